Context: an optimization exercise on an open-source flow, tuned for small area, a short achievable clock period and few clock cycles per item. The choices shown serve that exercise and are no tape-out recipe.
RTL that was checked went through simulation tests only; none was proved equivalent to the original.
Runs are listed by start time; runs that overlapped did not see each other's results, and the first one shown may already differ from the original design.
Not every run is shown, and edits may drop behaviour that the tests do not exercise.
For run 1, only the layout was checked, not whether the RTL still works.

### design.v
`timescale 1ns/1ps
package flit_pkg;
  typedef struct packed {
    logic                  vc;
    logic                  x_dir;
    logic                  y_dir;
    logic [(64 - 3 - 2 * 4 - 48)-1:0]    reserved;
    logic [4-1:0]     hop_x;
    logic [4-1:0]     hop_y;
    logic [48-1:0] payload;
  } flit_t;
endpackage
`timescale 1ns/1ps
package router_pkg;
  typedef enum logic [2:0] {
    PORT_UP    = 3'd0,
    PORT_DOWN  = 3'd1,
    PORT_LEFT  = 3'd2,
    PORT_RIGHT = 3'd3,
    PORT_NIC   = 3'd4
  } port_e;
  typedef struct packed {
    logic            valid;
    logic [64-1:0] flit;
  } link_t;
  typedef struct packed {
    logic [5-1:0] dest;
    logic [64-1:0]    flit;
  } req_t;
  function automatic [5-1:0] port_bit(input logic [2:0] p);
    port_bit    = '0;
    port_bit[p] = 1'b1;
  endfunction
endpackage
`timescale 1ns/1ps
module elastic_buffer (
  input  logic            clk,
  input  logic            reset,
  input  logic            in_valid,
  input  flit_pkg::flit_t in_data,
  output logic            in_ready,
  output logic            out_valid,
  output flit_pkg::flit_t out_data,
  input  logic            out_ready
);
  logic  full;
  flit_pkg::flit_t data_q;
  logic  push;
  logic  pop;
  assign pop      = full && out_ready;
  assign in_ready = !full || pop;
  assign push     = in_valid && in_ready;
  always_ff @(posedge clk or posedge reset) begin
    if (reset) begin
      full <= 1'b0;
    end else if (push) begin
      full <= 1'b1;
    end else if (pop) begin
      full <= 1'b0;
    end
  end
  always_ff @(posedge clk) begin
    if (push) begin
      data_q <= in_data;
    end
  end
  assign out_valid = full;
  assign out_data  = data_q;
endmodule
`timescale 1ns/1ps
module input_port (
  input  logic              clk,
  input  logic              reset,
  input  logic              in_valid,
  input  flit_pkg::flit_t   in_flit,
  output logic              in_ready,
  output router_pkg::req_t  req,
  input  logic              accept
);
  flit_pkg::flit_t nxt_flit;
  router_pkg::port_e route;
  always_comb begin
    nxt_flit = in_flit;
    route    = router_pkg::PORT_NIC;
    if (in_flit.hop_x != '0) begin
      route          = in_flit.x_dir ? router_pkg::PORT_LEFT : router_pkg::PORT_RIGHT;
      nxt_flit.hop_x = in_flit.hop_x - 1'b1;
    end else if (in_flit.hop_y != '0) begin
      route          = in_flit.y_dir ? router_pkg::PORT_DOWN : router_pkg::PORT_UP;
      nxt_flit.hop_y = in_flit.hop_y - 1'b1;
    end
  end
  assign req.dest = in_valid ? router_pkg::port_bit(route) : '0;
  assign req.flit = nxt_flit;
  assign in_ready = accept;
endmodule
`timescale 1ns/1ps
module output_port (
  input  logic                  clk,
  input  logic                  reset,
  input  logic                  polarity,
  input  logic [5-1:0] req_valid,
  input  logic [5*64-1:0] req_flit,
  output logic [5-1:0] grant_accept,
  output logic                  out_valid,
  output flit_pkg::flit_t       out_flit,
  input  logic                  out_ready
);
  localparam int N = 5;
  logic [N-1:0] ptr;
  logic [N-1:0] lock;
  logic [N-1:0] elig;
  logic [N-1:0] arb;
  logic [N-1:0] grant;
  logic         xfer;
  always_comb begin
    for (int i = 0; i < N; i++) begin
      elig[i] = req_valid[i] && (req_flit[64*i + 64 - 1] != polarity);
    end
  end
  always_comb begin
    arb = '0;
    for (int i = 0; i < N; i++) begin
      if (ptr[i]) begin
        for (int k = N - 1; k >= 0; k--) begin
          if (elig[(i + k) % N]) begin
            arb              = '0;
            arb[(i + k) % N] = 1'b1;
          end
        end
      end
    end
  end
  assign grant     = (|lock) ? lock : arb;
  assign out_valid = |grant;
  assign xfer      = out_valid && out_ready;
  assign grant_accept = out_ready ? grant : '0;
  always_comb begin
    out_flit = '0;
    for (int i = 0; i < N; i++) begin
      if (grant[i]) begin
        out_flit = out_flit | req_flit[64*i +: 64];
      end
    end
  end
  always_ff @(posedge clk or posedge reset) begin
    if (reset) begin
      ptr  <= {{(N - 1){1'b0}}, 1'b1};
      lock <= '0;
    end else begin
      lock <= out_ready ? '0 : grant;
      if (xfer) begin
        ptr <= {grant[N-2:0], grant[N-1]};
      end
    end
  end
endmodule
`timescale 1ns/1ps
module mesh_router (
  input  logic                          clk,
  input  logic                          reset,
  input  logic [5-1:0]         in_valid,
  input  logic [5*64-1:0] in_flit,
  output logic [5-1:0]         in_ready,
  output logic [5-1:0]         out_valid,
  output logic [5*64-1:0] out_flit,
  input  logic [5-1:0]         out_ready,
  output logic                          polarity_to_nic
);
  localparam int N = 5;
  logic                  polarity;
  logic [N*N-1:0]        req_dest;
  logic [N*64-1:0]  req_flit;
  logic [N*N-1:0]        req_col;
  logic [N*N-1:0]        grant_acc;
  logic [N-1:0]          accept;
  always_ff @(posedge clk or posedge reset) begin
    if (reset) begin
      polarity <= 1'b0;
    end else begin
      polarity <= ~polarity;
    end
  end
  assign polarity_to_nic = polarity;
  for (genvar p = 0; p < N; p++) begin : g_port
    router_pkg::req_t req_p;
    input_port i_in (
      .clk      (clk),
      .reset    (reset),
      .in_valid (in_valid[p]),
      .in_flit  (in_flit[64*p +: 64]),
      .in_ready (in_ready[p]),
      .req      (req_p),
      .accept   (accept[p])
    );
    assign req_dest[N*p +: N]           = req_p.dest;
    assign req_flit[64*p +: 64] = req_p.flit;
    for (genvar i = 0; i < N; i++) begin : g_col
      assign req_col[N*p + i] = req_dest[N*i + p];
    end
    output_port i_out (
      .clk          (clk),
      .reset        (reset),
      .polarity     (polarity),
      .req_valid    (req_col[N*p +: N]),
      .req_flit     (req_flit),
      .grant_accept (grant_acc[N*p +: N]),
      .out_valid    (out_valid[p]),
      .out_flit     (out_flit[64*p +: 64]),
      .out_ready    (out_ready[p])
    );
  end
  always_comb begin
    accept = '0;
    for (int p = 0; p < N; p++) begin
      accept = accept | grant_acc[N*p +: N];
    end
  end
endmodule
### config.mk
export PLATFORM = sky130hd
export DESIGN_NAME = mesh_router
export DESIGN_NICKNAME = mesh_router
export VERILOG_FILES = /design/flow/design.v
export SDC_FILE = /design/flow/constraint.sdc
export NUM_CORES = 4
export LEC_CHECK = 0
export CAP_MARGIN = 20
export CORE_MARGIN = 2
export CORE_UTILIZATION = 40
export SLEW_MARGIN = 20
### run.sh
#!/bin/bash
# synth_recipe.tcl (not shown) runs the flow's synth.tcl, then flattens the netlist and writes it again
# the make line also repeats each setting of config.mk as NAME=value (left out here)
make -C /OpenROAD-flow-scripts/flow DESIGN_CONFIG=/design/flow/config.mk WORK_HOME=/design/flow/orfs CLKGATE_MAP_FILE= SYNTH_SCRIPT=/design/flow/synth_recipe.tcl finish
### constraint.sdc
create_clock -name core_clock -period 5.5 [get_ports {clk}]
set_input_delay 1.1000 -clock core_clock [delete_from_list [all_inputs] [get_ports {clk}]]
set_output_delay 1.1000 -clock core_clock [all_outputs]
set_load 0.01 [all_outputs]
==> results of run 1 <==
-- kinds of logic after synthesis --
| family | Yosys count |
|---|---|
| AOI/OAI and AO/OA | 758 |
| xor gates and xnor gates | 23 |
| adders and majority gates | 15 |
| buffers and inverters | 262 |
| DFF | 51 |
| muxes | 3 |
| and+or+nand+nor | 697 |
==> run notes, run 1 <==
largest family of logic cells by synthesized area compound AO/OA/AOI/OAI gates; mux share of post-synthesis cell area 0.252%; Cells after Synth 1809; error message [ERROR PPL-0024] Number of IO pins (663) exceeds maximum number of available positions (646). Increase the die perimeter from 721.10um to 901.68um.; asr flop ratio synth 100%; most numerous cell in the Yosys netlist nand2_1; row cnt 64; post-synthesis sequential area ratio 10.3%; Die Span X 180 microns; top post-synthesis cells by count 425 x nand2_1, 322 x a222oi_1, 264 x a22oi_1; leading post-synthesis cells by cell area a222oi_1 26%, a22oi_1 16%, nand2_1 13%; Synth cell types 70; predominant post-synthesis flop cell dfrtp_1; compound-cell area share of the yosys netlist 52.2%; adder-cell share of the synthesized area 1.51%; die height 180 microns; Seq cells post-synth 51; Synth Cell Area 0.0124 sq mm; simple-gate share of the synthesized area 25.4%; xor/xnor share of the synthesized area 1.62%; Mean Syn Cell Area 6.87 sq um; Ys Warns 3; starting density of the core 40.6%; stopping stage I/O pin placement (3_2_place_iop); EDFF count, synth 0; Yosys top cell area share 25.9%; dominant cell type by area after synthesis a222oi_1; status stopped before the end
==> inputs of run 2 (changes only) <==
--- a/design.v
+++ b/design.v
@@ -77,80 +77,106 @@
   output router_pkg::req_t  req,
   input  logic              accept
 );
-  flit_pkg::flit_t nxt_flit;
   router_pkg::port_e route;
   always_comb begin
-    nxt_flit = in_flit;
     route    = router_pkg::PORT_NIC;
     if (in_flit.hop_x != '0) begin
-      route          = in_flit.x_dir ? router_pkg::PORT_LEFT : router_pkg::PORT_RIGHT;
-      nxt_flit.hop_x = in_flit.hop_x - 1'b1;
+      route = in_flit.x_dir ? router_pkg::PORT_LEFT : router_pkg::PORT_RIGHT;
     end else if (in_flit.hop_y != '0) begin
-      route          = in_flit.y_dir ? router_pkg::PORT_DOWN : router_pkg::PORT_UP;
-      nxt_flit.hop_y = in_flit.hop_y - 1'b1;
+      route = in_flit.y_dir ? router_pkg::PORT_DOWN : router_pkg::PORT_UP;
     end
   end
   assign req.dest = in_valid ? router_pkg::port_bit(route) : '0;
-  assign req.flit = nxt_flit;
+  assign req.flit = in_flit;
   assign in_ready = accept;
 endmodule
 `timescale 1ns/1ps
-module output_port (
+module output_port #(
+  parameter int PORT = 0
+) (
   input  logic                  clk,
   input  logic                  reset,
   input  logic                  polarity,
+  input  logic [5-1:0] prio,
   input  logic [5-1:0] req_valid,
   input  logic [5*64-1:0] req_flit,
-  output logic [5-1:0] grant_accept,
+  output logic [5-1:0] grant,
   output logic                  out_valid,
   output flit_pkg::flit_t       out_flit,
   input  logic                  out_ready
 );
   localparam int N = 5;
-  logic [N-1:0] ptr;
-  logic [N-1:0] lock;
-  logic [N-1:0] elig;
-  logic [N-1:0] arb;
-  logic [N-1:0] grant;
-  logic         xfer;
-  always_comb begin
-    for (int i = 0; i < N; i++) begin
-      elig[i] = req_valid[i] && (req_flit[64*i + 64 - 1] != polarity);
-    end
-  end
-  always_comb begin
-    arb = '0;
-    for (int i = 0; i < N; i++) begin
-      if (ptr[i]) begin
-        for (int k = N - 1; k >= 0; k--) begin
-          if (elig[(i + k) % N]) begin
-            arb              = '0;
-            arb[(i + k) % N] = 1'b1;
+  logic [N-1:0] cand;
+  logic [N-1:0] beats [N];
+  logic [N-1:0] pick;
+  flit_pkg::flit_t adj_flit;
+  logic [N*64-1:0] adj_all;
+  always_comb begin
+    for (int i = 0; i < N; i++) begin
+      cand[i] = req_valid[i] && !grant[i]
+             && (req_flit[64*i + 64 - 1] == polarity);
+    end
+  end
+  always_comb begin
+    for (int i = 0; i < N; i++) begin
+      for (int j = 0; j < N; j++) begin
+        beats[i][j] = 1'b0;
+        for (int k = 0; k < N; k++) begin
+          if (prio[k] && (((j - k + N) % N) < ((i - k + N) % N))) begin
+            beats[i][j] = 1'b1;
           end
         end
       end
     end
   end
-  assign grant     = (|lock) ? lock : arb;
-  assign out_valid = |grant;
-  assign xfer      = out_valid && out_ready;
-  assign grant_accept = out_ready ? grant : '0;
-  always_comb begin
-    out_flit = '0;
-    for (int i = 0; i < N; i++) begin
-      if (grant[i]) begin
-        out_flit = out_flit | req_flit[64*i +: 64];
-      end
+  always_comb begin
+    for (int i = 0; i < N; i++) begin
+      pick[i] = cand[i] && !(|(cand & beats[i]));
     end
   end
   always_ff @(posedge clk or posedge reset) begin
     if (reset) begin
-      ptr  <= {{(N - 1){1'b0}}, 1'b1};
-      lock <= '0;
-    end else begin
-      lock <= out_ready ? '0 : grant;
-      if (xfer) begin
-        ptr <= {grant[N-2:0], grant[N-1]};
+      grant <= '0;
+    end else if (!(out_valid && !out_ready)) begin
+      grant <= pick;
+    end
+  end
+  assign out_valid = |grant;
+  always_comb begin
+    for (int i = 0; i < N; i++) begin
+      adj_flit = req_flit[64*i +: 64];
+      case (PORT)
+        0: begin
+          adj_flit.hop_x = '0;
+          adj_flit.y_dir = 1'b0;
+          adj_flit.hop_y = adj_flit.hop_y - 1'b1;
+        end
+        1: begin
+          adj_flit.hop_x = '0;
+          adj_flit.y_dir = 1'b1;
+          adj_flit.hop_y = adj_flit.hop_y - 1'b1;
+        end
+        2: begin
+          adj_flit.x_dir = 1'b1;
+          adj_flit.hop_x = adj_flit.hop_x - 1'b1;
+        end
+        3: begin
+          adj_flit.x_dir = 1'b0;
+          adj_flit.hop_x = adj_flit.hop_x - 1'b1;
+        end
+        default: begin
+          adj_flit.hop_x = '0;
+          adj_flit.hop_y = '0;
+        end
+      endcase
+      adj_all[64*i +: 64] = adj_flit;
+    end
+  end
+  always_comb begin
+    out_flit = '0;
+    for (int i = 0; i < N; i++) begin
+      if (grant[i]) begin
+        out_flit = out_flit | adj_all[64*i +: 64];
       end
     end
   end
@@ -169,16 +195,19 @@
 );
   localparam int N = 5;
   logic                  polarity;
+  logic [N-1:0]          prio;
   logic [N*N-1:0]        req_dest;
   logic [N*64-1:0]  req_flit;
   logic [N*N-1:0]        req_col;
-  logic [N*N-1:0]        grant_acc;
+  logic [N*N-1:0]        grant;
   logic [N-1:0]          accept;
   always_ff @(posedge clk or posedge reset) begin
     if (reset) begin
       polarity <= 1'b0;
+      prio     <= {{(N - 1){1'b0}}, 1'b1};
     end else begin
       polarity <= ~polarity;
+      prio     <= {prio[N-2:0], prio[N-1]};
     end
   end
   assign polarity_to_nic = polarity;
@@ -198,22 +227,23 @@
     for (genvar i = 0; i < N; i++) begin : g_col
       assign req_col[N*p + i] = req_dest[N*i + p];
     end
-    output_port i_out (
-      .clk          (clk),
-      .reset        (reset),
-      .polarity     (polarity),
-      .req_valid    (req_col[N*p +: N]),
-      .req_flit     (req_flit),
-      .grant_accept (grant_acc[N*p +: N]),
-      .out_valid    (out_valid[p]),
-      .out_flit     (out_flit[64*p +: 64]),
-      .out_ready    (out_ready[p])
+    output_port #(.PORT(p)) i_out (
+      .clk       (clk),
+      .reset     (reset),
+      .polarity  (polarity),
+      .prio      ({prio[N-2:0], prio[N-1]}),
+      .req_valid (req_col[N*p +: N]),
+      .req_flit  (req_flit),
+      .grant     (grant[N*p +: N]),
+      .out_valid (out_valid[p]),
+      .out_flit  (out_flit[64*p +: 64]),
+      .out_ready (out_ready[p])
     );
   end
   always_comb begin
     accept = '0;
     for (int p = 0; p < N; p++) begin
-      accept = accept | grant_acc[N*p +: N];
-    end
-  end
-endmodule
+      accept = accept | (out_ready[p] ? grant[N*p +: N] : '0);
+    end
+  end
+endmodule
==> flow/run.sh (new file) <==
#!/bin/bash
# Standard layout, with plain buf_1 cells as the port buffers and the flit
# pins grouped by bit along the die edge
export BUFFER_PORTS_ARGS="-buffer_cell sky130_fd_sc_hd__buf_1"
export PRE_IO_PLACEMENT_TCL="$(pwd)/flow/io.tcl"
export PLACE_PINS_ARGS="-min_distance 1.2"
bash standard.sh > standard_flow.log 2>&1
==> flow/io.tcl (new file) <==
# Bit-sliced pin placement: bit b of every input and output flit shares one
# stretch of the die edge, so each bit of the crossbar stays local
set die [ord::get_die_area]
set w [expr {[lindex $die 2] - [lindex $die 0]}]
set h [expr {[lindex $die 3] - [lindex $die 1]}]
set edges [list bottom $w right $h top $w left $h]
set per_edge 16
set b 0
foreach {edge len} $edges {
  set seg [expr {($len - 8.0) / $per_edge}]
  for {set k 0} {$k < $per_edge} {incr k} {
    set names {}
    for {set p 0} {$p < 5} {incr p} {
      set i [expr {64 * $p + $b}]
      foreach port [list in_flit\[$i\] out_flit\[$i\]] {
        if {[llength [get_ports -quiet $port]]} { lappend names $port }
      }
    }
    set lo [expr {4.0 + $k * $seg}]
    set hi [expr {$lo + $seg}]
    set_io_pin_constraint -pin_names $names -region $edge:[format %.2f $lo]-[format %.2f $hi]
    incr b
  }
}
==> standard.sh (new file) <==
#!/bin/bash
# synth_recipe.tcl (not shown) runs the flow's synth.tcl, then flattens the netlist and writes it again
# the make line also repeats each setting of config.mk as NAME=value (left out here)
make -C /OpenROAD-flow-scripts/flow DESIGN_CONFIG=/design/flow/config.mk WORK_HOME=/design/flow/orfs CLKGATE_MAP_FILE= SYNTH_SCRIPT=/design/flow/synth_recipe.tcl "${@:-finish}"
--- a/config.mk
+++ b/config.mk
@@ -6,6 +6,7 @@
 export NUM_CORES = 4
 export LEC_CHECK = 0
 export CAP_MARGIN = 20
-export CORE_MARGIN = 2
-export CORE_UTILIZATION = 40
+export CORE_AREA = 2 2 258 258
+export DIE_AREA = 0 0 260 260
+export PLACE_DENSITY = 0.4
 export SLEW_MARGIN = 20
removed: run.sh
==> run 2 against run 1 <==
Compared with the run above: the run now finishes clean; synthesized area shrank 17%; synthesized cell count fell by 18%.
==> run notes, run 2 <==
status no timing/DRC/antenna violations; asr flop ratio synth 100%; Cells after Synth 1479; largest net degree at the start of global routing 69; Die Span X 260 microns; final antenna-violating net count 0; initial antenna violation count 2; max_cap viols 0; worst slew pin tran 1.20 ns; post-CTS setup buffers 0; starting density of the core 15.9%; WP data arrival 2.52 ns; post-synthesis sequential area ratio 7.57%; slew margin rel. 19.7%; final hold vios 0; min cycle time layout 3.62 ns; Req. time, crit path 4.40 ns; row cnt 93; Fmax 277 MHz; I/O pin count 663; P&R area growth vs syn 29.5%; ratio of cells with drive above 1 in the final layout 3.63%; Core Area 0.0646 sq mm; CTS tree built; element type at the critical path end output pin; Sink Count 31; commonest non-fill, non-tap cell in the layout buf_1; Ys Warns 12; DP Area 0.0131 sq mm; Worst Hold Class register to register; Biggest register g_port.i_out.grant; EDFF count, synth 0; Max Slew Vio Count 0; dominant cell type by area after synthesis a222oi_1; most numerous cell in the Yosys netlist nand2_1; dpl ws 1.91 ns; H-tree Lvls 2; hold_buf cts 0; DP Wirelength 50.5 mm; routed via count 17600; leading post-synthesis cells by cell area a222oi_1 30%, a22oi_1 22%, nand2_1 11%; Final Skew 0.00726 ns; first-pass GRT wire length 106 mm; highest-count cells in the layout ignoring fill and taps 644 x buf_1, 310 x nand2_1, 305 x a222oi_1; Total GRT Usage 20.4%; die height 260 microns; Final Cell Area 0.0133 sq mm; WL/cell 26.9 microns; remaining global-route overflow 0; Worst Setup Slack, final 1.88 ns; Mean Syn Cell Area 6.94 sq um; crit path launch type register; predominant post-synthesis flop cell dfrtp_1; # DRC 0; top post-synthesis cells by count 310 x nand2_1, 305 x a222oi_1, 295 x a22oi_1; final setup fails 0; Synth Cell Area 0.0103 sq mm; n_diodes 0; CP max FO 36; total CTS buffers 5; Fin Setup TNS 0 ns; initial DRC count 4518; max reg flops 25; routed wire length 75.7 mm; CTS Buffer Depth 2; Yosys top cell area share 29.7%; Worst-path clk slew 0.05 ns; CP Class register to output pin; IO Port Bufs 644; Final Cycle Share 65.8%; Top Registers g_port.i_out.grant (25), prio (5), polarity (1); RSZ-0062 raised after global routing false; die area 0.0676 sq mm; Final GP Congestion 0.928; drt pass-1 iters 22; clock root buffer clkbuf_16; Seq cells post-synth 31; Synth cell types 60; Vias/cell 6.24; fin nets 2302; Post-CTS Resized 0; vias in the first global route 16400; clock latency (worst-skew pair) 0.29 ns
[run 2: changes by cell type after synthesis, moves of 17 or more]
| cell | before | now |
|---|---|---|
| nor2_1 | 54 | 28 |
| nor2b_1 | 26 | 2 |
| nand2_1 | 425 | 310 |
| nand3_1 | 73 | 10 |
| a22oi_1 | 264 | 295 |
| buf_4 | 11 | 28 |
| buf_2 | 20 | 0 |
| a222oi_1 | 322 | 305 |
[run 2: path summary, 6_finish.rpt]
path                                                from  cells past startpoint  slack [ns]                       end
worst max-delay path            g_port[1].i_out.grant[0]                      4        1.88             out_flit[125]
worst min-delay path                             prio[0]                      0        0.51                   prio[1]
worst max register to register  g_port[4].i_out.grant[2]                      6        2.76  g_port[4].i_out.grant[0]
worst min register to register                   prio[0]                      0        0.51                   prio[1]
max in group asynchronous                          reset                      3        4.26  g_port[0].i_out.grant[0]
min in group asynchronous                          reset                      3        0.89  g_port[3].i_out.grant[3]
[run 2: metrics by stage]
step | hold slack [ns] | std cells | utilization [%]
5_1_grt | 0.518 | 2811 | 20.6
3_5_place_dp | 0.505 | 2803 | 20.3
4_1_cts | 0.506 | 2811 | 20.6
6_report | 0.512 | 2811 | 20.6
3_3_place_gp | 0.501 | 2803 | 20.3
2_1_floorplan | 0.352 | 1496 | -
[run 2: routing by layer]
layer	global-route usage (%)	wire, microns	part of all wire [%]
met2	33.6	34800	46
met4	5.99	1960	2.6
met1	26.9	29700	39
met3	3.50	9220	12
met5	0	0	0
[run 2: cell type report]
| cell class | instances | area, sq um |
|---|---|---|
| well taps | 855 | 1070 |
| clock inverters | 2 | 35.0 |
| inverters | 57 | 214 |
| repair buffers | 663 | 2560 |
| clock buffers | 6 | 139 |
| multi-input cells | 1197 | 8440 |
| fillers | 7479 | 51300 |
| flip-flops and latches | 31 | 841 |
[run 2: critical path: stages (launching register included)]
cell     delay [ns]
dfrtp_2        0.87
buf_4          0.59
nor3_1         0.14
nand3_1        0.21
buf_1          0.38
[run 2: cells by family after synthesis]
group | count (synthesis) | synth area share [%]
AO/OA/AOI/OAI | 702 | 58.7
AND/OR/NAND/NOR | 436 | 18.7
buffers and inverters | 268 | 10.9
flip-flops | 31 | 7.57
XOR/XNOR | 26 | 2.29
adder cells (fa/ha/maj) | 15 | 1.83
other | 1 | 0.0365
Testbench counts for the RTL of run 2, summed over its fixed seeds: cycles 9,340, flits 16,000.
Power of run 2 is not shown: the default activity estimate is doubtful for this run.
==> inputs of run 3 (changes only) <==
--- a/design.v
+++ b/design.v
@@ -111,6 +111,7 @@
   logic [N-1:0] pick;
   flit_pkg::flit_t adj_flit;
   logic [N*64-1:0] adj_all;
+  logic [4-1:0]    hop_dec;
   always_comb begin
     for (int i = 0; i < N; i++) begin
       cand[i] = req_valid[i] && !grant[i]
@@ -136,12 +137,13 @@
   end
   always_ff @(posedge clk or posedge reset) begin
     if (reset) begin
-      grant <= '0;
+      grant     <= '0;
+      out_valid <= 1'b0;
     end else if (!(out_valid && !out_ready)) begin
-      grant <= pick;
-    end
-  end
-  assign out_valid = |grant;
+      grant     <= pick;
+      out_valid <= |pick;
+    end
+  end
   always_comb begin
     for (int i = 0; i < N; i++) begin
       adj_flit = req_flit[64*i +: 64];
@@ -149,20 +151,16 @@
         0: begin
           adj_flit.hop_x = '0;
           adj_flit.y_dir = 1'b0;
-          adj_flit.hop_y = adj_flit.hop_y - 1'b1;
         end
         1: begin
           adj_flit.hop_x = '0;
           adj_flit.y_dir = 1'b1;
-          adj_flit.hop_y = adj_flit.hop_y - 1'b1;
         end
         2: begin
           adj_flit.x_dir = 1'b1;
-          adj_flit.hop_x = adj_flit.hop_x - 1'b1;
         end
         3: begin
           adj_flit.x_dir = 1'b0;
-          adj_flit.hop_x = adj_flit.hop_x - 1'b1;
         end
         default: begin
           adj_flit.hop_x = '0;
@@ -173,12 +171,29 @@
     end
   end
   always_comb begin
+    logic [4-1:0] h;
+    logic              z;
     out_flit = '0;
+    hop_dec  = '0;
     for (int i = 0; i < N; i++) begin
       if (grant[i]) begin
         out_flit = out_flit | adj_all[64*i +: 64];
       end
-    end
+      h = (PORT == 0 || PORT == 1) ? req_flit[64*i + 48 +: 4]
+                                   : req_flit[64*i + 48 + 4 +: 4];
+      for (int k = 0; k < 4; k++) begin
+        z = 1'b1;
+        for (int m = 0; m < k; m++) begin
+          z = z & !h[m];
+        end
+        hop_dec[k] = hop_dec[k] | (grant[i] & h[k] & !z) | (grant[i] & !h[k] & z);
+      end
+    end
+    case (PORT)
+      0, 1: out_flit.hop_y = hop_dec;
+      2, 3: out_flit.hop_x = hop_dec;
+      default: ;
+    endcase
   end
 endmodule
 `timescale 1ns/1ps
--- a/config.mk
+++ b/config.mk
@@ -6,7 +6,10 @@
 export NUM_CORES = 4
 export LEC_CHECK = 0
 export CAP_MARGIN = 20
+export CELL_PAD_IN_SITES_DETAIL_PLACEMENT = 2
+export CELL_PAD_IN_SITES_GLOBAL_PLACEMENT = 2
 export CORE_AREA = 2 2 258 258
 export DIE_AREA = 0 0 260 260
 export PLACE_DENSITY = 0.4
+export SETUP_SLACK_MARGIN = 2.2
 export SLEW_MARGIN = 20
==> run 3 against run 2 <==
Compared with the run above: critical path depth rose by 2; count of clock-buffer cells in the layout fell by 1; sequential cell count rose by 5; first-iteration DRC count fell by 37%; wire length rose by 40%; synthesized area rose by 3.1%; cell count rose by 2.9%; register-to-register slack got worse by 0.18 ns; worst setup slack improved by 0.26 ns; via count rose by 3.2%; hold slack improved by 0.015 ns.
==> run notes, run 3 <==
status no timing/DRC/antenna violations; Mean Syn Cell Area 6.91 sq um; initial DRC count 2868; Fmax 298 MHz; commonest non-fill, non-tap cell in the layout buf_1; Final Cycle Share 61.0%; Req. time, crit path 4.40 ns; final hold vios 0; Core Area 0.0646 sq mm; clock latency (worst-skew pair) 0.29 ns; Worst-path clk slew 0.06 ns; remaining global-route overflow 0; hold_sp prio[0]; Ys Warns 12; Cells after Synth 1532; Yosys top cell area share 28.8%; routed via count 18100; Worst Hold Class register to register; top post-synthesis cells by count 342 x nand2_1, 305 x a222oi_1, 302 x a22oi_1; Synth Cell Area 0.0106 sq mm; highest-count cells in the layout ignoring fill and taps 601 x buf_1, 332 x nand2_1, 305 x a222oi_1; max_cap viols 0; final antenna-violating net count 0; hold_buf cts 0; Seq cells post-synth 36; I/O pin count 663; Vias/cell 6.26; DP Wirelength 71.9 mm; crit path launch type primary input; CTS tree built; drt pass-1 iters 10; starting density of the core 16.4%; Die Span X 260 microns; Synth cell types 68; element type at the critical path end output pin; asr flop ratio synth 100%; most numerous cell in the Yosys netlist nand2_1; total CTS buffers 5; Final GP Congestion 0.862; worst slew pin tran 1.18 ns; first-pass GRT wire length 146 mm; predominant post-synthesis flop cell dfrtp_1; IO Port Bufs 644; leading post-synthesis cells by cell area a222oi_1 29%, a22oi_1 21%, nand2_1 12%; CP Class primary input to output pin; RSZ-0062 raised after global routing true; slew margin rel. 20.8%; ratio of cells with drive above 1 in the final layout 9.83%; Fin Setup TNS 0 ns; max reg flops 25; # DRC 0; Sink Count 36; clock root buffer clkbuf_16; die height 260 microns; CP startpoint in_flit[112]; reg2reg start g_port[3].i_out.grant[1]; Max Slew Vio Count 0; Total GRT Usage 29.4%; die area 0.0676 sq mm; H-tree Lvls 2; final setup fails 0; CTS Buffer Depth 2; Top Registers g_port.i_out.grant (25), g_port.i_out.out_valid (5), prio (5); EDFF count, synth 0; Final Skew 0.00484 ns; WP data arrival 2.25 ns; Biggest register g_port.i_out.grant; post-synthesis sequential area ratio 8.52%; P&R area growth vs syn 37.4%; initial antenna violation count 8; routed wire length 106 mm; vias in the first global route 18900; min cycle time layout 3.35 ns; largest net degree at the start of global routing 64; fin nets 2365; CP max FO 5; WL/cell 36.6 microns; row cnt 93; dominant cell type by area after synthesis a222oi_1
-- run 3: cell count changes after synthesis, sizes merged, moves of 10 or more --
| cell | change |
|---|---|
| mux2 | +11 |
| o31ai | +11 |
| inv | -37 |
| or4 | +11 |
| nand4 | +13 |
| nand2 | +32 |
| ha | -15 |
| nor2 | +18 |
| buf | +10 |
-- run 3: per-stage QoR --
step / setup WS (ns) / util (%) / instances / hold slack, ns / area (sq um)
2_1_floorplan: 2.21 / - / 1549 / 0.388 / 10700
3_3_place_gp: 1.73 / 20.9 / 2856 / 0.514 / 13500
3_5_place_dp: 1.69 / 20.9 / 2856 / 0.513 / 13500
4_1_cts: 2.14 / 22.1 / 2882 / 0.524 / 14300
5_1_grt: 2.11 / 22.5 / 2892 / 0.541 / 14500
6_report: 2.15 / 22.5 / 2892 / 0.527 / 14500
-- run 3: path summary, 6_finish.rpt --
| path | to | slack, ns | depth (start not counted) |
|---|---|---|---|
| max | out_flit[115] | 2.15 | 6 |
| min | prio[1] | 0.53 | 0 |
| max reg2reg | g_port[3].i_out.out_valid | 2.58 | 6 |
| min reg2reg | prio[1] | 0.53 | 0 |
| max in group asynchronous | g_port[0].i_out.grant[2] | 4.19 | 3 |
| min in group asynchronous | g_port[4].i_out.grant[4] | 0.89 | 3 |
-- run 3: cells by family after synthesis --
kind of cell | after synthesis | share of synthesized area (%)
XOR/XNOR | 27 | 2.23
other | 1 | 0.0354
flip-flops | 36 | 8.52
AND/OR/NAND/NOR | 517 | 22.0
AO/OA/AOI/OAI | 694 | 56.2
buffers and inverters | 245 | 9.76
multiplexers | 12 | 1.26
-- run 3: cell type report --
cell class,count,area (sq um)
diodes,3,7.51
flip-flops and latches,36,976
multi-input cells,1268,8970
well taps,855,1070
clock buffers,5,125
repair buffers,702,3280
fillers,7862,50000
clock inverters,3,42.5
inverters,20,75.1
-- run 3: worst max-delay path, stage by stage --
cell and delay [ns]:
buf_12 0.11, or4_4 0.55, nand2_4 0.08, a222oi_1 0.08
nand2_1 0.17, buf_2 0.15
-- run 3: timing repair --
action,4_1_cts,5_1_grt
pin swaps,22,19
gates resized for setup,118,58
cloned,0,1
setup buffers,18,6
endpoints found under the setup margin,273,52
-- run 3: per-layer routing --
metal / share of wire (%) / track usage (%) / vias up
li1: - / - / 7541
met2: 49 / 51.0 / 959
met1: 42 / 38.0 / 9496
met3: 7.3 / 4.67 / 112
met4: 1.7 / 6.21 / 10
met5: 0.060 / 0 / -
Testbench counts for the RTL of run 3, summed over its fixed seeds: cycles 9,340, flits 16,000.
Power of run 3 is not shown: the default activity estimate is doubtful for this run.
==> inputs of run 4 (changes only) <==
--- a/design.v
+++ b/design.v
@@ -98,50 +98,90 @@
   input  logic                  reset,
   input  logic                  polarity,
   input  logic [5-1:0] prio,
+  input  logic [5-1:0] fresh,
   input  logic [5-1:0] req_valid,
   input  logic [5*64-1:0] req_flit,
-  output logic [5-1:0] grant,
+  output logic [5-1:0] take,
+  output logic [5-1:0] listen,
   output logic                  out_valid,
   output flit_pkg::flit_t       out_flit,
   input  logic                  out_ready
 );
   localparam int N = 5;
+  logic [N-1:0] sel;
+  logic         old_q;
+  logic         new_q;
+  logic [N-1:0] fits;
   logic [N-1:0] cand;
   logic [N-1:0] beats [N];
+  logic [N-1:0] fbeats [N];
   logic [N-1:0] pick;
+  logic [N-1:0] fpick;
+  logic         hold;
   flit_pkg::flit_t adj_flit;
   logic [N*64-1:0] adj_all;
   logic [4-1:0]    hop_dec;
   always_comb begin
     for (int i = 0; i < N; i++) begin
-      cand[i] = req_valid[i] && !grant[i]
+      listen[i] = sel[i] && (old_q || (new_q && fits[i]));
+    end
+  end
+  always_comb begin
+    for (int i = 0; i < N; i++) begin
+      fits[i] = req_valid[i] && (req_flit[64*i + 64 - 1] != polarity);
+    end
+  end
+  always_comb begin
+    for (int i = 0; i < N; i++) begin
+      take[i] = sel[i] && out_ready && (old_q || (new_q && fits[i]));
+    end
+  end
+  assign out_valid = old_q || (new_q && |(sel & fits));
+  assign hold      = out_valid && !out_ready;
+  always_comb begin
+    for (int i = 0; i < N; i++) begin
+      cand[i] = req_valid[i] && !(sel[i] && old_q)
              && (req_flit[64*i + 64 - 1] == polarity);
     end
   end
   always_comb begin
     for (int i = 0; i < N; i++) begin
       for (int j = 0; j < N; j++) begin
-        beats[i][j] = 1'b0;
+        beats[i][j]  = 1'b0;
+        fbeats[i][j] = 1'b0;
         for (int k = 0; k < N; k++) begin
           if (prio[k] && (((j - k + N) % N) < ((i - k + N) % N))) begin
             beats[i][j] = 1'b1;
           end
+          if (prio[k] && (((j - k - PORT + 2 * N) % N) < ((i - k - PORT + 2 * N) % N))) begin
+            fbeats[i][j] = 1'b1;
+          end
         end
       end
     end
   end
   always_comb begin
     for (int i = 0; i < N; i++) begin
-      pick[i] = cand[i] && !(|(cand & beats[i]));
+      pick[i]  = cand[i] && !(|(cand & beats[i]));
+      fpick[i] = fresh[i] && !(|(fresh & fbeats[i]));
     end
   end
   always_ff @(posedge clk or posedge reset) begin
     if (reset) begin
-      grant     <= '0;
-      out_valid <= 1'b0;
-    end else if (!(out_valid && !out_ready)) begin
-      grant     <= pick;
-      out_valid <= |pick;
+      sel   <= '0;
+      old_q <= 1'b0;
+      new_q <= 1'b0;
+    end else if (hold) begin
+      old_q <= 1'b1;
+      new_q <= 1'b0;
+    end else if (|pick) begin
+      sel   <= pick;
+      old_q <= 1'b1;
+      new_q <= 1'b0;
+    end else begin
+      sel   <= fpick;
+      old_q <= 1'b0;
+      new_q <= |fpick;
     end
   end
   always_comb begin
@@ -176,7 +216,7 @@
     out_flit = '0;
     hop_dec  = '0;
     for (int i = 0; i < N; i++) begin
-      if (grant[i]) begin
+      if (sel[i]) begin
         out_flit = out_flit | adj_all[64*i +: 64];
       end
       h = (PORT == 0 || PORT == 1) ? req_flit[64*i + 48 +: 4]
@@ -186,7 +226,7 @@
         for (int m = 0; m < k; m++) begin
           z = z & !h[m];
         end
-        hop_dec[k] = hop_dec[k] | (grant[i] & h[k] & !z) | (grant[i] & !h[k] & z);
+        hop_dec[k] = hop_dec[k] | (sel[i] & h[k] & !z) | (sel[i] & !h[k] & z);
       end
     end
     case (PORT)
@@ -214,8 +254,10 @@
   logic [N*N-1:0]        req_dest;
   logic [N*64-1:0]  req_flit;
   logic [N*N-1:0]        req_col;
-  logic [N*N-1:0]        grant;
+  logic [N*N-1:0]        take;
   logic [N-1:0]          accept;
+  logic [N-1:0]          fresh;
+  logic [N*N-1:0]        listen;
   always_ff @(posedge clk or posedge reset) begin
     if (reset) begin
       polarity <= 1'b0;
@@ -247,9 +289,11 @@
       .reset     (reset),
       .polarity  (polarity),
       .prio      ({prio[N-2:0], prio[N-1]}),
+      .fresh     (fresh),
       .req_valid (req_col[N*p +: N]),
       .req_flit  (req_flit),
-      .grant     (grant[N*p +: N]),
+      .take      (take[N*p +: N]),
+      .listen    (listen[N*p +: N]),
       .out_valid (out_valid[p]),
       .out_flit  (out_flit[64*p +: 64]),
       .out_ready (out_ready[p])
@@ -257,8 +301,10 @@
   end
   always_comb begin
     accept = '0;
+    fresh  = ~in_valid;
     for (int p = 0; p < N; p++) begin
-      accept = accept | (out_ready[p] ? grant[N*p +: N] : '0);
+      accept = accept | take[N*p +: N];
+      fresh  = fresh  | listen[N*p +: N];
     end
   end
 endmodule
==> run 4 against run 3 <==
Compared with the run above: non-clock buffer count up 54; critical path depth rose by 2; worst setup slack got worse by 0.96 ns; register-to-register slack got worse by 0.53 ns; final area rose by 19%; critical path type unchanged; critical endpoint is now out_valid[0]; highest routed layer unchanged.
==> run notes, run 4 <==
status no timing/DRC/antenna violations; ratio of cells with drive above 1 in the final layout 14.8%; Biggest register g_port.i_out.sel; die area 0.0676 sq mm; H-tree Lvls 2; clock root buffer clkbuf_16; vias in the first global route 22100; RSZ-0062 raised after global routing true; Final Cycle Share 78.3%; Yosys top cell area share 24.1%; DP Wirelength 78.6 mm; starting density of the core 19.4%; first-pass GRT wire length 162 mm; WP data arrival 3.21 ns; Worst Hold Class register to register; Mean Syn Cell Area 6.75 sq um; Hold Slack 0.645 ns; I/O pin count 663; final setup fails 0; Vias/cell 6.57; top post-synthesis cells by count 394 x nand2_1, 302 x a22oi_1, 301 x a222oi_1; R2R setup slack 2.05 ns; drt pass-1 iters 13; Fin Setup TNS 0 ns; Final GP Congestion 0.942; Fmax 232 MHz; # DRC 0; DP Area 0.0154 sq mm; commonest non-fill, non-tap cell in the layout buf_1; IO Port Bufs 644; max_cap viols 0; element type at the critical path end output pin; Final Cell Area 0.0173 sq mm; initial antenna violation count 7; GRT Max-Usage Layer met2; max reg flops 25; predominant post-synthesis flop cell dfrtp_1; Req. time, crit path 4.40 ns; hold_buf cts 0; P&R area growth vs syn 38.4%; Cells after Synth 1852; met1 Track Usage GR 42.1%; clock latency (worst-skew pair) 0.30 ns; Synth Cell Area 0.0125 sq mm; EDFF count, synth 0; row cnt 93; slew margin rel. 40.7%; CTS tree built; Ys Warns 17; dominant cell type by area after synthesis a222oi_1; remaining global-route overflow 0; min cycle time layout 4.31 ns; Seq cells post-synth 41; routed wire length 116 mm; Sink Count 41; met3 usage 4.87%; grt met2 use 53.4%; Max Slew Vio Count 0; largest net degree at the start of global routing 59; routed via count 21200; leading post-synthesis cells by cell area a222oi_1 24%, a22oi_1 18%, nand2_1 12%; die height 260 microns; worst slew pin tran 0.889 ns; Core Area 0.0646 sq mm; final hold vios 0; final antenna-violating net count 0; Worst-path clk slew 0.06 ns; Die Span X 260 microns; asr flop ratio synth 100%; fin nets 2695; post-synthesis sequential area ratio 8.22%; CP max FO 3; CTS Buffer Depth 2; CP Class primary input to output pin; initial DRC count 3205; crit path launch type primary input; highest-count cells in the layout ignoring fill and taps 583 x buf_1, 392 x nand2_1, 301 x a222oi_1; Final Skew 0.00719 ns; total CTS buffers 5; Synth cell types 82; WL/cell 36.0 microns; most numerous cell in the Yosys netlist nand2_1; Total GRT Usage 31.8%
==> run 4: cell types whose count changed after synthesis, moves of 11 or more <==
cell      change
clkbuf_1     +19
a21oi_1      +55
nand3_1      +32
mux2_2       -11
mux2i_1      +16
nor2_1       +19
nand2_1      +52
o21ai_0      +20
==> run 4: worst max-delay path, stage by stage <==
cell and delay (ns):
buf_6 0.09, or4_4 0.56, or4_4 0.61, o32ai_4 0.32
a21oi_2 0.06, a31oi_2 0.19, or2_4 0.17, buf_6 0.10
==> run 4: path summary, 6_finish.rpt <==
check / to / depth (start not counted) / start
max in group asynchronous: g_port[3].i_out.sel[4] / 3 / reset
min in group asynchronous: g_port[2].i_out.old_q / 3 / reset
max reg2reg: g_port[0].i_out.sel[0] / 10 / polarity
max: out_valid[0] / 8 / in_flit[55]
min: prio[1] / 0 / prio[0]
min reg2reg: prio[1] / 0 / prio[0]
==> run 4: cells by family after synthesis <==
family                    share of synthesized area (%)
AOI/OAI and AO/OA                                  55.7
and+or+nand+nor                                    21.9
buffers and inverters                              10.6
DFF                                                8.22
xor gates and xnor gates                           2.10
muxes                                              1.36
other                                            0.0300
==> run 4: repair_timing <==
item | CTS | global route
gates resized for setup | 219 | 95
cloned | 1 | 1
pin swaps | 51 | 40
endpoints found under the setup margin | 309 | 114
setup buffers | 45 | 23
==> run 4: per-layer routing <==
| metal | routed length [microns] | vias to the layer above |
|---|---|---|
| met5 | 55 | - |
| met3 | 8850 | 167 |
| met2 | 54400 | 1209 |
| met1 | 49900 | 11000 |
| met4 | 2700 | 8 |
| li1 | - | 8753 |
==> run 4: layout make-up <==
class                           instances  area (sq um)
Sequential cell                        41          1100
Fill cell                            7821         47300
Antenna cell                            4          10.0
Tap cell                              855          1070
Clock inverter                          1          5.00
Multi-Input combinational cell       1530         11100
Clock buffer                            7           133
Timing Repair Buffer                  756          3780
Inverter                               29           109
==> run 4: per-stage QoR <==
stage	worst slack, ns	utilization, %	std cells
after floorplan	1.47	-	1869
after global placement	0.943	23.8	3141
after detailed placement	0.959	23.8	3141
after CTS	1.21	25.8	3195
after global routing	1.13	26.8	3222
final	1.19	26.8	3223
Testbench counts for the RTL of run 4, summed over its fixed seeds: cycles 8,157, flits 16,000.
Power of run 4 is not shown: the default activity estimate is doubtful for this run.
==> inputs of run 5 (changes only) <==
--- a/design.v
+++ b/design.v
@@ -98,90 +98,67 @@
   input  logic                  reset,
   input  logic                  polarity,
   input  logic [5-1:0] prio,
-  input  logic [5-1:0] fresh,
   input  logic [5-1:0] req_valid,
   input  logic [5*64-1:0] req_flit,
-  output logic [5-1:0] take,
-  output logic [5-1:0] listen,
+  output logic [5-1:0] grant,
   output logic                  out_valid,
   output flit_pkg::flit_t       out_flit,
   input  logic                  out_ready
 );
   localparam int N = 5;
-  logic [N-1:0] sel;
-  logic         old_q;
-  logic         new_q;
-  logic [N-1:0] fits;
   logic [N-1:0] cand;
   logic [N-1:0] beats [N];
-  logic [N-1:0] fbeats [N];
   logic [N-1:0] pick;
-  logic [N-1:0] fpick;
-  logic         hold;
   flit_pkg::flit_t adj_flit;
   logic [N*64-1:0] adj_all;
-  logic [4-1:0]    hop_dec;
-  always_comb begin
-    for (int i = 0; i < N; i++) begin
-      listen[i] = sel[i] && (old_q || (new_q && fits[i]));
-    end
-  end
-  always_comb begin
-    for (int i = 0; i < N; i++) begin
-      fits[i] = req_valid[i] && (req_flit[64*i + 64 - 1] != polarity);
-    end
-  end
-  always_comb begin
-    for (int i = 0; i < N; i++) begin
-      take[i] = sel[i] && out_ready && (old_q || (new_q && fits[i]));
-    end
-  end
-  assign out_valid = old_q || (new_q && |(sel & fits));
-  assign hold      = out_valid && !out_ready;
-  always_comb begin
-    for (int i = 0; i < N; i++) begin
-      cand[i] = req_valid[i] && !(sel[i] && old_q)
+  logic [4-1:0]    pick_hop;
+  logic [4-1:0]    hop_q;
+  always_comb begin
+    for (int i = 0; i < N; i++) begin
+      cand[i] = req_valid[i] && !grant[i]
              && (req_flit[64*i + 64 - 1] == polarity);
     end
   end
   always_comb begin
     for (int i = 0; i < N; i++) begin
       for (int j = 0; j < N; j++) begin
-        beats[i][j]  = 1'b0;
-        fbeats[i][j] = 1'b0;
+        beats[i][j] = 1'b0;
         for (int k = 0; k < N; k++) begin
           if (prio[k] && (((j - k + N) % N) < ((i - k + N) % N))) begin
             beats[i][j] = 1'b1;
           end
-          if (prio[k] && (((j - k - PORT + 2 * N) % N) < ((i - k - PORT + 2 * N) % N))) begin
-            fbeats[i][j] = 1'b1;
-          end
         end
       end
     end
   end
   always_comb begin
     for (int i = 0; i < N; i++) begin
-      pick[i]  = cand[i] && !(|(cand & beats[i]));
-      fpick[i] = fresh[i] && !(|(fresh & fbeats[i]));
+      pick[i] = cand[i] && !(|(cand & beats[i]));
     end
   end
   always_ff @(posedge clk or posedge reset) begin
     if (reset) begin
-      sel   <= '0;
-      old_q <= 1'b0;
-      new_q <= 1'b0;
-    end else if (hold) begin
-      old_q <= 1'b1;
-      new_q <= 1'b0;
-    end else if (|pick) begin
-      sel   <= pick;
-      old_q <= 1'b1;
-      new_q <= 1'b0;
-    end else begin
-      sel   <= fpick;
-      old_q <= 1'b0;
-      new_q <= |fpick;
+      grant     <= '0;
+      out_valid <= 1'b0;
+    end else if (!(out_valid && !out_ready)) begin
+      grant     <= pick;
+      out_valid <= |pick;
+    end
+  end
+  always_comb begin
+    logic [4-1:0] h;
+    pick_hop = '0;
+    for (int i = 0; i < N; i++) begin
+      h = (PORT == 0 || PORT == 1) ? req_flit[64*i + 48 +: 4]
+                                   : req_flit[64*i + 48 + 4 +: 4];
+      if (pick[i]) begin
+        pick_hop = pick_hop | (h - 1'b1);
+      end
+    end
+  end
+  always_ff @(posedge clk) begin
+    if (!(out_valid && !out_ready)) begin
+      hop_q <= pick_hop;
     end
   end
   always_comb begin
@@ -211,27 +188,15 @@
     end
   end
   always_comb begin
-    logic [4-1:0] h;
-    logic              z;
     out_flit = '0;
-    hop_dec  = '0;
-    for (int i = 0; i < N; i++) begin
-      if (sel[i]) begin
+    for (int i = 0; i < N; i++) begin
+      if (grant[i]) begin
         out_flit = out_flit | adj_all[64*i +: 64];
       end
-      h = (PORT == 0 || PORT == 1) ? req_flit[64*i + 48 +: 4]
-                                   : req_flit[64*i + 48 + 4 +: 4];
-      for (int k = 0; k < 4; k++) begin
-        z = 1'b1;
-        for (int m = 0; m < k; m++) begin
-          z = z & !h[m];
-        end
-        hop_dec[k] = hop_dec[k] | (sel[i] & h[k] & !z) | (sel[i] & !h[k] & z);
-      end
     end
     case (PORT)
-      0, 1: out_flit.hop_y = hop_dec;
-      2, 3: out_flit.hop_x = hop_dec;
+      0, 1: out_flit.hop_y = hop_q;
+      2, 3: out_flit.hop_x = hop_q;
       default: ;
     endcase
   end
@@ -254,10 +219,8 @@
   logic [N*N-1:0]        req_dest;
   logic [N*64-1:0]  req_flit;
   logic [N*N-1:0]        req_col;
-  logic [N*N-1:0]        take;
+  logic [N*N-1:0]        grant;
   logic [N-1:0]          accept;
-  logic [N-1:0]          fresh;
-  logic [N*N-1:0]        listen;
   always_ff @(posedge clk or posedge reset) begin
     if (reset) begin
       polarity <= 1'b0;
@@ -289,11 +252,9 @@
       .reset     (reset),
       .polarity  (polarity),
       .prio      ({prio[N-2:0], prio[N-1]}),
-      .fresh     (fresh),
       .req_valid (req_col[N*p +: N]),
       .req_flit  (req_flit),
-      .take      (take[N*p +: N]),
-      .listen    (listen[N*p +: N]),
+      .grant     (grant[N*p +: N]),
       .out_valid (out_valid[p]),
       .out_flit  (out_flit[64*p +: 64]),
       .out_ready (out_ready[p])
@@ -301,10 +262,8 @@
   end
   always_comb begin
     accept = '0;
-    fresh  = ~in_valid;
     for (int p = 0; p < N; p++) begin
-      accept = accept | take[N*p +: N];
-      fresh  = fresh  | listen[N*p +: N];
-    end
-  end
-endmodule
+      accept = accept | (out_ready[p] ? grant[N*p +: N] : '0);
+    end
+  end
+endmodule
--- a/config.mk
+++ b/config.mk
@@ -11,5 +11,5 @@
 export CORE_AREA = 2 2 258 258
 export DIE_AREA = 0 0 260 260
 export PLACE_DENSITY = 0.4
-export SETUP_SLACK_MARGIN = 2.2
+export SETUP_SLACK_MARGIN = 2.3
 export SLEW_MARGIN = 20
==> run 5 against run 4 <==
Compared with the run above: synthesized area fell by 11%; final area is 9.2% lower; first-iteration DRC count shrank 10%; count of clock-buffer cells in the layout fell by 1; critical path type is now primary input to register; critical endpoint is now g_port[1].i_out.hop_q[3]; largest cell class unchanged.
==> run notes, run 5 <==
status no timing/DRC/antenna violations; Synth cell types 66; predominant post-synthesis flop cell dfrtp_1; Req. time, crit path 5.56 ns; Worst-path clk slew 0.09 ns; Final Cycle Share 59.6%; Cells after Synth 1549; Max Slew Vio Count 0; FF+latch area 0.00147 sq mm; vias in the first global route 18800; slew margin rel. 42.3%; CP Class primary input to register; initial DRC count 2883; Mean Syn Cell Area 7.18 sq um; Fin Setup TNS 0 ns; routed wire length 110 mm; CTS tree built; Multi-input gate area 0.00912 sq mm; total CTS buffers 5; Sink Count 52; # DRC 0; Core Area 0.0646 sq mm; Filler Cell Count 7869; max_cap viols 0; EDFF count, synth 16; ratio of cells with drive above 1 in the final layout 12.3%; clock root buffer clkbuf_16; crit path cell chain buf_8, inv_6, ha_4, nor3b_4, nand3b_1, buf_6, nor4b_4, buf_4, a21oi_4, o211ai_1, buf_4, o22ai_2, or3_1; asr flop ratio synth 69.2%; die height 260 microns; largest net degree at the start of global routing 42; drt pass-1 iters 12; CP max stage cell nor4b_4; IO Port Bufs 644; final antenna-violating net count 0; commonest non-fill, non-tap cell in the layout buf_1; P&R area growth vs syn 41.1%; Die Span X 260 microns; element type at the critical path end register; CP max FO 4; Worst path most repeated cell buf_4; routed via count 18600; Seq cells post-synth 52; post-synthesis sequential area ratio 12.4%; WP data arrival 3.34 ns; highest-count cells in the layout ignoring fill and taps 620 x buf_1, 337 x nand2_1, 290 x a222oi_1, 290 x a22oi_1, 86 x buf_4; Fmax 305 MHz; row cnt 93; max reg flops 25; die area 0.0676 sq mm; DP Wirelength 75.7 mm; clock latency (worst-skew pair) 0.32 ns; initial antenna violation count 20; final hold vios 0; worst slew pin tran 0.864 ns; leading post-synthesis cells by cell area a222oi_1 26%, a22oi_1 20%, nand2_1 11%; CTS Buffer Depth 2; Total GRT Usage 30.2%; RSZ-0062 raised after global routing true; H-tree Lvls 2; Top Registers g_port.i_out.grant (25), g_port.i_out.hop_q (16); Critical Path Max Stage Delay 0.36 ns; starting density of the core 17.2%; Final Skew 0.0142 ns; dominant cell type by area after synthesis a222oi_1; WL/cell 36.9 microns; Ys Warns 12; crit path launch type primary input; remaining global-route overflow 0; Biggest register g_port.i_out.grant; Synth Cell Area 0.0111 sq mm; most numerous cell in the Yosys netlist nand2_1; Vias/cell 6.22; min cycle time layout 3.28 ns; Yosys top cell area share 26.1%; fin nets 2476; final setup fails 0; top post-synthesis cells by count 339 x nand2_1, 291 x a22oi_1, 290 x a222oi_1; Final GP Congestion 0.922; first-pass GRT wire length 150 mm; I/O pin count 663; Worst Hold Class register to register
## run 5: stage by stage
stage	util (%)	instances	hold slack [ns]	area (sq um)	worst slack [ns]
4_1_cts	23.3	2945	0.585	15000	2.20
6_report	24.3	2989	0.582	15700	2.22
2_1_floorplan	-	1566	0.349	11200	2.29
3_3_place_gp	21.8	2893	0.563	14100	1.56
3_5_place_dp	21.8	2893	0.567	14100	1.43
5_1_grt	24.3	2988	0.595	15700	2.13
## run 5: logic make-up (layout without fill, tap and decap cells)
group	after synthesis	count (layout)	synth area share, %
mux	6	6	0.596
flops	52	52	12.4
buf+inv	243	807	9.32
other cells	1	22	0.0337
xor+xnor	25	25	2.24
compound gates	701	701	52.9
simple gates	506	506	20.8
fa+ha+maj	15	15	1.69
## run 5: worst paths after layout
path / cells after the start / slack [ns] / end / startpoint
worst max-delay path: 13 / 2.22 / g_port[1].i_out.hop_q[3] / in_flit[116]
worst min register to register: 0 / 0.58 / prio[1] / prio[0]
worst max register to register: 10 / 2.40 / g_port[1].i_out.hop_q[3] / polarity
max in group asynchronous: 3 / 4.13 / g_port[4].i_out.grant[4] / reset
worst min-delay path: 0 / 0.58 / prio[1] / prio[0]
min in group asynchronous: 2 / 0.63 / g_port[0].i_out.out_valid / reset
## run 5: area by class of cell
cell class	instances	area share (%)
flip-flops and latches	52	9.35
clock inverters	2	0.104
inverters	32	0.813
well taps	855	6.81
multi-input cells	1271	58.1
diodes	4	0.0637
repair buffers	767	23.9
clock buffers	6	0.821
## run 5: routing by layer
layer,global-route usage (%),vias to the layer above,share of wire [%]
met1,41.3,9670,43
met2,49.9,1062,46
met3,5.38,133,8.4
li1,-,7692,-
met4,5.20,20,1.8
met5,0,-,0.11
## run 5: timing repair
action / 4_1_cts / 5_1_grt
gates resized for setup: 76 / 79
pin swaps: 14 / 38
hold buffers: 0 / 0
endpoints found under the setup margin: 310 / 81
setup buffers: 44 / 40
## run 5: worst max-delay path, delay by kind of cell
kind	cells	cell delay [ns]
compound gates	3	0.30
fa+ha+maj	1	0.12
buf+inv	5	0.66
simple gates	4	1.15
Testbench counts for the RTL of run 5, summed over its fixed seeds: cycles 9,340, flits 16,000.
Power of run 5 is not shown: the default activity estimate is doubtful for this run.
==> inputs of run 6 (changes only) <==
--- a/design.v
+++ b/design.v
@@ -111,8 +111,6 @@
   logic [N-1:0] pick;
   flit_pkg::flit_t adj_flit;
   logic [N*64-1:0] adj_all;
-  logic [4-1:0]    pick_hop;
-  logic [4-1:0]    hop_q;
   always_comb begin
     for (int i = 0; i < N; i++) begin
       cand[i] = req_valid[i] && !grant[i]
@@ -138,29 +136,12 @@
   end
   always_ff @(posedge clk or posedge reset) begin
     if (reset) begin
-      grant     <= '0;
-      out_valid <= 1'b0;
+      grant <= '0;
     end else if (!(out_valid && !out_ready)) begin
-      grant     <= pick;
-      out_valid <= |pick;
-    end
-  end
-  always_comb begin
-    logic [4-1:0] h;
-    pick_hop = '0;
-    for (int i = 0; i < N; i++) begin
-      h = (PORT == 0 || PORT == 1) ? req_flit[64*i + 48 +: 4]
-                                   : req_flit[64*i + 48 + 4 +: 4];
-      if (pick[i]) begin
-        pick_hop = pick_hop | (h - 1'b1);
-      end
-    end
-  end
-  always_ff @(posedge clk) begin
-    if (!(out_valid && !out_ready)) begin
-      hop_q <= pick_hop;
-    end
-  end
+      grant <= pick;
+    end
+  end
+  assign out_valid = |grant;
   always_comb begin
     for (int i = 0; i < N; i++) begin
       adj_flit = req_flit[64*i +: 64];
@@ -168,16 +149,20 @@
         0: begin
           adj_flit.hop_x = '0;
           adj_flit.y_dir = 1'b0;
+          adj_flit.hop_y = adj_flit.hop_y - 1'b1;
         end
         1: begin
           adj_flit.hop_x = '0;
           adj_flit.y_dir = 1'b1;
+          adj_flit.hop_y = adj_flit.hop_y - 1'b1;
         end
         2: begin
           adj_flit.x_dir = 1'b1;
+          adj_flit.hop_x = adj_flit.hop_x - 1'b1;
         end
         3: begin
           adj_flit.x_dir = 1'b0;
+          adj_flit.hop_x = adj_flit.hop_x - 1'b1;
         end
         default: begin
           adj_flit.hop_x = '0;
@@ -194,11 +179,6 @@
         out_flit = out_flit | adj_all[64*i +: 64];
       end
     end
-    case (PORT)
-      0, 1: out_flit.hop_y = hop_q;
-      2, 3: out_flit.hop_x = hop_q;
-      default: ;
-    endcase
   end
 endmodule
 `timescale 1ns/1ps
--- a/config.mk
+++ b/config.mk
@@ -11,5 +11,5 @@
 export CORE_AREA = 2 2 258 258
 export DIE_AREA = 0 0 260 260
 export PLACE_DENSITY = 0.4
-export SETUP_SLACK_MARGIN = 2.3
+export SETUP_SLACK_MARGIN = 1.9
 export SLEW_MARGIN = 20
==> run 6 against run 5 <==
Compared with the run above: hold slack worse by 0.050 ns; sequential share of layout area shrank 3.1 points; non-clock buffer count is 86 lower; clock skew down 0.0061 ns; via count is 4.5% lower; critical endpoint is now out_flit[114]; highest routed layer unchanged.
==> run notes, run 6 <==
largest net degree at the start of global routing 42; EDFF count, synth 0; remaining global-route overflow 0; clock root buffer clkbuf_16; Mean Syn Cell Area 6.94 sq um; final setup fails 0; FF+latch area 843 sq um; total CTS buffers 5; Biggest register g_port.i_out.grant; Ys Warns 12; CP Class primary input to output pin; status no timing/DRC/antenna violations; worst slew pin tran 1.08 ns; Worst-path clk slew 0.05 ns; Final GP Congestion 0.866; die height 260 microns; post-synthesis sequential area ratio 7.57%; initial DRC count 3085; WP data arrival 2.46 ns; initial antenna violation count 11; starting density of the core 15.9%; leading post-synthesis cells by cell area a222oi_1 30%, a22oi_1 22%, nand2_1 11%; Core Area 0.0646 sq mm; vias in the first global route 18200; RSZ-0062 raised after global routing true; grt met2 use 49.2%; Util after Layout 20.9%; top post-synthesis cells by count 310 x nand2_1, 305 x a222oi_1, 295 x a22oi_1; GRT Max-Usage Layer met2; Max Slew Vio Count 0; Top Registers g_port.i_out.grant (25), prio (5), polarity (1); min cycle time layout 3.56 ns; final hold vios 0; max_cap viols 0; CP max FO 4; asr flop ratio synth 100%; predominant post-synthesis flop cell dfrtp_1; CP max stage cell a222oi_1; routed wire length 103 mm; routed via count 17700; dominant cell type by area after synthesis a222oi_1; fin nets 2320; highest-count cells in the layout ignoring fill and taps 634 x buf_1, 310 x nand2_1, 305 x a222oi_1; Final Skew 0.00812 ns; IO Port Bufs 644; met3 usage 4.47%; Total GRT Usage 28.8%; row cnt 93; Synth Cell Area 0.0103 sq mm; final non-filler cell total 2835; Die Span X 260 microns; ratio of cells with drive above 1 in the final layout 5.27%; crit path cell chain clkbuf_2, inv_1, ha_1, xor2_1, a222oi_1, nand2_1, clkbuf_2; commonest non-fill, non-tap cell in the layout buf_1; Yosys top cell area share 29.7%; Sink Count 31; P&R area growth vs syn 31.5%; Vias/cell 6.26; I/O pin count 663; # DRC 0; R2R setup slack 2.68 ns; CTS Buffer Depth 2; dpl ws 1.79 ns; Synth cell types 60; Critical Path Max Stage Delay 0.34 ns; DP Wirelength 73.4 mm; met1 Track Usage GR 38.3%; final antenna-violating net count 0; clock latency (worst-skew pair) 0.28 ns; Fin Setup TNS 0 ns; Fmax 281 MHz; CTS tree built; Worst Setup Slack, final 1.94 ns; max reg flops 25; Filler Cell Count 7893; DP Cell Count 2821; H-tree Lvls 2; Req. time, crit path 4.40 ns; crit path launch type primary input; Cells after Synth 1479; Worst Hold Class register to register; slew margin rel. 28.1%; post-CTS setup buffers 0; die area 0.0676 sq mm; Final Cycle Share 64.7%; first-pass GRT wire length 143 mm; WL/cell 36.4 microns; most numerous cell in the Yosys netlist nand2_1; element type at the critical path end output pin; Worst path most repeated cell clkbuf_2; drt pass-1 iters 11; Seq cells post-synth 31; Multi-input gate area 0.00847 sq mm
[run 6: cell count changes after synthesis, sizes merged, moves of 12 or more]
cell	change
nand2	-29
inv	+25
nor2	-17
o22ai	-17
edfxtp	-16
a222oi	+15
o221ai	+15
o21ai	-14
xor2	+13
xnor2	-12
[run 6: final cells by class]
type                            instances  area share [%]
Multi-Input combinational cell       1197            62.8
Timing Repair Buffer                  681            20.4
Tap cell                              855            7.92
Sequential cell                        31            6.25
Inverter                               57            1.58
Clock buffer                            7           0.982
Antenna cell                            6           0.111
Clock inverter                          1          0.0371
[run 6: critical path: cells and delay by family]
family	cells	cell delay [ns]
buffers and inverters	3	0.40
AO/OA/AOI/OAI	1	0.34
adder cells (fa/ha/maj)	1	0.24
AND/OR/NAND/NOR	1	0.20
XOR/XNOR	1	0.16
[run 6: layer usage]
| metal | vias to the layer above | part of all wire (%) |
|---|---|---|
| met1 | 9275 | 43 |
| met2 | 1045 | 48 |
| met5 | - | 0.066 |
| met3 | 110 | 7.8 |
| li1 | 7306 | - |
| met4 | 10 | 1.5 |
[run 6: per-stage QoR]
step / hold WS, ns / cell area (sq um)
final: 0.532 / 13500
after global routing: 0.536 / 13500
after CTS: 0.527 / 13400
after detailed placement: 0.521 / 13300
after global placement: 0.522 / 13300
after floorplan: 0.352 / 10300
[run 6: timing repair]
action | CTS | global route
gates resized for setup | 5 | 22
hold buffers | 0 | 0
pin swaps | 0 | 4
cloned | 0 | 0
endpoints found under the setup margin | 8 | 30
[run 6: worst paths after layout]
kind                                           from                       end  depth (start not counted)
max                                    in_flit[304]             out_flit[114]                          7
min                                         prio[0]                   prio[1]                          0
max reg2reg                g_port[2].i_out.grant[1]  g_port[2].i_out.grant[2]                          6
min reg2reg                                 prio[0]                   prio[1]                          0
max in group asynchronous                     reset  g_port[0].i_out.grant[4]                          3
min in group asynchronous                     reset  g_port[1].i_out.grant[4]                          3
[run 6: cells by family (layout without fill, tap and decap cells)]
| group | count (synthesis) | in the layout | synth area share (%) |
|---|---|---|---|
| adders and majority gates | 15 | 15 | 1.83 |
| xor gates and xnor gates | 26 | 26 | 2.29 |
| other | 1 | 24 | 0.0365 |
| AOI/OAI and AO/OA | 702 | 702 | 58.7 |
| and+or+nand+nor | 436 | 436 | 18.7 |
| DFF | 31 | 31 | 7.57 |
| buffers and inverters | 268 | 746 | 10.9 |
Testbench counts for the RTL of run 6, summed over its fixed seeds: cycles 9,340, flits 16,000.
Power of run 6 is not shown: the default activity estimate is doubtful for this run.
==> inputs of run 7 (changes only) <==
==> run.sh (new file) <==
#!/bin/bash
# synth_recipe.tcl (not shown) runs the flow's synth.tcl, then flattens the netlist and writes it again
# the make line also repeats each setting of config.mk as NAME=value (left out here)
make -C /OpenROAD-flow-scripts/flow DESIGN_CONFIG=/design/flow/config.mk WORK_HOME=/design/flow/orfs CLKGATE_MAP_FILE= SYNTH_SCRIPT=/design/flow/synth_recipe.tcl finish
--- a/config.mk
+++ b/config.mk
@@ -11,5 +11,4 @@
 export CORE_AREA = 2 2 258 258
 export DIE_AREA = 0 0 260 260
 export PLACE_DENSITY = 0.4
-export SETUP_SLACK_MARGIN = 1.9
 export SLEW_MARGIN = 20
removed: flow/run.sh
removed: flow/io.tcl
removed: standard.sh
==> run 7 against run 6 <==
Compared with the run above: still clean on timing, DRC and antenna; count of clock-buffer cells in the layout unchanged; maximum frequency shrank 20%; global-route usage grew 3.2 points.
==> run notes, run 7 <==
status no timing/DRC/antenna violations; drt pass-1 iters 11; Die Span X 260 microns; Worst Hold Class register to register; I/O pin count 663; final non-filler cell total 2850; crit path cell chain clkdlybuf4s50_1, inv_1, ha_1, inv_1, a222oi_1, o221ai_1, clkdlybuf4s50_1; vias in the first global route 18200; highest-count cells in the layout ignoring fill and taps 644 x clkdlybuf4s50_1, 310 x nand2_1, 305 x a222oi_1; final setup fails 0; top post-synthesis cells by count 310 x nand2_1, 305 x a222oi_1, 295 x a22oi_1; clock root buffer clkbuf_16; most numerous cell in the Yosys netlist nand2_1; WL/cell 40.4 microns; reg2reg start g_port[2].i_out.grant[2]; Synth Cell Area 0.0103 sq mm; DP Wirelength 81.6 mm; predominant post-synthesis flop cell dfrtp_1; largest net degree at the start of global routing 64; Ys Warns 12; row cnt 93; worst slew pin tran 1.22 ns; Final Cycle Share 80.7%; Cells after Synth 1479; Sink Count 31; first-pass GRT wire length 156 mm; RSZ-0062 raised after global routing false; Max Slew Vio Count 0; Fin Setup TNS 0 ns; initial antenna violation count 25; Core Area 0.0646 sq mm; CTS Buffer Depth 2; max reg flops 25; hold_buf cts 0; Mean Syn Cell Area 6.94 sq um; Total GRT Usage 32.0%; Synth cell types 60; DP Cell Count 2825; ratio of cells with drive above 1 in the final layout 4.60%; dominant cell type by area after synthesis a222oi_1; # DRC 0; DP Area 0.0174 sq mm; Seq cells post-synth 31; final antenna-violating net count 0; leading post-synthesis cells by cell area a222oi_1 30%, a22oi_1 22%, nand2_1 11%; die area 0.0676 sq mm; CTS tree built; P&R area growth vs syn 71.6%; starting density of the core 15.9%; H-tree Lvls 2; max_cap viols 0; Final Cell Area 0.0176 sq mm; element type at the critical path end output pin; Biggest register g_port.i_out.grant; Util after Layout 27.3%; routed wire length 115 mm; slew margin rel. 18.8%; total CTS buffers 5; Req. time, crit path 4.40 ns; Top Registers g_port.i_out.grant (25), prio (5), polarity (1); CP Class primary input to output pin; remaining global-route overflow 0; post-CTS setup buffers 0; IO Port Bufs 644; asr flop ratio synth 100%; die height 260 microns; Worst Hold Depth 0; Worst-path clk slew 0.06 ns; Critical Path Max Stage Delay 0.69 ns; worst reg2reg path depth 5; R2R setup slack 2.36 ns; post-synthesis sequential area ratio 7.57%; routed via count 17900; clock latency (worst-skew pair) 0.29 ns; Final Skew 0.00272 ns; fin nets 2324; Vias/cell 6.29; CP max stage cell clkdlybuf4s50_1; WP data arrival 3.34 ns; CP max FO 4; crit path launch type primary input; Final GP Congestion 0.895; CP startpoint in_flit[304]; final hold vios 0; min cycle time layout 4.44 ns; hold_sp prio[0]; initial DRC count 3044; commonest non-fill, non-tap cell in the layout clkdlybuf4s50_1; Yosys top cell area share 29.7%; EDFF count, synth 0; Post-CTS Resized 0; Fmax 225 MHz
==> run 7: cell counts after synthesis <==
Identical to the previous run, type by type.
==> run 7: critical path: cells and delay by family <==
kind                     cells  cell delay [ns]
AO/OA/AOI/OAI                2             0.54
adder cells (fa/ha/maj)      1             0.29
buffers and inverters        4             1.40
==> run 7: path summary, 6_finish.rpt <==
check	endpoint
max reg2reg	g_port[2].i_out.grant[4]
min	prio[1]
max in group asynchronous	g_port[4].i_out.grant[0]
min reg2reg	prio[1]
min in group asynchronous	g_port[0].i_out.grant[0]
max	out_flit[113]
==> run 7: final cells by class <==
cell class / instances / area [sq um]
Multi-Input combinational cell: 1197 / 8440
Clock buffer: 7 / 143
Clock inverter: 1 / 5.00
Antenna cell: 17 / 42.5
Tap cell: 855 / 1070
Fill cell: 7404 / 47000
Timing Repair Buffer: 685 / 6900
Sequential cell: 31 / 811
Inverter: 57 / 214
==> run 7: metrics by stage <==
step | setup WS, ns | hold WS [ns]
finish | 1.06 | 0.519
global route | 1.02 | 0.520
CTS | 1.07 | 0.515
detailed placement | 1.08 | 0.511
global placement | 1.08 | 0.517
floorplan | 2.43 | 0.352
==> run 7: cell families after synthesis <==
kind of cell / Yosys count / synth area share [%]
and+or+nand+nor: 436 / 18.7
xor gates and xnor gates: 26 / 2.29
other: 1 / 0.0365
DFF: 31 / 7.57
AOI/OAI and AO/OA: 702 / 58.7
adders and majority gates: 15 / 1.83
buffers and inverters: 268 / 10.9
==> run 7: per-layer routing <==
layer,global-route usage (%),share of wire [%]
met1,40.0,40
met2,54.9,48
met4,8.38,2.6
met3,7.05,9.1
met5,0,0.065
Power of run 7 is not shown: the default activity estimate is doubtful for this run.
==> inputs of run 8 (changes only) <==
--- a/design.v
+++ b/design.v
@@ -75,6 +75,7 @@
   input  flit_pkg::flit_t   in_flit,
   output logic              in_ready,
   output router_pkg::req_t  req,
+  output logic [2*4-1:0] hop_dec,
   input  logic              accept
 );
   router_pkg::port_e route;
@@ -88,6 +89,9 @@
   end
   assign req.dest = in_valid ? router_pkg::port_bit(route) : '0;
   assign req.flit = in_flit;
+  always_ff @(posedge clk) begin
+    hop_dec <= {in_flit.hop_x - 1'b1, in_flit.hop_y - 1'b1};
+  end
   assign in_ready = accept;
 endmodule
 `timescale 1ns/1ps
@@ -100,6 +104,7 @@
   input  logic [5-1:0] prio,
   input  logic [5-1:0] req_valid,
   input  logic [5*64-1:0] req_flit,
+  input  logic [5*2*4-1:0] req_dec,
   output logic [5-1:0] grant,
   output logic                  out_valid,
   output flit_pkg::flit_t       out_flit,
@@ -149,20 +154,20 @@
         0: begin
           adj_flit.hop_x = '0;
           adj_flit.y_dir = 1'b0;
-          adj_flit.hop_y = adj_flit.hop_y - 1'b1;
+          adj_flit.hop_y = req_dec[2*4*i +: 4];
         end
         1: begin
           adj_flit.hop_x = '0;
           adj_flit.y_dir = 1'b1;
-          adj_flit.hop_y = adj_flit.hop_y - 1'b1;
+          adj_flit.hop_y = req_dec[2*4*i +: 4];
         end
         2: begin
           adj_flit.x_dir = 1'b1;
-          adj_flit.hop_x = adj_flit.hop_x - 1'b1;
+          adj_flit.hop_x = req_dec[2*4*i + 4 +: 4];
         end
         3: begin
           adj_flit.x_dir = 1'b0;
-          adj_flit.hop_x = adj_flit.hop_x - 1'b1;
+          adj_flit.hop_x = req_dec[2*4*i + 4 +: 4];
         end
         default: begin
           adj_flit.hop_x = '0;
@@ -198,6 +203,7 @@
   logic [N-1:0]          prio;
   logic [N*N-1:0]        req_dest;
   logic [N*64-1:0]  req_flit;
+  logic [N*2*4-1:0] req_dec;
   logic [N*N-1:0]        req_col;
   logic [N*N-1:0]        grant;
   logic [N-1:0]          accept;
@@ -220,6 +226,7 @@
       .in_flit  (in_flit[64*p +: 64]),
       .in_ready (in_ready[p]),
       .req      (req_p),
+      .hop_dec  (req_dec[2*4*p +: 2*4]),
       .accept   (accept[p])
     );
     assign req_dest[N*p +: N]           = req_p.dest;
@@ -234,6 +241,7 @@
       .prio      ({prio[N-2:0], prio[N-1]}),
       .req_valid (req_col[N*p +: N]),
       .req_flit  (req_flit),
+      .req_dec   (req_dec),
       .grant     (grant[N*p +: N]),
       .out_valid (out_valid[p]),
       .out_flit  (out_flit[64*p +: 64]),
==> flow/run.sh (new file) <==
#!/bin/bash
# Standard layout, with plain buf_1 cells as the port buffers and the flit
# pins grouped by bit along the die edge
export BUFFER_PORTS_ARGS="-buffer_cell sky130_fd_sc_hd__buf_1"
export PRE_IO_PLACEMENT_TCL="$(pwd)/flow/io.tcl"
export PLACE_PINS_ARGS="-min_distance 1.2"
bash standard.sh > standard_flow.log 2>&1
==> flow/io.tcl (new file) <==
# Bit-sliced pin placement: bit b of every input and output flit shares one
# stretch of the die edge, so each bit of the crossbar stays local
set die [ord::get_die_area]
set w [expr {[lindex $die 2] - [lindex $die 0]}]
set h [expr {[lindex $die 3] - [lindex $die 1]}]
set edges [list bottom $w right $h top $w left $h]
set per_edge 16
set b 0
foreach {edge len} $edges {
  set seg [expr {($len - 8.0) / $per_edge}]
  for {set k 0} {$k < $per_edge} {incr k} {
    set names {}
    for {set p 0} {$p < 5} {incr p} {
      set i [expr {64 * $p + $b}]
      foreach port [list in_flit\[$i\] out_flit\[$i\]] {
        if {[llength [get_ports -quiet $port]]} { lappend names $port }
      }
    }
    set lo [expr {4.0 + $k * $seg}]
    set hi [expr {$lo + $seg}]
    set_io_pin_constraint -pin_names $names -region $edge:[format %.2f $lo]-[format %.2f $hi]
    incr b
  }
}
==> standard.sh (new file) <==
#!/bin/bash
# synth_recipe.tcl (not shown) runs the flow's synth.tcl, then flattens the netlist and writes it again
# the make line also repeats each setting of config.mk as NAME=value (left out here)
make -C /OpenROAD-flow-scripts/flow DESIGN_CONFIG=/design/flow/config.mk WORK_HOME=/design/flow/orfs CLKGATE_MAP_FILE= SYNTH_SCRIPT=/design/flow/synth_recipe.tcl "${@:-finish}"
--- a/config.mk
+++ b/config.mk
@@ -11,4 +11,5 @@
 export CORE_AREA = 2 2 258 258
 export DIE_AREA = 0 0 260 260
 export PLACE_DENSITY = 0.4
+export SETUP_SLACK_MARGIN = 2.3
 export SLEW_MARGIN = 20
removed: run.sh
==> run 8 against run 7 <==
Compared with the run above: cell count is 2.7% higher; worst setup slack gained 1.3 ns; synthesized area grew 7.9%; global-route usage is 1.3 points lower; maximum frequency rose by 40%; register-to-register slack better by 0.61 ns; core utilization decreased by 3.5 points; highest routed layer unchanged; count of clock-buffer cells in the layout is 6 higher; hold slack improved by 0.027 ns; sequential share of layout area grew 6.3 points; sequential cell count grew 40; die area stayed put.
==> run notes, run 8 <==
status no timing/DRC/antenna violations; CP Class primary input to output pin; post-synthesis sequential area ratio 14.2%; Req. time, crit path 4.40 ns; commonest non-fill, non-tap cell in the layout buf_1; Worst Hold Class register to register; Mean Syn Cell Area 7.26 sq um; min cycle time layout 3.18 ns; Final Skew 0.0102 ns; critical path endpoint out_flit[62]; final non-filler cell total 2927; final setup fails 0; Vias/cell 6.21; end of the worst register-to-register path g_port[0].i_out.grant[1]; IO Port Bufs 644; final antenna-violating net count 0; Die Span X 260 microns; top post-synthesis cells by count 326 x nand2_1, 307 x a22oi_1, 305 x a222oi_1; Core Area 0.0646 sq mm; R2R setup slack 2.97 ns; clock latency (worst-skew pair) 0.35 ns; worst reg2reg path depth 5; Final Cell Area 0.0153 sq mm; WP depth 4; Bufs and invs on worst path 2; Final Cycle Share 57.8%; worst slew pin tran 1.14 ns; initial antenna violation count 10; Biggest register g_port.i_in.hop_dec; CP startpoint in_flit[318]; crit path launch type primary input; WP data arrival 2.08 ns; RSZ-0062 raised after global routing false; max reg flops 40; routed via count 18200; element type at the critical path end output pin; row cnt 93; starting density of the core 17.2%; drt pass-1 iters 8; vias in the first global route 18900; remaining global-route overflow 0; Synth Cell Area 0.0111 sq mm; DP Wirelength 72.6 mm; P&R area growth vs syn 38.4%; hold_buf cts 0; Critical Path Max Stage Delay 0.44 ns; EDFF count, synth 0; CTS Buffer Depth 2; routed wire length 112 mm; DP Cell Count 2863; final hold vios 0; Ys Warns 12; crit-path leading delay family buffers and inverters; crit path cell chain buf_1, a222oi_1, nand2_1, buf_1; CP max FO 5; Cells after Synth 1527; Yosys top cell area share 27.5%; DP Area 0.0141 sq mm; Final GP Congestion 0.828; initial DRC count 2988; Fin Setup TNS 0 ns; dominant cell type by area after synthesis a222oi_1; Max Slew Vio Count 0; leading post-synthesis cells by cell area a222oi_1 28%, a22oi_1 21%, nand2_1 11%; H-tree Lvls 3; CP max stage cell buf_1; Filler Cell Count 7804; ratio of cells with drive above 1 in the final layout 7.25%; most numerous cell in the Yosys netlist nand2_1; highest-count cells in the layout ignoring fill and taps 629 x buf_1, 326 x nand2_1, 307 x a22oi_1; clock root buffer clkbuf_16; total CTS buffers 9; Sink Count 71; Top Registers g_port.i_in.hop_dec (40), g_port.i_out.grant (25), prio (5); fin nets 2412; Worst-path clk slew 0.06 ns; hold_sp prio[0]; predominant post-synthesis flop cell dfxtp_1; # DRC 0; Worst path most repeated cell buf_1; asr flop ratio synth 43.7%; Total GRT Usage 30.7%; max_cap viols 0; Util after Layout 23.8%; I/O pin count 663; largest net degree at the start of global routing 40; first-pass GRT wire length 151 mm; CTS tree built; die height 260 microns; die area 0.0676 sq mm; WL/cell 38.2 microns; Seq cells post-synth 71; slew margin rel. 23.7%; Fmax 314 MHz; Synth cell types 58; reg2reg start polarity
==> run 8: cell count changes after synthesis, sizes merged, moves of 5 or more <==
| cell | delta |
|---|---|
| nand3 | -6 |
| o32ai | -8 |
| o21ai | -5 |
| nand4 | +6 |
| clkbuf | -6 |
| o221ai | -11 |
| a32o | +7 |
| nand2 | +16 |
| dfxtp | +40 |
| buf | +10 |
| a22oi | +12 |
==> run 8: per-layer routing <==
layer	vias up	GRT usage, %	share of wire, %
met5	-	0	0.081
met4	12	5.99	1.9
met3	117	4.67	7.4
met2	1010	50.8	46
met1	9510	41.9	44
li1	7534	-	-
==> run 8: cell families after synthesis <==
family	count (synthesis)	synth area share, %
other	1	0.0338
flip-flops	71	14.2
AND/OR/NAND/NOR	446	17.7
XOR/XNOR	27	2.13
adder cells (fa/ha/maj)	15	1.69
AO/OA/AOI/OAI	698	54.1
buffers and inverters	269	10.1
==> run 8: timing repair <==
action,4_1_cts,5_1_grt
setup buffers,28,18
gates resized for setup,44,22
pin swaps,1,6
endpoints found under the setup margin,311,53
==> run 8: worst min-delay path by stage <==
stage,endpoint,cells past startpoint
CTS,prio[1],0
global route,prio[1],0
finish,prio[1],0
global placement,prio[1],0
floorplan,prio[2],0
detailed placement,prio[1],0
==> run 8: final cells by class <==
cell class | count | area, sq um | share of cell area [%]
multi-input cells | 1204 | 8480 | 55.2
inverters | 54 | 203 | 1.32
repair buffers | 725 | 3590 | 23.4
clock inverters | 3 | 47.5 | 0.310
well taps | 855 | 1070 | 6.97
diodes | 2 | 5.00 | 0.0326
clock buffers | 13 | 283 | 1.84
flip-flops and latches | 71 | 1670 | 10.9
==> run 8: through the flow <==
stage / setup WS (ns) / hold WS (ns)
floorplan: 2.55 / 0.365
global placement: 1.90 / 0.543
detailed placement: 1.87 / 0.537
CTS: 2.30 / 0.549
global route: 2.30 / 0.560
finish: 2.32 / 0.545
Testbench counts for the RTL of run 8, summed over its fixed seeds: cycles 9,340, flits 16,000.
Power of run 8 is not shown: the default activity estimate is doubtful for this run.
==> inputs of run 9 (changes only) <==
--- a/design.v
+++ b/design.v
@@ -75,7 +75,7 @@
   input  flit_pkg::flit_t   in_flit,
   output logic              in_ready,
   output router_pkg::req_t  req,
-  output logic [2*4-1:0] hop_dec,
+  output logic [4-1:0] hop_dec,
   input  logic              accept
 );
   router_pkg::port_e route;
@@ -90,7 +90,7 @@
   assign req.dest = in_valid ? router_pkg::port_bit(route) : '0;
   assign req.flit = in_flit;
   always_ff @(posedge clk) begin
-    hop_dec <= {in_flit.hop_x - 1'b1, in_flit.hop_y - 1'b1};
+    hop_dec <= ((in_flit.hop_x != '0) ? in_flit.hop_x : in_flit.hop_y) - 1'b1;
   end
   assign in_ready = accept;
 endmodule
@@ -104,7 +104,7 @@
   input  logic [5-1:0] prio,
   input  logic [5-1:0] req_valid,
   input  logic [5*64-1:0] req_flit,
-  input  logic [5*2*4-1:0] req_dec,
+  input  logic [5*4-1:0] req_dec,
   output logic [5-1:0] grant,
   output logic                  out_valid,
   output flit_pkg::flit_t       out_flit,
@@ -154,20 +154,20 @@
         0: begin
           adj_flit.hop_x = '0;
           adj_flit.y_dir = 1'b0;
-          adj_flit.hop_y = req_dec[2*4*i +: 4];
+          adj_flit.hop_y = req_dec[4*i +: 4];
         end
         1: begin
           adj_flit.hop_x = '0;
           adj_flit.y_dir = 1'b1;
-          adj_flit.hop_y = req_dec[2*4*i +: 4];
+          adj_flit.hop_y = req_dec[4*i +: 4];
         end
         2: begin
           adj_flit.x_dir = 1'b1;
-          adj_flit.hop_x = req_dec[2*4*i + 4 +: 4];
+          adj_flit.hop_x = req_dec[4*i +: 4];
         end
         3: begin
           adj_flit.x_dir = 1'b0;
-          adj_flit.hop_x = req_dec[2*4*i + 4 +: 4];
+          adj_flit.hop_x = req_dec[4*i +: 4];
         end
         default: begin
           adj_flit.hop_x = '0;
@@ -203,7 +203,7 @@
   logic [N-1:0]          prio;
   logic [N*N-1:0]        req_dest;
   logic [N*64-1:0]  req_flit;
-  logic [N*2*4-1:0] req_dec;
+  logic [N*4-1:0]   req_dec;
   logic [N*N-1:0]        req_col;
   logic [N*N-1:0]        grant;
   logic [N-1:0]          accept;
@@ -226,7 +226,7 @@
       .in_flit  (in_flit[64*p +: 64]),
       .in_ready (in_ready[p]),
       .req      (req_p),
-      .hop_dec  (req_dec[2*4*p +: 2*4]),
+      .hop_dec  (req_dec[4*p +: 4]),
       .accept   (accept[p])
     );
     assign req_dest[N*p +: N]           = req_p.dest;
==> run 9 against run 8 <==
Compared with the run above: hold slack improved by 0.0082 ns; non-clock buffer count fell by 15; register-to-register slack got worse by 0.23 ns; synthesized cell count rose by 0.13%; core utilization fell by 1.3 points; first-iteration DRC count rose by 4.5%; maximum frequency barely moved; global-route usage fell by 0.25 points; clock skew rose by 0.00088 ns; critical path type is now register to output pin; critical endpoint is now out_flit[125]; largest cell class unchanged.
==> run notes, run 9 <==
status no timing/DRC/antenna violations; Cells after Synth 1529; dominant cell type by area after synthesis a222oi_1; max_cap viols 0; Worst Hold Depth 0; reg2reg start g_port[2].i_out.grant[0]; total CTS buffers 5; Ys Warns 12; CP Class register to output pin; Final GP Congestion 0.843; Worst Hold Class register to register; EDFF count, synth 0; Top Registers g_port.i_out.grant (25), g_port.i_in.hop_dec (20), prio (5); end of the worst register-to-register path g_port[2].i_out.grant[2]; Req. time, crit path 4.40 ns; die height 260 microns; most numerous cell in the Yosys netlist nand2_1; row cnt 93; CTS tree built; Max Slew Vio Count 0; starting density of the core 16.6%; final setup fails 0; worst slew pin tran 1.10 ns; Hold EP prio[1]; die area 0.0676 sq mm; routed via count 18500; IO Port Bufs 644; Synth Cell Area 0.0107 sq mm; highest-count cells in the layout ignoring fill and taps 635 x buf_1, 325 x nand2_1, 307 x a22oi_1; Vias/cell 6.37; predominant post-synthesis flop cell dfrtp_1; routed wire length 111 mm; hold_buf cts 0; Seq cells post-synth 51; fin nets 2380; element type at the critical path end output pin; min cycle time layout 3.18 ns; first-pass GRT wire length 150 mm; CTS Buffer Depth 2; Final Cycle Share 57.8%; top post-synthesis cells by count 325 x nand2_1, 307 x a22oi_1, 305 x a222oi_1; R2R setup slack 2.74 ns; crit path launch type register; final hold vios 0; Fmax 315 MHz; Biggest register g_port.i_out.grant; drt pass-1 iters 9; Die Span X 260 microns; RSZ-0062 raised after global routing false; largest net degree at the start of global routing 57; DP Wirelength 72.3 mm; ratio of cells with drive above 1 in the final layout 5.97%; initial DRC count 3122; Filler Cell Count 7865; CP max FO 22; DP Cell Count 2864; worst reg2reg path depth 6; clock latency (worst-skew pair) 0.32 ns; Worst Setup Slack, final 2.32 ns; H-tree Lvls 2; Synth cell types 61; I/O pin count 663; remaining global-route overflow 0; asr flop ratio synth 60.8%; final non-filler cell total 2904; Yosys top cell area share 28.5%; clock root buffer clkbuf_16; post-synthesis sequential area ratio 11.0%; Final Skew 0.0110 ns; WP data arrival 2.08 ns; Core Area 0.0646 sq mm; Multi-input gate area 0.00860 sq mm; commonest non-fill, non-tap cell in the layout buf_1; slew margin rel. 26.2%; Fin Setup TNS 0 ns; Sink Count 51; vias in the first global route 18700; Total GRT Usage 30.4%; P&R area growth vs syn 35.6%; final antenna-violating net count 0; dpl ws 2.00 ns; leading post-synthesis cells by cell area a222oi_1 29%, a22oi_1 22%, nand2_1 11%; FF+latch area 0.00126 sq mm; WL/cell 38.1 microns; Worst-path clk slew 0.09 ns; # DRC 0; hold_sp prio[0]; max reg flops 25; Mean Syn Cell Area 7.00 sq um; initial antenna violation count 9
## run 9: changes by cell type after synthesis, moves of 10 or more
| cell | change |
|---|---|
| nor2_1 | +22 |
| nor4_1 | +11 |
| nor3_1 | -11 |
| xor2_1 | -15 |
| inv_1 | -26 |
| a21oi_1 | +26 |
| a32o_1 | -12 |
| dfxtp_1 | -20 |
| ha_1 | -10 |
## run 9: per-stage QoR
| stage | instance area (sq um) | hold WS (ns) | utilization [%] |
|---|---|---|---|
| 5_1_grt | 14500 | 0.568 | 22.5 |
| 2_1_floorplan | 10800 | 0.365 | - |
| 3_5_place_dp | 13700 | 0.527 | 21.3 |
| 3_3_place_gp | 13700 | 0.531 | 21.3 |
| 6_report | 14500 | 0.554 | 22.5 |
| 4_1_cts | 14300 | 0.548 | 22.2 |
## run 9: timing repair
| action | CTS | global route |
|---|---|---|
| resized for setup | 34 | 8 |
| pin swaps | 1 | 1 |
| setup endpoints to repair | 287 | 55 |
| setup buffers | 15 | 12 |
## run 9: critical path, stage by stage, from the launching register on
cell and delay [ns]:
dfrtp_4 0.67, buf_4 0.44, nor3_1 0.11, nand2_1 0.17
buf_1 0.36
## run 9: area by class of cell
class / count / share of cell area (%)
diodes: 5 / 0.0862
multi-input cells: 1247 / 59.2
clock buffers: 5 / 0.862
repair buffers: 710 / 22.9
flip-flops and latches: 51 / 8.67
well taps: 855 / 7.37
clock inverters: 3 / 0.138
inverters: 28 / 0.724
## run 9: worst max path at each step
stage,startpoint,end,slack (ns),cells past startpoint
after floorplan,out_ready[0],in_ready[0],2.60,4
after global placement,in_flit[116],g_port[0].i_out.grant[2],1.74,6
after detailed placement,in_flit[319],g_port[3].i_out.grant[4],2.00,5
after CTS,g_port[4].i_out.grant[3],out_flit[267],2.31,4
after global routing,g_port[3].i_out.grant[4],out_flit[215],2.30,4
final,g_port[1].i_out.grant[1],out_flit[125],2.32,4
## run 9: metal layers
layer | GRT usage (%) | part of all wire (%) | vias up | wire length (microns)
li1 | - | - | 7553 | -
met1 | 40.8 | 43 | 9654 | 47000
met2 | 51.2 | 48 | 1147 | 52900
met3 | 4.71 | 7.8 | 123 | 8620
met4 | 6.27 | 1.8 | 10 | 1990
met5 | 0 | 0.052 | - | 57
## run 9: cell families after synthesis
| group | synth area share [%] |
|---|---|
| flip-flops | 11.0 |
| AO/OA/AOI/OAI | 57.2 |
| other | 0.0350 |
| buffers and inverters | 9.70 |
| AND/OR/NAND/NOR | 20.2 |
| adder cells (fa/ha/maj) | 0.584 |
| XOR/XNOR | 1.31 |
Testbench counts for the RTL of run 9, summed over its fixed seeds: cycles 9,340, flits 16,000.
Power of run 9 is not shown: the default activity estimate is doubtful for this run.
==> inputs of run 10 (changes only) <==
--- a/config.mk
+++ b/config.mk
@@ -11,5 +11,5 @@
 export CORE_AREA = 2 2 258 258
 export DIE_AREA = 0 0 260 260
 export PLACE_DENSITY = 0.4
-export SETUP_SLACK_MARGIN = 2.3
+export SETUP_SLACK_MARGIN = 2.0
 export SLEW_MARGIN = 20
==> run 10 against run 9 <==
Compared with the run above: still clean; first-iteration DRC count down 0.26%; wire length is 3.2% lower; critical path depth stayed put; largest cell class unchanged; highest routed layer unchanged.
==> run notes, run 10 <==
P&R area growth vs syn 31.3%; total CTS buffers 5; leading post-synthesis cells by cell area a222oi_1 29%, a22oi_1 22%, nand2_1 11%; status no timing/DRC/antenna violations; Bufs and invs on worst path 2; Req. time, crit path 4.40 ns; routed wire length 107 mm; worst reg2reg path depth 6; Vias/cell 6.32; Yosys top cell area share 28.5%; slew margin rel. 25.8%; clock root buffer clkbuf_16; die area 0.0676 sq mm; Sink Count 51; DP Wirelength 72.3 mm; Critical Path Max Stage Delay 0.89 ns; initial DRC count 3114; crit-path leading delay family flip-flops; Fin Setup TNS 0 ns; RSZ-0062 raised after global routing false; starting density of the core 16.6%; CP max FO 38; # DRC 0; Synth Cell Area 0.0107 sq mm; most numerous cell in the Yosys netlist nand2_1; Worst-path clk slew 0.08 ns; fin nets 2358; final setup fails 0; max_cap viols 0; CP Class register to output pin; reg2reg start g_port[3].i_out.grant[4]; vias in the first global route 18600; Worst Hold Class register to register; WP depth 4; clock latency (worst-skew pair) 0.31 ns; ratio of cells with drive above 1 in the final layout 4.40%; Final GP Congestion 0.843; top post-synthesis cells by count 325 x nand2_1, 307 x a22oi_1, 305 x a222oi_1; Final Cycle Share 63.3%; routed via count 18200; I/O pin count 663; post-synthesis sequential area ratio 11.0%; WL/cell 37.1 microns; Core Area 0.0646 sq mm; Mean Syn Cell Area 7.00 sq um; Seq cells post-synth 51; first-pass GRT wire length 147 mm; hold_buf cts 0; H-tree Lvls 2; EDFF count, synth 0; die height 260 microns; drt pass-1 iters 13; Max Slew Vio Count 0; Cells after Synth 1529; CTS tree built; Ys Warns 12; final hold vios 0; CTS Buffer Depth 2; max reg flops 25; initial antenna violation count 11; remaining global-route overflow 0; crit path launch type register; CP startpoint g_port[2].i_out.grant[4]; IO Port Bufs 644; largest net degree at the start of global routing 57; CP max stage cell dfrtp_4; Total GRT Usage 29.6%; dominant cell type by area after synthesis a222oi_1; final antenna-violating net count 0; Die Span X 260 microns; WP data arrival 2.38 ns; Final Skew 0.00579 ns; R2R setup slack 2.60 ns; crit path cell chain buf_4, a222oi_1, nand2_1, buf_1; row cnt 93; Biggest register g_port.i_out.grant; highest-count cells in the layout ignoring fill and taps 644 x buf_1, 325 x nand2_1, 307 x a22oi_1; Synth cell types 61; Top Registers g_port.i_out.grant (25), g_port.i_in.hop_dec (20), prio (5); worst slew pin tran 1.10 ns; min cycle time layout 3.48 ns; element type at the critical path end output pin; predominant post-synthesis flop cell dfrtp_1; commonest non-fill, non-tap cell in the layout buf_1; asr flop ratio synth 60.8%; Fmax 287 MHz; end of the worst register-to-register path g_port[3].i_out.grant[0]; critical path endpoint out_flit[172]
[run 10: repair_timing]
action | in CTS | in global routing
setup buffers | 4 | 1
hold endpoints to repair | 0 | 0
resized for setup | 8 | 5
setup endpoints to repair | 159 | 17
[run 10: through the flow]
step / hold slack [ns] / instances / area (sq um) / setup slack, ns / utilization, %
after floorplan: 0.365 / 1546 / 10800 / 2.60 / -
after CTS: 0.548 / 2876 / 14000 / 2.01 / 21.7
after detailed placement: 0.527 / 2864 / 13700 / 2.00 / 21.3
final: 0.540 / 2882 / 14100 / 2.02 / 21.8
after global placement: 0.531 / 2864 / 13700 / 1.74 / 21.3
after global routing: 0.562 / 2881 / 14100 / 2.01 / 21.8
[run 10: worst reg2reg max path, delay by kind of cell (launching register included)]
kind | cells | cell delay, ns
and+or+nand+nor | 2 | 1.06
DFF | 1 | 0.72
AOI/OAI and AO/OA | 3 | 0.68
buffers and inverters | 1 | 0.33
[run 10: metal layers]
metal  vias up  routed length, microns  GRT usage [%]
li1       7507                       -              -
met1      9489                   45800           39.8
met2      1109                   51300           50.0
met3       110                    8280           4.54
met4        12                    1630           5.73
met5         -                      73              0
[run 10: worst min-delay path by stage]
stage | end | from | cells after the start | slack (ns)
2_1_floorplan | prio[0] | prio[4] | 0 | 0.37
5_1_grt | prio[1] | prio[0] | 0 | 0.56
6_report | prio[1] | prio[0] | 0 | 0.54
3_5_place_dp | prio[1] | prio[0] | 0 | 0.53
4_1_cts | prio[1] | prio[0] | 0 | 0.55
3_3_place_gp | prio[1] | prio[0] | 0 | 0.53
[run 10: cells by family (layout without fill, tap and decap cells)]
| family | Yosys count | in the layout | synth area share (%) |
|---|---|---|---|
| adders and majority gates | 5 | 5 | 0.584 |
| and+or+nand+nor | 482 | 482 | 20.2 |
| other | 1 | 23 | 0.0350 |
| DFF | 51 | 51 | 11.0 |
| xor gates and xnor gates | 16 | 16 | 1.31 |
| buffers and inverters | 248 | 724 | 9.70 |
| AOI/OAI and AO/OA | 726 | 726 | 57.2 |
[run 10: final cells by class]
| type | count | area [sq um] |
|---|---|---|
| Timing Repair Buffer | 688 | 2900 |
| Antenna cell | 5 | 12.5 |
| Clock buffer | 5 | 125 |
| Tap cell | 855 | 1070 |
| Clock inverter | 3 | 20.0 |
| Fill cell | 7899 | 50500 |
| Sequential cell | 51 | 1250 |
| Multi-Input combinational cell | 1247 | 8580 |
| Inverter | 28 | 105 |
Power of run 10 is not shown: the default activity estimate is doubtful for this run.
==> inputs of run 11 (changes only) <==
--- a/config.mk
+++ b/config.mk
@@ -11,5 +11,5 @@
 export CORE_AREA = 2 2 258 258
 export DIE_AREA = 0 0 260 260
 export PLACE_DENSITY = 0.4
-export SETUP_SLACK_MARGIN = 2.0
+export SETUP_SLACK_MARGIN = 2.5
 export SLEW_MARGIN = 20
==> run 11 against run 10 <==
Compared with the run above: first-iteration DRC count increased by 2.7%; maximum frequency rose by 15%; register-to-register slack improved by 0.20 ns.
==> run notes, run 11 <==
dominant cell type by area after synthesis a222oi_1; end of the worst register-to-register path g_port[2].i_out.grant[1]; # DRC 0; Fin Setup TNS 0 ns; post-synthesis sequential area ratio 11.0%; R2R setup slack 2.80 ns; Worst-path clk slew 0.08 ns; H-tree Lvls 2; asr flop ratio synth 60.8%; max_cap viols 0; I/O pin count 663; crit path launch type primary input; Fmax 330 MHz; ratio of cells with drive above 1 in the final layout 23.4%; IO Port Bufs 644; Cells after Synth 1529; max reg flops 25; row cnt 93; WP data arrival 1.93 ns; Ys Warns 12; Sink Count 51; Req. time, crit path 4.40 ns; Biggest register g_port.i_out.grant; Mean Syn Cell Area 7.00 sq um; worst slew pin tran 1.12 ns; Final GP Congestion 0.843; WL/cell 38.7 microns; Synth cell types 61; final antenna-violating net count 0; vias in the first global route 19000; clock latency (worst-skew pair) 0.31 ns; routed wire length 115 mm; CP startpoint in_flit[44]; dpl ws 2.00 ns; first-pass GRT wire length 155 mm; commonest non-fill, non-tap cell in the layout buf_1; min cycle time layout 3.03 ns; total CTS buffers 5; Die Span X 260 microns; Core Area 0.0646 sq mm; RSZ-0062 raised after global routing true; status no timing/DRC/antenna violations; Seq cells post-synth 51; starting density of the core 16.6%; CTS Buffer Depth 2; Synth Cell Area 0.0107 sq mm; leading post-synthesis cells by cell area a222oi_1 29%, a22oi_1 22%, nand2_1 11%; element type at the critical path end output pin; top post-synthesis cells by count 325 x nand2_1, 307 x a22oi_1, 305 x a222oi_1; die height 260 microns; highest-count cells in the layout ignoring fill and taps 336 x buf_1, 325 x nand2_1, 307 x a22oi_1; DP Wirelength 72.3 mm; predominant post-synthesis flop cell dfrtp_1; slew margin rel. 24.4%; die area 0.0676 sq mm; hold_sp prio[0]; hold_buf cts 0; final setup fails 0; initial antenna violation count 6; EDFF count, synth 0; fin nets 2444; final hold vios 0; Top Registers g_port.i_out.grant (25), g_port.i_in.hop_dec (20), prio (5); Final Skew 0.00952 ns; Vias/cell 6.31; CTS tree built; Yosys top cell area share 28.5%; clock root buffer clkbuf_16; Worst Hold Depth 0; P&R area growth vs syn 56.7%; Worst Setup Slack, final 2.47 ns; Total GRT Usage 31.6%; Final Cycle Share 55.1%; worst reg2reg path depth 6; routed via count 18700; CP max FO 5; drt pass-1 iters 14; largest net degree at the start of global routing 47; reg2reg start g_port[2].i_out.grant[0]; initial DRC count 3199; remaining global-route overflow 0; Worst Hold Class register to register; Hold EP prio[1]; most numerous cell in the Yosys netlist nand2_1; CP Class primary input to output pin; Max Slew Vio Count 0
==> run 11: layout make-up <==
class | count | area, sq um
inverters | 28 | 105
flip-flops and latches | 51 | 1260
multi-input cells | 1247 | 8650
well taps | 855 | 1070
fillers | 7720 | 47800
repair buffers | 774 | 5540
diodes | 4 | 10.0
clock buffers | 5 | 125
clock inverters | 3 | 20.0
==> run 11: per-layer routing <==
metal  share of wire, %  GRT usage (%)  up-vias
met1                 42           42.1     9754
met5              0.020              0        -
met2                 48           53.6     1165
li1                   -              -     7688
met3                7.9           4.81      124
met4                2.0           7.01        4
==> run 11: worst max-delay path, stage by stage <==
cell	delay [ns]
buf_8	0.10
a222oi_1	0.36
nand2_1	0.18
buf_2	0.18
==> run 11: cells by family after synthesis <==
group                    synth area share [%]
flip-flops                               11.0
other                                  0.0350
AO/OA/AOI/OAI                            57.2
adder cells (fa/ha/maj)                 0.584
AND/OR/NAND/NOR                          20.2
buffers and inverters                    9.70
XOR/XNOR                                 1.31
==> run 11: how the worst max path moves through the flow <==
| stage | end | slack, ns | cells past startpoint |
|---|---|---|---|
| finish | out_flit[44] | 2.47 | 4 |
| global route | out_flit[35] | 2.43 | 4 |
| CTS | out_flit[44] | 2.48 | 4 |
| detailed placement | g_port[3].i_out.grant[4] | 2.00 | 5 |
| global placement | g_port[0].i_out.grant[2] | 1.74 | 6 |
| floorplan | in_ready[0] | 2.60 | 4 |
==> run 11: per-stage QoR <==
stage                     std cells  utilization [%]  cell area, sq um  hold slack [ns]
after floorplan                1546                -             10800            0.365
after global placement         2864             21.3             13700            0.531
after detailed placement       2864             21.3             13700            0.527
after CTS                      2939             23.7             15300            0.548
after global routing           2965             26.0             16800            0.565
final                          2967             26.0             16800            0.555
==> run 11: what timing repair did <==
item	4_1_cts	5_1_grt
endpoints found under the setup margin	323	276
setup buffers	65	19
gates resized for setup	190	655
pin swaps	155	274
endpoints found under the hold margin	0	0
gates cloned	2	5
Power of run 11 is not shown: the default activity estimate is doubtful for this run.
==> inputs of run 12 (changes only) <==
--- a/design.v
+++ b/design.v
@@ -184,6 +184,11 @@
         out_flit = out_flit | adj_all[64*i +: 64];
       end
     end
+    case (PORT)
+      1: out_flit.y_dir = 1'b1;
+      2: out_flit.x_dir = 1'b1;
+      default: ;
+    endcase
   end
 endmodule
 `timescale 1ns/1ps
--- a/config.mk
+++ b/config.mk
@@ -11,5 +11,5 @@
 export CORE_AREA = 2 2 258 258
 export DIE_AREA = 0 0 260 260
 export PLACE_DENSITY = 0.4
-export SETUP_SLACK_MARGIN = 2.5
+export SETUP_SLACK_MARGIN = 2.3
 export SLEW_MARGIN = 20
==> run 12 against run 11 <==
Compared with the run above: still clean on timing, DRC and antenna; global-route usage down 0.88 points; maximum frequency down 4.8%; synthesized cell count down 0.20%; sequential share of layout area up 1.2 points; critical path depth unchanged; core utilization down 3.3 points.
==> run notes, run 12 <==
Top Registers g_port.i_out.grant (25), g_port.i_in.hop_dec (20), prio (5); Req. time, crit path 4.40 ns; starting density of the core 16.6%; drt pass-1 iters 12; I/O pin count 663; Filler Cell Count 7855; Synth cell types 66; CP max FO 39; final non-filler cell total 2906; IO Port Bufs 642; die height 260 microns; post-synthesis sequential area ratio 11.0%; first-pass GRT wire length 151 mm; clock latency (worst-skew pair) 0.31 ns; Die Span X 260 microns; Seq cells post-synth 51; # DRC 0; Worst-path clk slew 0.08 ns; Synth Cell Area 0.0107 sq mm; WP data arrival 2.08 ns; die area 0.0676 sq mm; EDFF count, synth 0; clock root buffer clkbuf_16; initial antenna violation count 13; DP Wirelength 73.8 mm; P&R area growth vs syn 36.3%; Biggest register g_port.i_out.grant; Worst Hold Class register to register; predominant post-synthesis flop cell dfrtp_1; Total GRT Usage 30.8%; max_cap viols 0; WL/cell 38.2 microns; Cells after Synth 1526; largest net degree at the start of global routing 43; fin nets 2381; Yosys top cell area share 28.4%; routed wire length 111 mm; Vias/cell 6.31; DP Area 0.0137 sq mm; remaining global-route overflow 0; leading post-synthesis cells by cell area a222oi_1 28%, a22oi_1 21%, nand2_1 12%; hold_buf cts 0; ratio of cells with drive above 1 in the final layout 6.65%; vias in the first global route 18800; Core Area 0.0646 sq mm; total CTS buffers 5; status no timing/DRC/antenna violations; final antenna-violating net count 0; Sink Count 51; CTS tree built; final hold vios 0; final setup fails 0; Final GP Congestion 0.841; H-tree Lvls 2; highest-count cells in the layout ignoring fill and taps 629 x buf_1, 334 x nand2_1, 307 x a22oi_1; max reg flops 25; slew margin rel. 25.3%; asr flop ratio synth 60.8%; commonest non-fill, non-tap cell in the layout buf_1; top post-synthesis cells by count 334 x nand2_1, 307 x a22oi_1, 305 x a222oi_1; Final Cycle Share 57.8%; CP Class register to output pin; Ys Warns 12; CTS Buffer Depth 2; crit path launch type register; row cnt 93; min cycle time layout 3.18 ns; element type at the critical path end output pin; Final Cell Area 0.0146 sq mm; most numerous cell in the Yosys netlist nand2_1; Final Skew 0.00887 ns; Fin Setup TNS 0 ns; Fmax 314 MHz; Mean Syn Cell Area 7.03 sq um; routed via count 18300; dominant cell type by area after synthesis a222oi_1; RSZ-0062 raised after global routing true; Max Slew Vio Count 0; initial DRC count 3131; DP Cell Count 2857; worst slew pin tran 1.11 ns
[run 12: what timing repair did]
item / 4_1_cts / 5_1_grt
pin swaps: 1 / 6
setup buffers: 23 / 12
gates resized for setup: 39 / 16
endpoints found under the setup margin: 283 / 43
[run 12: per-layer routing]
metal	track usage (%)	vias to the layer above	part of all wire, %
li1	-	7557	-
met1	41.0	9556	43
met2	52.4	1083	48
met3	4.34	128	7.2
met4	6.55	12	2.3
met5	0	-	0.075
[run 12: through the flow]
stage / hold slack (ns) / util (%) / setup WS (ns)
floorplan: 0.353 / - / 2.60
global placement: 0.525 / 21.2 / 2.04
detailed placement: 0.517 / 21.2 / 2.07
CTS: 0.529 / 22.3 / 2.31
global route: 0.534 / 22.6 / 2.24
finish: 0.534 / 22.6 / 2.32
[run 12: cells by family (layout without fill, tap and decap cells)]
kind of cell	count (synthesis)	count (layout)	share of synthesized area, %
compound gates	722	722	56.7
flops	51	51	11.0
buf+inv	246	747	9.72
fa+ha+maj	5	5	0.583
other cells	2	26	0.0700
xor+xnor	16	16	1.31
simple gates	484	484	20.6
[run 12: layout make-up]
cell class	instances	area [sq um]	area share, %
clock buffers	5	125	0.856
repair buffers	711	3400	23.2
inverters	28	105	0.719
diodes	6	15.0	0.103
well taps	855	1070	7.32
multi-input cells	1247	8600	58.8
flip-flops and latches	51	1270	8.68
clock inverters	3	46.3	0.317
[run 12: critical path, cell delays in order, from the launching register on]
cell,delay [ns]
dfrtp_4,0.64
buf_8,0.28
a222oi_1,0.42
nand2_1,0.18
buf_1,0.17
[run 12: final timing paths]
path / start / endpoint / slack [ns] / cells past startpoint
setup / recovery: g_port[2].i_out.grant[4] / out_flit[187] / 2.32 / 4
hold / removal: prio[0] / prio[1] / 0.53 / 0
setup reg to reg: polarity / g_port[1].i_out.grant[2] / 2.80 / 5
hold reg to reg: prio[0] / prio[1] / 0.53 / 0
max in group asynchronous: reset / g_port[3].i_out.grant[4] / 4.24 / 3
min in group asynchronous: reset / g_port[2].i_out.grant[2] / 0.87 / 3
Testbench counts for the RTL of run 12, summed over its fixed seeds: cycles 9,340, flits 16,000.
Power of run 12 is not shown: the default activity estimate is doubtful for this run.
==> inputs of run 13 (changes only) <==
--- a/config.mk
+++ b/config.mk
@@ -11,5 +11,5 @@
 export CORE_AREA = 2 2 258 258
 export DIE_AREA = 0 0 260 260
 export PLACE_DENSITY = 0.4
-export SETUP_SLACK_MARGIN = 2.3
+export SETUP_SLACK_MARGIN = 2.4
 export SLEW_MARGIN = 20
==> run 13 against run 12 <==
Compared with the run above: still clean on timing, DRC and antenna; critical path depth increased by 1; synthesized cell count unchanged; register-to-register slack better by 0.11 ns; wire length up 2.0%; via count grew 1.2%; worst setup slack improved by 0.064 ns; sequential cell count stayed put; non-clock buffer count grew 27; first-iteration DRC count rose by 10%; cell count grew 0.83%; final area rose by 3.2%.
==> run notes, run 13 <==
highest-count cells in the layout ignoring fill and taps 591 x buf_1, 334 x nand2_1, 307 x a22oi_1; final antenna-violating net count 0; hold_buf cts 0; dpl ws 2.07 ns; fin nets 2408; worst reg2reg path depth 5; final non-filler cell total 2930; # DRC 0; Fin Setup TNS 0 ns; FF+latch area 0.00127 sq mm; Critical Path Max Stage Delay 0.92 ns; dominant cell type by area after synthesis a222oi_1; Fmax 321 MHz; WP data arrival 3.30 ns; Total GRT Usage 31.5%; DP Cell Count 2857; CTS Buffer Depth 2; post-synthesis sequential area ratio 11.0%; die height 260 microns; RSZ-0062 raised after global routing false; Sink Count 51; P&R area growth vs syn 40.6%; remaining global-route overflow 0; clock latency (worst-skew pair) 0.31 ns; end of the worst register-to-register path g_port[1].i_out.grant[1]; crit path cell chain buf_1, nor4_1, nand4b_1, or4_1, o2bb2ai_1; final setup fails 0; Final Skew 0.00566 ns; leading post-synthesis cells by cell area a222oi_1 28%, a22oi_1 21%, nand2_1 12%; initial DRC count 3444; Hold EP prio[1]; Core Area 0.0646 sq mm; reg2reg start polarity; H-tree Lvls 2; Yosys top cell area share 28.4%; worst slew pin tran 1.05 ns; Synth Cell Area 0.0107 sq mm; Mean Syn Cell Area 7.03 sq um; Final GP Congestion 0.841; Seq cells post-synth 51; Multi-input gate area 0.00863 sq mm; drt pass-1 iters 10; ratio of cells with drive above 1 in the final layout 9.89%; min cycle time layout 3.12 ns; CTS tree built; vias in the first global route 19000; WL/cell 38.6 microns; Die Span X 260 microns; hold_sp prio[0]; max_cap viols 0; CP max FO 5; routed wire length 113 mm; die area 0.0676 sq mm; CP max stage cell nor4_1; most numerous cell in the Yosys netlist nand2_1; I/O pin count 663; largest net degree at the start of global routing 43; CP Class primary input to register; Vias/cell 6.34; final hold vios 0; Worst Hold Depth 0; predominant post-synthesis flop cell dfrtp_1; slew margin rel. 29.3%; Cells after Synth 1526; row cnt 93; initial antenna violation count 11; Synth cell types 66; Top Registers g_port.i_out.grant (25), g_port.i_in.hop_dec (20), prio (5); Req. time, crit path 5.68 ns; IO Port Bufs 642; top post-synthesis cells by count 334 x nand2_1, 307 x a22oi_1, 305 x a222oi_1; Worst Setup Slack, final 2.38 ns; Max Slew Vio Count 0; routed via count 18600; Biggest register g_port.i_out.grant; clock root buffer clkbuf_16; Final Cycle Share 56.7%; total CTS buffers 5; crit path launch type primary input; element type at the critical path end register; R2R setup slack 2.91 ns; first-pass GRT wire length 154 mm; Filler Cell Count 7823; max reg flops 25; Ys Warns 12; Worst Hold Class register to register; status no timing/DRC/antenna violations; commonest non-fill, non-tap cell in the layout buf_1; DP Wirelength 73.8 mm; Worst-path clk slew 0.08 ns; EDFF count, synth 0; asr flop ratio synth 60.8%; starting density of the core 16.6%
-- run 13: cell families (layout without fill, tap and decap cells) --
group,count (synthesis),after routing,share of synthesized area [%]
compound gates,722,722,56.7
xor+xnor,16,16,1.31
fa+ha+maj,5,5,0.583
buf+inv,246,774,9.72
flops,51,51,11.0
other cells,2,23,0.0700
simple gates,484,484,20.6
-- run 13: through the flow --
stage | utilization (%) | hold WS, ns | cell area, sq um
2_1_floorplan | - | 0.353 | 10800
3_3_place_gp | 21.2 | 0.525 | 13700
3_5_place_dp | 21.2 | 0.517 | 13700
4_1_cts | 22.8 | 0.529 | 14700
5_1_grt | 23.4 | 0.533 | 15100
6_report | 23.4 | 0.530 | 15100
-- run 13: routing by layer --
metal  vias to the layer above  wire length (microns)  track usage, %  part of all wire (%)
li1                       7610                      -               -                     -
met1                      9629                  47800            41.9                    42
met2                      1185                  53200            53.4                    47
met3                       128                   9320            4.90                   8.2
met4                        10                   2760            7.02                   2.4
met5                         -                     70               0                 0.062
-- run 13: worst max-delay path by stage --
stage	endpoint	startpoint	slack [ns]	depth (start not counted)
floorplan	in_ready[0]	out_ready[0]	2.60	4
global placement	in_ready[1]	out_ready[1]	2.04	4
detailed placement	in_ready[1]	out_ready[1]	2.07	4
CTS	out_flit[191]	in_flit[127]	2.40	4
global route	g_port[1].i_out.grant[1]	in_flit[245]	2.40	6
finish	g_port[4].i_out.grant[1]	in_flit[115]	2.38	5
-- run 13: area by class of cell --
| cell class | instances | share of cell area (%) |
|---|---|---|
| tap | 855 | 7.09 |
| clock inverter | 3 | 0.307 |
| clock buffer | 5 | 0.829 |
| multi-input combinational | 1247 | 57.2 |
| inverter | 28 | 0.696 |
| sequential | 51 | 8.42 |
| timing repair buffer | 738 | 25.4 |
| antenna | 3 | 0.0497 |
-- run 13: critical path: cells and delay by family --
kind                   cells  cell delay (ns)
AND/OR/NAND/NOR            3             1.72
AO/OA/AOI/OAI              1             0.31
buffers and inverters      1             0.15
-- run 13: repair_timing --
action / in CTS / in global routing
endpoints found under the setup margin: 296 / 77
setup buffers: 42 / 20
pin swaps: 7 / 65
resized for setup: 63 / 85
Power of run 13 is not shown: the default activity estimate is doubtful for this run.

port drivers added, routing unchanged:
The results above use ideal ports. As a check the final layouts listed here were re-extracted and re-timed, cells and wires unchanged.
Step 1 (the two cells are an assumption about what drives the block):
set clk [get_ports {clk}]
set_driving_cell -lib_cell sky130_fd_sc_hd__clkbuf_16 $clk
set_driving_cell -lib_cell sky130_fd_sc_hd__buf_2 [delete_from_list [all_inputs] $clk]
Step 2 moves the port delays by t, midway between the first and last clock arrival at a register: inputs arrive t later, outputs are due t later. That takes back most of the time a late clock gives input paths.
Three values: ideal ports, drivers, drivers and shift; two values: the first two.
run | t, ns | setup slack, ns | worst setup path at the end | pins driven straight from the clock port
run 2 | 0.347 | 1.883 / 1.819 / 1.856 | input to output | 1
run 3 | 0.349 | 2.146 / 2.059 / 1.875 | input to register | 1
run 4 | 0.355 | 1.191 / 1.161 / 1.161 | input to output | 1
run 5 | 0.361 | 2.221 / 2.209 / 1.863 | input to register | 1
run 6 | 0.344 | 1.944 / 1.889 / 1.862 | input to register | 1
run 7 | 0.335 | 1.063 / 0.893 / 0.893 | input to output | 1
run 8 | 0.402 | 2.320 / 2.282 / 2.008 | input to register | 1
run 9 | 0.360 | 2.323 / 2.271 / 2.045 | input to register | 1
run 10 | 0.358 | 2.018 / 1.970 / 1.979 | input to register | 1
run 11 | 0.357 | 2.472 / 2.396 / 2.252 | input to register | 1
run 12 | 0.361 | 2.319 / 2.268 / 2.047 | input to register | 1
run 13 | 0.359 | 2.383 / 2.357 / 2.047 | input to register | 1
After both steps setup and hold are still met in every run listed. The setup slack of run 5, which loses most, moves by -0.012 ns with the drivers and by -0.358 ns with both steps.
